Context: an optimization exercise on an open-source flow, tuned for small area. The choices shown serve that exercise and are no tape-out recipe.
Only simulation tests tie the RTL to the original design; equivalence was not proved.
Runs are listed by start time; runs that overlapped did not see each other's results, and the first one shown may already differ from the original design.
The series may have gaps, and a smaller design here may also do less where the tests do not look.
No activity file was given, so power comes from the tool's default toggle rates.

==> flow/design.v <==
`timescale 1ns/1ps
module reorder_buffer #(
  parameter int ROB_WIDTH  = 4,
  parameter int ID_WIDTH   = 32,
  parameter int ADDR_WIDTH = 32,
  parameter int REG_WIDTH  = 5,
  parameter int OP_WIDTH   = 6
) (
  input  logic                  clk_in,
  input  logic                  rst_in,
  input  logic                  rdy_in,
  input  logic                  dispatch_en_in,
  input  logic [OP_WIDTH-1:0]   dispatch_opcode_in,
  input  logic [REG_WIDTH-1:0]  dispatch_dest_in,
  input  logic [ADDR_WIDTH-1:0] dispatch_pc_in,
  input  logic                  dispatch_taken_in,
  output logic [ROB_WIDTH-1:0]  b_out,
  output logic                  full_out,
  input  logic [ROB_WIDTH-1:0]  rs_h_in,
  input  logic [ROB_WIDTH-1:0]  rt_h_in,
  output logic                  rs_ready_out,
  output logic                  rt_ready_out,
  output logic [ID_WIDTH-1:0]   rs_value_out,
  output logic [ID_WIDTH-1:0]   rt_value_out,
  input  logic                  cdb_en_in,
  input  logic [ROB_WIDTH-1:0]  cdb_tag_in,
  input  logic [ID_WIDTH-1:0]   cdb_value_in,
  input  logic                  cdb_taken_in,
  input  logic [ADDR_WIDTH-1:0] cdb_target_in,
  output logic                  commit_en_out,
  output logic [REG_WIDTH-1:0]  commit_reg_out,
  output logic [ID_WIDTH-1:0]   commit_value_out,
  output logic [ROB_WIDTH-1:0]  commit_tag_out,
  output logic                  store_commit_out,
  input  logic                  lsb_store_done_in,
  output logic                  flush_out,
  output logic [ADDR_WIDTH-1:0] flush_pc_out
);
  localparam int DEPTH = 1 << ROB_WIDTH;
  localparam logic [ROB_WIDTH-1:0] LAST_TAG  = '1;
  localparam logic [ROB_WIDTH-1:0] FIRST_TAG = ROB_WIDTH'(1);
  localparam logic [OP_WIDTH-1:0] OP_JALR = OP_WIDTH'(4);
  localparam logic [OP_WIDTH-1:0] OP_BEQ  = OP_WIDTH'(5);
  localparam logic [OP_WIDTH-1:0] OP_BGEU = OP_WIDTH'(10);
  localparam logic [OP_WIDTH-1:0] OP_SB   = OP_WIDTH'(16);
  localparam logic [OP_WIDTH-1:0] OP_SW   = OP_WIDTH'(18);
  typedef enum logic {S_RUN, S_STORE_WAIT} state_t;
  state_t                 state_q, state_d;
  logic [ROB_WIDTH-1:0]   head_q, head_d;
  logic [ROB_WIDTH-1:0]   tail_q, tail_d;
  logic [ROB_WIDTH-1:0]   count_q, count_d;
  logic [DEPTH-1:0]       valid_q, valid_d;
  logic [DEPTH-1:0]       ready_q, ready_d;
  logic                   commit_en_q, commit_en_d;
  logic [REG_WIDTH-1:0]   commit_reg_q, commit_reg_d;
  logic [ID_WIDTH-1:0]    commit_value_q, commit_value_d;
  logic [ROB_WIDTH-1:0]   commit_tag_q, commit_tag_d;
  logic                   store_commit_q, store_commit_d;
  logic                   flush_q, flush_d;
  logic [ADDR_WIDTH-1:0]  flush_pc_q, flush_pc_d;
  logic [OP_WIDTH-1:0]    op_q     [DEPTH];
  logic [REG_WIDTH-1:0]   dest_q   [DEPTH];
  logic [ADDR_WIDTH-1:0]  pc_q     [DEPTH];
  logic                   pred_q   [DEPTH];
  logic                   act_q    [DEPTH];
  logic [ID_WIDTH-1:0]    value_q  [DEPTH];
  logic [ADDR_WIDTH-1:0]  target_q [DEPTH];
  logic full;
  logic active;
  logic disp_fire;
  logic cdb_fire;
  logic head_rdy;
  logic head_store;
  logic head_branch;
  logic head_jalr;
  logic run_commit;
  logic store_done;
  logic retire;
  function automatic logic [ROB_WIDTH-1:0] next_tag(input logic [ROB_WIDTH-1:0] t);
    next_tag = (t == LAST_TAG) ? FIRST_TAG : t + ROB_WIDTH'(1);
  endfunction
  assign full   = (count_q == LAST_TAG);
  assign active = rdy_in & ~flush_q;
  assign disp_fire = active & dispatch_en_in & ~full;
  assign cdb_fire  = active & cdb_en_in & (cdb_tag_in != '0) & valid_q[cdb_tag_in];
  assign head_rdy    = valid_q[head_q] & ready_q[head_q];
  assign head_store  = (op_q[head_q] >= OP_SB)  && (op_q[head_q] <= OP_SW);
  assign head_branch = (op_q[head_q] >= OP_BEQ) && (op_q[head_q] <= OP_BGEU);
  assign head_jalr   = (op_q[head_q] == OP_JALR);
  assign run_commit = active & (state_q == S_RUN) & head_rdy;
  assign store_done = active & (state_q == S_STORE_WAIT) & lsb_store_done_in;
  assign retire     = (run_commit & ~head_store) | store_done;
  always_comb begin
    state_d        = state_q;
    head_d         = head_q;
    tail_d         = tail_q;
    count_d        = count_q;
    valid_d        = valid_q;
    ready_d        = ready_q;
    commit_en_d    = 1'b0;
    commit_reg_d   = commit_reg_q;
    commit_value_d = commit_value_q;
    commit_tag_d   = commit_tag_q;
    store_commit_d = store_commit_q;
    flush_d        = 1'b0;
    flush_pc_d     = flush_pc_q;
    if (!rdy_in) begin
      flush_d = flush_q;
    end else if (flush_q) begin
      state_d        = S_RUN;
      head_d         = FIRST_TAG;
      tail_d         = FIRST_TAG;
      count_d        = '0;
      valid_d        = '0;
      ready_d        = '0;
      store_commit_d = 1'b0;
    end else begin
      if (cdb_fire) begin
        ready_d[cdb_tag_in] = 1'b1;
      end
      if (disp_fire) begin
        valid_d[tail_q] = 1'b1;
        ready_d[tail_q] = 1'b0;
        tail_d          = next_tag(tail_q);
      end
      if (run_commit) begin
        if (head_store) begin
          state_d        = S_STORE_WAIT;
          store_commit_d = 1'b1;
        end else begin
          commit_en_d    = ~head_branch & (dest_q[head_q] != '0);
          commit_reg_d   = dest_q[head_q];
          commit_value_d = value_q[head_q];
          commit_tag_d   = head_q;
          if (head_jalr) begin
            flush_d    = 1'b1;
            flush_pc_d = target_q[head_q];
          end else if (head_branch && (act_q[head_q] != pred_q[head_q])) begin
            flush_d    = 1'b1;
            flush_pc_d = act_q[head_q] ? target_q[head_q]
                                       : pc_q[head_q] + ADDR_WIDTH'(4);
          end
        end
      end
      if (store_done) begin
        state_d        = S_RUN;
        store_commit_d = 1'b0;
      end
      if (retire) begin
        valid_d[head_q] = 1'b0;
        ready_d[head_q] = 1'b0;
        head_d          = next_tag(head_q);
      end
      case ({disp_fire, retire})
        2'b10:   count_d = count_q + ROB_WIDTH'(1);
        2'b01:   count_d = count_q - ROB_WIDTH'(1);
        default: count_d = count_q;
      endcase
    end
  end
  always_ff @(posedge clk_in or negedge rst_in) begin
    if (!rst_in) begin
      state_q        <= S_RUN;
      head_q         <= FIRST_TAG;
      tail_q         <= FIRST_TAG;
      count_q        <= '0;
      valid_q        <= '0;
      ready_q        <= '0;
      commit_en_q    <= 1'b0;
      commit_reg_q   <= '0;
      commit_value_q <= '0;
      commit_tag_q   <= '0;
      store_commit_q <= 1'b0;
      flush_q        <= 1'b0;
      flush_pc_q     <= '0;
    end else begin
      state_q        <= state_d;
      head_q         <= head_d;
      tail_q         <= tail_d;
      count_q        <= count_d;
      valid_q        <= valid_d;
      ready_q        <= ready_d;
      commit_en_q    <= commit_en_d;
      commit_reg_q   <= commit_reg_d;
      commit_value_q <= commit_value_d;
      commit_tag_q   <= commit_tag_d;
      store_commit_q <= store_commit_d;
      flush_q        <= flush_d;
      flush_pc_q     <= flush_pc_d;
    end
  end
  always_ff @(posedge clk_in) begin
    if (disp_fire) begin
      op_q[tail_q]   <= dispatch_opcode_in;
      dest_q[tail_q] <= dispatch_dest_in;
      pc_q[tail_q]   <= dispatch_pc_in;
      pred_q[tail_q] <= dispatch_taken_in;
    end
    if (cdb_fire) begin
      value_q[cdb_tag_in]  <= cdb_value_in;
      act_q[cdb_tag_in]    <= cdb_taken_in;
      target_q[cdb_tag_in] <= cdb_target_in;
    end
  end
  always_comb begin
    rs_ready_out = 1'b0;
    rs_value_out = '0;
    if (rs_h_in != '0) begin
      if (cdb_en_in && (cdb_tag_in == rs_h_in)) begin
        rs_ready_out = 1'b1;
        rs_value_out = cdb_value_in;
      end else if (valid_q[rs_h_in] && ready_q[rs_h_in]) begin
        rs_ready_out = 1'b1;
        rs_value_out = value_q[rs_h_in];
      end
    end
  end
  always_comb begin
    rt_ready_out = 1'b0;
    rt_value_out = '0;
    if (rt_h_in != '0) begin
      if (cdb_en_in && (cdb_tag_in == rt_h_in)) begin
        rt_ready_out = 1'b1;
        rt_value_out = cdb_value_in;
      end else if (valid_q[rt_h_in] && ready_q[rt_h_in]) begin
        rt_ready_out = 1'b1;
        rt_value_out = value_q[rt_h_in];
      end
    end
  end
  assign b_out            = tail_q;
  assign full_out         = full;
  assign commit_en_out    = commit_en_q;
  assign commit_reg_out   = commit_reg_q;
  assign commit_value_out = commit_value_q;
  assign commit_tag_out   = commit_tag_q;
  assign store_commit_out = store_commit_q;
  assign flush_out        = flush_q;
  assign flush_pc_out     = flush_pc_q;
endmodule
==> flow/run.sh <==
#!/bin/bash
# synth_recipe.tcl (not shown) runs the flow's synth.tcl, then flattens the netlist and writes it again
# the make line also repeats each setting of config.mk as NAME=value (left out here)
make -C /OpenROAD-flow-scripts/flow DESIGN_CONFIG=/design/flow/config.mk WORK_HOME=/design/flow/orfs CLKGATE_MAP_FILE= SYNTH_SCRIPT=/design/flow/synth_recipe.tcl finish
==> flow/config.mk <==
export PLATFORM = sky130hd
export DESIGN_NAME = reorder_buffer
export DESIGN_NICKNAME = reorder_buffer
export VERILOG_FILES = /design/flow/design.v
export SDC_FILE = /design/flow/constraint.sdc
export NUM_CORES = 4
export LEC_CHECK = 0
export CAP_MARGIN = 20
export CORE_MARGIN = 2
export CORE_UTILIZATION = 40
export SLEW_MARGIN = 20
==> flow/constraint.sdc <==
create_clock -name core_clock -period 10.0 [get_ports {clk_in}]
set_input_delay 2.0000 -clock core_clock [delete_from_list [all_inputs] [get_ports {clk_in}]]
set_output_delay 2.0000 -clock core_clock [all_outputs]
set_load 0.01 [all_outputs]
==> flow_summary.ini, run 1 <==
[worst_setup_path]
crit_fanout = 32
crit_top_cell = clkdlybuf4s50_1
path_buf_inv = 2
cp_top_family = buffers and inverters
critPathKind = in2out
r2r_end = flush_pc_q[25]
start_kind = input port
setup.worst_path.end_class = output pin
slowest_delay_ns = 0.78
r2r_start = head_q[0]
arrival_ns = 5.75
required_ns = 8.00
r2r.worst_path.cells = 9
rrSetupSlack_ns = 4.50
cp_cell_sequence = clkdlybuf4s50_1 -> xor2_1 -> nor3_1 -> nand3_2 -> a21o_2 -> a21oi_1 -> clkdlybuf4s50_1
cpMaxStageDelayCell = clkdlybuf4s50_1

[sta]
slew_violations = 0
worstMarginPinSlew_ns = 1.09
max_freq_ghz = 0.129
fin_crit_sh = 0.775
finalCriticalPeriod_ns = 7.75
hold_viol = 0
setup_violations = 0
worst_slack_ns = 2.25
slew_headroom = 0.276
clock_skew_ns = 0.0733
tns_ns = 0
rsz0062_at_grt = no

[power]
ir_worst_vdd_uv = 275
power_density_nw_per_um2 = 250
p_leak_uw = 0.0298
power_uw = 23500

[final_layout]
syn2layout_area_growth_pct = 15.4
fillers = 16826
multi_input_area_um2 = 25200
final_area_um2 = 94200
final_nets = 4398
seq_area_um2 = 55400
drive_gt1_frac = 0.307

[clock_network]
cts_buffers = 196
cts_sinks = 1864
clk_pin_slew_ns = 0.06
ctsHoldBuffers = 0
cts_tree = done
worstSkewPairLatency_ns = 0.86
cts.repair.resized = 0
clockRootBuffer = clkbuf_16
cts_setup_buffers = 0
cts_buffer_depth = 3
h-tree-depth = 4

[floorplanning]
die_height_um = 456
boundaryPins = 274
rows = 165
die_area_um2 = 208000
initial_core_util = 0.403
chipWidth_um = 456
coreArea_um2 = 203000

[yosys]
async_reset_ff_frac = 0.0644
syn_area_per_cell_um2 = 21.0
yosysSeqAreaShare = 0.679
syn_inst = 3890
synth.largest_area_cell = edfxtp_1
ys_types = 85
yosys_warnings = 1
synth_edf_count = 1744
synth_top_cells_by_count = edfxtp_1 (1,744), mux4_2 (857), nand2_1 (205)
syn_area_um2 = 81600
synth_flop_cell = edfxtp_1
synth_top_area_frac = 0.642
ys_seq_elements = 1864
yosys-top-cells-area = edfxtp_1 (64%), mux4_2 (24%), dfrtp_1 (3.6%)
yosysMostFrequentCell = edfxtp_1

[placed_design]
place_ws_ns = 2.20
gp_congestion = 0.809
dp_hpwl_um = 128000
placed_area_um2 = 87600
portBuffers = 273

[detailed_routing]
drtIter0Drc = 4306
detail-route-antenna-nets = 0
dr.pass1.iters = 7
post_drt_via_cell_ratio = 6.01
wirelength_um = 226000
drc = 0
num_vias = 42696
detail_route.wl_per_cell_um = 31.8

[grt]
grt_pass1_vias = 43721
grt-ovfl-total = 0
grt_pass1_wl_um = 324000
grtUsageTotal = 0.216
grt_max_degree = 128
grt_antenna_before_repair = 33

[hold_path]
hp-start = commit_reg_q[1]
hold_end = commit_reg_q[1]
hp-class = reg2reg
whs_path_depth = 1

[job]
maxCapViolations = 0

[outcome]
status = no timing/DRC/antenna violations
-- per-layer routing --
layer,global-route usage,routed length (µm)
met5,0,151
met4,0.0722,6540
met3,0.0331,13800
met2,0.360,114000
met1,0.291,91000
-- worst register-to-register path, delay by kind of cell (launching register included) --
kind | cells | cell delay, ns
AOI/OAI and AO/OA | 3 | 0.80
buffers and inverters | 1 | 0.57
DFF | 1 | 1.07
muxes | 2 | 1.35
and+or+nand+nor | 3 | 1.66
-- report_power, final --
part           leakage, µW  internal [µW]  switching (µW)
clock              0.00318           4280            3120
sequential          0.0172           8900             360
combinational      0.00941           3210            3660
-- worst max path at each step --
stage                              from          endpoint  slack [ns]  cells past startpoint
after global placement    cdb_tag_in[2]  rt_value_out[26]        2.30                      7
after global routing      cdb_tag_in[2]  rt_value_out[18]        2.13                      7
final                     cdb_tag_in[3]  rt_value_out[21]        2.25                      7
after CTS                 cdb_tag_in[2]  rt_value_out[19]        2.21                      7
after floorplan           cdb_tag_in[0]          act_q[1]        1.46                      9
after detailed placement  cdb_tag_in[2]  rt_value_out[19]        2.20                      7
-- sequential cells by signal, summed over array words and instances (netlist names), 5 cells and up --
register,cells
value_q,512
op_q,96
act_q,16
valid_q,16
ready_q,16
flush_pc_q,32
target_q,512
dest_q,80
commit_value_q,32
commit_reg_q,5
pc_q,512
pred_q,16
-- kinds of logic after synthesis --
family / after synthesis / synth area share
buffers and inverters: 301 / 0.0180
adders and majority gates: 19 / 0.00291
and+or+nand+nor: 438 / 0.0258
muxes: 939 / 0.248
DFF: 1864 / 0.679
other: 1 / 0.0000460
xor gates and xnor gates: 37 / 0.00397
AOI/OAI and AO/OA: 291 / 0.0226
-- per-stage QoR --
stage | instances | util | hold slack (ns)
global placement | 6725 | 0.432 | 0.474
detailed placement | 6725 | 0.432 | 0.485
finish | 7105 | 0.465 | 0.498
floorplan | 3954 | - | 0.470
global route | 7102 | 0.465 | 0.535
CTS | 7093 | 0.465 | 0.504
-- cell type report --
| cell class | count | share of cell area |
|---|---|---|
| Clock buffer | 254 | 0.0558 |
| Sequential cell | 1864 | 0.588 |
| Tap cell | 2672 | 0.0355 |
| Multi-Input combinational cell | 1789 | 0.267 |
| Antenna cell | 11 | 0.000292 |
| Timing Repair Buffer | 367 | 0.0376 |
| Clock inverter | 114 | 0.0141 |
| Inverter | 34 | 0.00143 |
-- layout by cell type, fill, tap and decap left out, types with 21 or more instances in the layout --
cell type,Yosys,final
dfrtp_1,118,115
conb_1,1,65
nand3_1,32,30
mux2_2,46,46
clkinv_1,3,40
mux2i_1,28,28
a22oi_1,29,29
clkbuf_16,0,198
a21oi_1,105,105
bufinv_16,0,21
nand2_1,205,205
clkinv_2,0,28
nor2_1,71,57
nor3_1,29,25
clkdlybuf4s50_1,0,264
inv_1,30,30
clkbuf_1,141,47
buf_4,17,87
edfxtp_1,1744,1744
mux4_2,857,857
o21ai_0,38,38
==> run 2, diff against run 1 <==
==> flow/design.v (replaced) <==
`timescale 1ns/1ps
module reorder_buffer #(
  parameter int ROB_WIDTH  = 4,
  parameter int ID_WIDTH   = 32,
  parameter int ADDR_WIDTH = 32,
  parameter int REG_WIDTH  = 5,
  parameter int OP_WIDTH   = 6
) (
  input  logic                  clk_in,
  input  logic                  rst_in,
  input  logic                  rdy_in,
  input  logic                  dispatch_en_in,
  input  logic [OP_WIDTH-1:0]   dispatch_opcode_in,
  input  logic [REG_WIDTH-1:0]  dispatch_dest_in,
  input  logic [ADDR_WIDTH-1:0] dispatch_pc_in,
  input  logic                  dispatch_taken_in,
  output logic [ROB_WIDTH-1:0]  b_out,
  output logic                  full_out,
  input  logic [ROB_WIDTH-1:0]  rs_h_in,
  input  logic [ROB_WIDTH-1:0]  rt_h_in,
  output logic                  rs_ready_out,
  output logic                  rt_ready_out,
  output logic [ID_WIDTH-1:0]   rs_value_out,
  output logic [ID_WIDTH-1:0]   rt_value_out,
  input  logic                  cdb_en_in,
  input  logic [ROB_WIDTH-1:0]  cdb_tag_in,
  input  logic [ID_WIDTH-1:0]   cdb_value_in,
  input  logic                  cdb_taken_in,
  input  logic [ADDR_WIDTH-1:0] cdb_target_in,
  output logic                  commit_en_out,
  output logic [REG_WIDTH-1:0]  commit_reg_out,
  output logic [ID_WIDTH-1:0]   commit_value_out,
  output logic [ROB_WIDTH-1:0]  commit_tag_out,
  output logic                  store_commit_out,
  input  logic                  lsb_store_done_in,
  output logic                  flush_out,
  output logic [ADDR_WIDTH-1:0] flush_pc_out
);
  localparam int N = 15;
  localparam logic [1:0] C_REG   = 2'd0;
  localparam logic [1:0] C_JALR  = 2'd1;
  localparam logic [1:0] C_BR    = 2'd2;
  localparam logic [1:0] C_STORE = 2'd3;
  logic [3:0] head_q, tail_q;
  logic       sw_q;         
  logic       cm_q;         
  logic       fq_q;         
  logic [N:1] valid_q;
  logic [N:1] ready_q;
  logic [1:0]  cls_q  [1:N];
  logic [4:0]  dest_q [1:N];
  logic [31:0] x_q    [1:N];
  logic [31:0] y_q    [1:N];
  function automatic logic [3:0] next_tag(input logic [3:0] t);
    next_tag = (t == 4'd15) ? 4'd1 : t + 4'd1;
  endfunction
  function automatic logic [3:0] prev_tag(input logic [3:0] t);
    prev_tag = (t == 4'd1) ? 4'd15 : t - 4'd1;
  endfunction
  logic [15:0][31:0] x_v, y_v;
  logic [15:0][4:0]  dest_v;
  logic [15:0][1:0]  cls_v;
  logic [15:0]       vr_v, valid_v;
  always_comb begin
    for (int i = 1; i <= N; i++) begin
      x_v[i]     = x_q[i];
      y_v[i]     = y_q[i];
      dest_v[i]  = dest_q[i];
      cls_v[i]   = cls_q[i];
      vr_v[i]    = valid_q[i] & ready_q[i];
      valid_v[i] = valid_q[i];
    end
    x_v[0]     = x_q[1];
    y_v[0]     = y_q[1];
    dest_v[0]  = dest_q[1];
    cls_v[0]   = cls_q[1];
    vr_v[0]    = 1'b0;
    valid_v[0] = 1'b0;
  end
  logic [3:0] ct;
  assign ct = prev_tag(head_q);
  logic [1:0]  ct_cls;
  logic [4:0]  ct_dest;
  logic [31:0] ct_x, ct_y;
  assign ct_cls  = cls_v[ct];
  assign ct_dest = dest_v[ct];
  assign ct_x    = x_v[ct];
  assign ct_y    = y_v[ct];
  logic ct_br, ct_jalr;
  assign ct_br   = (ct_cls == C_BR);
  assign ct_jalr = (ct_cls == C_JALR);
  assign flush_out        = fq_q & (ct_jalr | (ct_br & (ct_dest[1] ^ ct_dest[0])));
  assign flush_pc_out     = (ct_br & ~ct_dest[1]) ? ct_x + 32'd4 : ct_y;
  assign commit_en_out    = cm_q & ~ct_br & (ct_dest != 5'd0);
  assign commit_reg_out   = ct_dest;
  assign commit_value_out = ct_x;
  assign commit_tag_out   = ct;
  assign store_commit_out = sw_q;
  assign b_out            = tail_q;
  logic head_valid, head_rdy, head_store;
  assign head_valid = valid_v[head_q];
  assign head_rdy   = vr_v[head_q];
  assign head_store = (cls_v[head_q] == C_STORE);
  assign full_out = (head_q == tail_q) & head_valid;
  logic active, disp_fire, cdb_go, run_commit, store_done, retire;
  assign active     = rdy_in & ~flush_out;
  assign disp_fire  = active & dispatch_en_in & ~full_out;
  assign cdb_go     = active & cdb_en_in;
  assign run_commit = active & ~sw_q & head_rdy;
  assign store_done = active & sw_q & lsb_store_done_in;
  assign retire     = (run_commit & ~head_store) | store_done;
  logic [1:0] d_cls;
  logic [4:0] d_dest;
  always_comb begin
    if (dispatch_opcode_in == 6'd4)
      d_cls = C_JALR;
    else if (dispatch_opcode_in >= 6'd5 && dispatch_opcode_in <= 6'd10)
      d_cls = C_BR;
    else if (dispatch_opcode_in >= 6'd16 && dispatch_opcode_in <= 6'd18)
      d_cls = C_STORE;
    else
      d_cls = C_REG;
  end
  assign d_dest = {dispatch_dest_in[4:1],
                   (d_cls == C_BR) ? dispatch_taken_in : dispatch_dest_in[0]};
  always_ff @(posedge clk_in or negedge rst_in) begin
    if (!rst_in) begin
      head_q  <= 4'd1;
      tail_q  <= 4'd1;
      sw_q    <= 1'b0;
      cm_q    <= 1'b0;
      fq_q    <= 1'b0;
      valid_q <= '0;
    end else if (rdy_in) begin
      cm_q <= run_commit & ~head_store;
      fq_q <= run_commit & ~head_store;
      if (flush_out) begin
        head_q  <= 4'd1;
        tail_q  <= 4'd1;
        sw_q    <= 1'b0;
        valid_q <= '0;
      end else begin
        if (disp_fire) tail_q <= next_tag(tail_q);
        if (retire)    head_q <= next_tag(head_q);
        if (run_commit & head_store) sw_q <= 1'b1;
        if (store_done)              sw_q <= 1'b0;
        for (int i = 1; i <= N; i++) begin
          if (retire && head_q == 4'(i))     valid_q[i] <= 1'b0;
          if (disp_fire && tail_q == 4'(i))  valid_q[i] <= 1'b1;
        end
      end
    end else begin
      cm_q <= 1'b0;
    end
  end
  always_ff @(posedge clk_in) begin
    for (int i = 1; i <= N; i++) begin
      if (cdb_go && cdb_tag_in == 4'(i) && !(retire && head_q == 4'(i))) begin
        ready_q[i] <= 1'b1;
        y_q[i]     <= cdb_target_in;
        if (cls_q[i] == C_BR) dest_q[i][1] <= cdb_taken_in;
        else                  x_q[i]       <= cdb_value_in;
      end
      if (disp_fire && tail_q == 4'(i)) begin
        ready_q[i] <= 1'b0;
        cls_q[i]   <= d_cls;
        dest_q[i]  <= d_dest;
        x_q[i]     <= dispatch_pc_in;
      end
    end
  end
  logic rs_byp, rt_byp;
  assign rs_byp = cdb_en_in & (cdb_tag_in == rs_h_in);
  assign rt_byp = cdb_en_in & (cdb_tag_in == rt_h_in);
  assign rs_ready_out = (rs_h_in != 4'd0) & (rs_byp | vr_v[rs_h_in]);
  assign rt_ready_out = (rt_h_in != 4'd0) & (rt_byp | vr_v[rt_h_in]);
  assign rs_value_out = rs_byp ? cdb_value_in : x_v[rs_h_in];
  assign rt_value_out = rt_byp ? cdb_value_in : x_v[rt_h_in];
endmodule
==> run 2 against run 1 <==
  * Register-to-register slack got worse by 2.6 ns
  * Clock-buffer cell count fell by 107
  * Clock power shrank 39%
  * Sequential share of layout area down 12 points
  * Area after synthesis is 25% lower
  * Sequential power shrank about 40%
  * Synthesized cell count rose by 15%
  * Global-route usage up 7.5 points
  * Routed wire length grew 3.1%
  * Clock skew is 0.00072 ns higher
  * Critical endpoint is now flush_pc_out[11]
  * Largest power group is now combinational logic
==> flow_summary.ini, run 2 <==
[grt]
grt_pass1_wl_um = 326000
grt_max_degree = 84
grt-ovfl-total = 0
grt_antenna_before_repair = 28
grtUsageTotal = 0.291
grt_pass1_vias = 42732

[yosys]
synth_xor_area_frac = 0.00373
synth_top_area_frac = 0.523
syn_area_um2 = 61100
synth_top_cells_by_count = edfxtp_1 (1,065), mux2_2 (584), mux4_2 (303)
syn_inst = 4462
synthSimpleGateAreaFrac = 0.0629
synth-adder-area-share = 0.00225
synth_compound_area_frac = 0.0964
synth_edf_count = 1065
ys_seq_elements = 1106
async_reset_ff_frac = 0.0235
syn_area_per_cell_um2 = 13.7
synth_comb_area_leader = multiplexers
yosysSeqAreaShare = 0.539
yosys-top-cells-area = edfxtp_1 (52%), mux4_2 (11%), mux2_2 (11%)
yosys_warnings = 5
ys_types = 91
synth.largest_area_cell = edfxtp_1
synthMuxAreaShare = 0.261
yosysMostFrequentCell = edfxtp_1
synth_flop_cell = edfxtp_1

[sta]
finalCriticalPeriod_ns = 9.77
slew_headroom = 0.150
rsz0062_at_grt = no
worst_slack_ns = 0.231
slew_violations = 0
setup_violations = 0
fin_crit_sh = 0.977
worstMarginPinSlew_ns = 1.27
tns_ns = 0
clock_skew_ns = 0.0740
hold_viol = 0
max_freq_ghz = 0.102

[clock_network]
h-tree-depth = 3
cts_sinks = 1106
clockRootBuffer = clkbuf_16
worstSkewPairLatency_ns = 0.79
cts_buffer_depth = 3
cts_buffers = 120
clk_pin_slew_ns = 0.07
cts_tree = done

[placed_design]
dp_cells = 6463
dp_hpwl_um = 144000
portBuffers = 273
gp_congestion = 0.936
place_ws_ns = 0.920

[hold_path]
hp-class = reg2reg

[detailed_routing]
post_drt_via_cell_ratio = 6.61
drc = 0
num_vias = 44217
detail-route-antenna-nets = 0
detail_route.wl_per_cell_um = 34.7
wirelength_um = 232000
dr.pass1.iters = 8
drtIter0Drc = 6252

[final_layout]
multi_input_area_um2 = 26500
mostFrequentLayoutCells = edfxtp_1 (1,065), mux2_2 (584), mux4_2 (303)
final_common_cell = edfxtp_1
reg_top3 = x_q (480), y_q (480), dest_q (75)
drive_gt1_frac = 0.281
fin_util = 0.461
final_nets = 4696
syn2layout_area_growth_pct = 14.6
seq_area_um2 = 32900
final_cells = 6692
fillers = 13447

[worst_setup_path]
setup.worst_path.end_class = output pin
critPathKind = reg2out
arrival_ns = 7.77
required_ns = 8.00
start_kind = register
crit_fanout = 49

[floorplanning]
chipWidth_um = 395
rows = 143
coreArea_um2 = 152000
initial_core_util = 0.402
die_height_um = 395
die_area_um2 = 156000
boundaryPins = 274

[job]
maxCapViolations = 0

[power]
p_leak_uw = 0.0234
power_uw = 21900
power_density_nw_per_um2 = 313
ir_worst_vdd_uv = 433

[outcome]
status = no timing/DRC/antenna violations
==> run 2: changes by cell type after synthesis, sizes merged, moves of 60 or more <==
| cell | delta |
|---|---|
| dfrtp | -94 |
| nor2 | +153 |
| o22ai | +74 |
| clkbuf | +120 |
| mux2 | +533 |
| edfxtp | -679 |
| nand3 | +60 |
| nand2 | +64 |
| a211oi | +103 |
| o21ai | +75 |
| a21oi | +65 |
| mux4 | -557 |
| mux2i | +229 |
==> run 2: layout make-up <==
class | instances | area share
sequential | 1106 | 0.470
multi-input combinational | 2860 | 0.378
timing repair buffer | 418 | 0.0567
clock buffer | 147 | 0.0449
tap | 2030 | 0.0362
clock inverter | 75 | 0.0109
inverter | 52 | 0.00305
antenna | 4 | 0.000143
==> run 2: stage by stage <==
| stage | area (µm²) | hold WS [ns] |
|---|---|---|
| after floorplan | 61200 | 0.441 |
| after global placement | 66000 | 0.453 |
| after detailed placement | 66100 | 0.458 |
| after CTS | 70000 | 0.472 |
| after global routing | 70100 | 0.488 |
| final | 70100 | 0.476 |
==> run 2: kinds of logic (layout without fill, tap and decap cells) <==
group	Yosys count	count (layout)
simple gates	819	819
compound gates	860	860
other cells	0	4
fa+ha+maj	11	11
buf+inv	496	692
mux	1144	1144
xor+xnor	26	26
flops	1106	1106
==> run 2: repair_timing <==
item	in CTS	in global routing
endpoints found under the setup margin	0	10
gates resized for setup	0	1
setup buffers	0	1
hold buffers	0	0
hold endpoints to repair	0	0
==> run 2: path summary, 6_finish.rpt <==
path                       startpoint                to  slack [ns]  cells past startpoint
min                        ready_q[4]        ready_q[4]        0.48                      1
max                         head_q[0]  flush_pc_out[11]        0.23                     13
max in group asynchronous      rst_in         head_q[2]        7.97                      2
max reg2reg                 head_q[0]        x_q[9][10]        1.88                     17
min in group asynchronous      rst_in         tail_q[1]        1.63                      2
min reg2reg                ready_q[4]        ready_q[4]        0.48                      1
==> run 2: power breakdown <==
| group | switching [µW] | leakage [µW] | total (µW) | internal (µW) |
|---|---|---|---|---|
| combinational | 7810 | 0.0115 | 11900 | 4050 |
| sequential | 249 | 0.0101 | 5600 | 5360 |
| clock | 1980 | 0.00190 | 4480 | 2500 |
==> run 2: critical path, cell delays in order, from the launching register on <==
cell and delay (ns):
dfstp_4 1.05, inv_6 0.06, ha_1 0.23, or2_2 0.34, o21ai_4 0.25, buf_4 0.81
o221ai_1 0.28, and3_1 0.25, o32ai_1 1.05, nand3_2 0.67, nor3_1 0.39, xnor2_1 0.10
o21ai_0 0.78, clkdlybuf4s50_1 0.71
==> run 2: layer usage <==
layer	vias to the layer above	part of all wire	global-route usage
met5	-	0.00082	0
met4	32	0.052	0.134
met3	631	0.11	0.0735
met2	2946	0.45	0.445
met1	22618	0.39	0.390
li1	17990	-	-
==> run 3, diff against run 2 <==
--- a/flow/design.v
+++ b/flow/design.v
@@ -1,2 +1,32 @@
 `timescale 1ns/1ps
+module rob_dec16 (
+  input  logic [3:0]  t,
+  output logic [15:0] oh
+);
+  assign oh = 16'd1 << t;
+endmodule
+module rob_mux #(
+  parameter int N = 15,
+  parameter int W = 32
+) (
+  input  logic [N-1:0]   sel,
+  input  logic [N*W-1:0] d,
+  output logic [W-1:0]   y
+);
+  always_comb begin
+    y = '0;
+    for (int i = 0; i < N; i++) y |= d[i*W +: W] & {W{sel[i]}};
+  end
+endmodule
+module rob_xnext (
+  input  logic [31:0] a,
+  input  logic        sa,
+  input  logic [31:0] b,
+  input  logic        sb,
+  input  logic [31:0] q,
+  input  logic        sq,
+  output logic [31:0] d
+);
+  assign d = (a & {32{sa}}) | (b & {32{sb}}) | (q & {32{sq}});
+endmodule
 module reorder_buffer #(
@@ -59,24 +89,23 @@
   endfunction
-  logic [15:0][31:0] x_v, y_v;
-  logic [15:0][4:0]  dest_v;
-  logic [15:0][1:0]  cls_v;
-  logic [15:0]       vr_v, valid_v;
+  logic [15:0] h_oh, t_oh, k_oh, rs_oh, rt_oh;
+  logic [N:1]  c_oh;       
+  rob_dec16 u_dec_h  (.t(head_q),     .oh(h_oh));
+  rob_dec16 u_dec_t  (.t(tail_q),     .oh(t_oh));
+  rob_dec16 u_dec_k  (.t(cdb_tag_in), .oh(k_oh));
+  rob_dec16 u_dec_rs (.t(rs_h_in),    .oh(rs_oh));
+  rob_dec16 u_dec_rt (.t(rt_h_in),    .oh(rt_oh));
+  assign c_oh = {h_oh[1], h_oh[15:2]};
+  logic [N*71-1:0] ent_c;    
+  logic [N*4-1:0]  ent_h;    
+  logic [16*33-1:0] ent_q;   
   always_comb begin
     for (int i = 1; i <= N; i++) begin
-      x_v[i]     = x_q[i];
-      y_v[i]     = y_q[i];
-      dest_v[i]  = dest_q[i];
-      cls_v[i]   = cls_q[i];
-      vr_v[i]    = valid_q[i] & ready_q[i];
-      valid_v[i] = valid_q[i];
-    end
-    x_v[0]     = x_q[1];
-    y_v[0]     = y_q[1];
-    dest_v[0]  = dest_q[1];
-    cls_v[0]   = cls_q[1];
-    vr_v[0]    = 1'b0;
-    valid_v[0] = 1'b0;
-  end
-  logic [3:0] ct;
-  assign ct = prev_tag(head_q);
+      ent_c[(i-1)*71 +: 71] = {cls_q[i], dest_q[i], y_q[i], x_q[i]};
+      ent_h[(i-1)*4 +: 4]   = {cls_q[i], valid_q[i], valid_q[i] & ready_q[i]};
+      ent_q[i*33 +: 33]     = {valid_q[i] & ready_q[i], x_q[i]};
+    end
+    ent_q[0 +: 33] = {1'b1, cdb_value_in};
+  end
+  logic [70:0] ct_rd;
+  rob_mux #(.N(N), .W(71)) u_rd_c (.sel(c_oh), .d(ent_c), .y(ct_rd));
   logic [1:0]  ct_cls;
@@ -84,6 +113,3 @@
   logic [31:0] ct_x, ct_y;
-  assign ct_cls  = cls_v[ct];
-  assign ct_dest = dest_v[ct];
-  assign ct_x    = x_v[ct];
-  assign ct_y    = y_v[ct];
+  assign {ct_cls, ct_dest, ct_y, ct_x} = ct_rd;
   logic ct_br, ct_jalr;
@@ -92,3 +118,3 @@
   assign flush_out        = fq_q & (ct_jalr | (ct_br & (ct_dest[1] ^ ct_dest[0])));
-  assign flush_pc_out     = (ct_br & ~ct_dest[1]) ? ct_x + 32'd4 : ct_y;
+  assign flush_pc_out     = (ct_br & ~ct_dest[1]) ? ct_x : ct_y;
   assign commit_en_out    = cm_q & ~ct_br & (ct_dest != 5'd0);
@@ -96,9 +122,11 @@
   assign commit_value_out = ct_x;
-  assign commit_tag_out   = ct;
+  assign commit_tag_out   = prev_tag(head_q);
   assign store_commit_out = sw_q;
   assign b_out            = tail_q;
+  logic [3:0] hd_rd;
+  rob_mux #(.N(N), .W(4)) u_rd_h (.sel(h_oh[N:1]), .d(ent_h), .y(hd_rd));
   logic head_valid, head_rdy, head_store;
-  assign head_valid = valid_v[head_q];
-  assign head_rdy   = vr_v[head_q];
-  assign head_store = (cls_v[head_q] == C_STORE);
+  assign head_rdy   = hd_rd[0];
+  assign head_valid = hd_rd[1];
+  assign head_store = (hd_rd[3:2] == C_STORE);
   assign full_out = (head_q == tail_q) & head_valid;
@@ -111,4 +139,5 @@
   assign retire     = (run_commit & ~head_store) | store_done;
-  logic [1:0] d_cls;
-  logic [4:0] d_dest;
+  logic [1:0]  d_cls;
+  logic [4:0]  d_dest;
+  logic [31:0] d_pc4;
   always_comb begin
@@ -125,2 +154,3 @@
                    (d_cls == C_BR) ? dispatch_taken_in : dispatch_dest_in[0]};
+  assign d_pc4  = dispatch_pc_in + 32'd4;
   always_ff @(posedge clk_in or negedge rst_in) begin
@@ -147,4 +177,4 @@
         for (int i = 1; i <= N; i++) begin
-          if (retire && head_q == 4'(i))     valid_q[i] <= 1'b0;
-          if (disp_fire && tail_q == 4'(i))  valid_q[i] <= 1'b1;
+          if (retire & h_oh[i])    valid_q[i] <= 1'b0;
+          if (disp_fire & t_oh[i]) valid_q[i] <= 1'b1;
         end
@@ -155,11 +185,30 @@
   end
+  logic [N:1] we_d, we_c, we_cx, we_ca, hold_x;
+  always_comb begin
+    for (int i = 1; i <= N; i++) begin
+      we_d[i]   = disp_fire & t_oh[i];
+      we_c[i]   = cdb_go & k_oh[i] & ~(retire & h_oh[i]);
+      we_cx[i]  = we_c[i] & (cls_q[i] != C_BR) & ~we_d[i];
+      we_ca[i]  = we_c[i] & (cls_q[i] == C_BR);
+      hold_x[i] = ~(we_d[i] | we_cx[i]);
+    end
+  end
+  logic [31:0] x_d [1:N];
+  for (genvar g = 1; g <= N; g++) begin : g_x
+    rob_xnext u_xn (
+      .a(d_pc4),        .sa(we_d[g]),
+      .b(cdb_value_in), .sb(we_cx[g]),
+      .q(x_q[g]),       .sq(hold_x[g]),
+      .d(x_d[g])
+    );
+  end
   always_ff @(posedge clk_in) begin
     for (int i = 1; i <= N; i++) begin
-      if (cdb_go && cdb_tag_in == 4'(i) && !(retire && head_q == 4'(i))) begin
+      x_q[i] <= x_d[i];
+      if (we_c[i]) begin
         ready_q[i] <= 1'b1;
         y_q[i]     <= cdb_target_in;
-        if (cls_q[i] == C_BR) dest_q[i][1] <= cdb_taken_in;
-        else                  x_q[i]       <= cdb_value_in;
       end
-      if (disp_fire && tail_q == 4'(i)) begin
+      if (we_ca[i]) dest_q[i][1] <= cdb_taken_in;
+      if (we_d[i]) begin
         ready_q[i] <= 1'b0;
@@ -167,3 +216,2 @@
         dest_q[i]  <= d_dest;
-        x_q[i]     <= dispatch_pc_in;
       end
@@ -172,8 +220,14 @@
   logic rs_byp, rt_byp;
+  logic [15:0] rs_sel, rt_sel;
+  logic [32:0] rs_rd, rt_rd;
   assign rs_byp = cdb_en_in & (cdb_tag_in == rs_h_in);
   assign rt_byp = cdb_en_in & (cdb_tag_in == rt_h_in);
-  assign rs_ready_out = (rs_h_in != 4'd0) & (rs_byp | vr_v[rs_h_in]);
-  assign rt_ready_out = (rt_h_in != 4'd0) & (rt_byp | vr_v[rt_h_in]);
-  assign rs_value_out = rs_byp ? cdb_value_in : x_v[rs_h_in];
-  assign rt_value_out = rt_byp ? cdb_value_in : x_v[rt_h_in];
-endmodule
+  assign rs_sel = rs_byp ? {15'd0, rs_h_in != 4'd0} : {rs_oh[15:1], 1'b0};
+  assign rt_sel = rt_byp ? {15'd0, rt_h_in != 4'd0} : {rt_oh[15:1], 1'b0};
+  rob_mux #(.N(16), .W(33)) u_rd_rs (.sel(rs_sel), .d(ent_q), .y(rs_rd));
+  rob_mux #(.N(16), .W(33)) u_rd_rt (.sel(rt_sel), .d(ent_q), .y(rt_rd));
+  assign rs_ready_out = rs_rd[32];
+  assign rt_ready_out = rt_rd[32];
+  assign rs_value_out = rs_rd[31:0];
+  assign rt_value_out = rt_rd[31:0];
+endmodule
--- a/flow/config.mk
+++ b/flow/config.mk
@@ -10,2 +10,6 @@
 export CORE_UTILIZATION = 40
+export CTS_BUF_LIST = sky130_fd_sc_hd__clkbuf_8
+export CTS_CLUSTER_DIAMETER = 40
+export CTS_CLUSTER_SIZE = 20
 export SLEW_MARGIN = 20
+export SYNTH_HIERARCHICAL = 1
==> run 3 against run 2 <==
  * Highest routed layer unchanged
  * Global-route usage rose by 4.1 points
  * Critical path depth fell by 2
  * Routed wire length rose by 1.2%
  * Critical endpoint is now flush_pc_out[10]
==> flow_summary.ini, run 3 <==
[clock_network]
clk_pin_slew_ns = 0.07
cts_tree = done
worstSkewPairLatency_ns = 0.94
cts.repair.resized = 0
h-tree-depth = 4
cts_buffers = 154
clockRootBuffer = clkbuf_8
cts_sinks = 1106
cts_buffer_depth = 3
cts_setup_buffers = 0
ctsHoldBuffers = 0

[grt]
grt_pass1_wl_um = 327000
grt_antenna_before_repair = 30
grt_pass1_vias = 43075
grt-ovfl-total = 0
grt_max_degree = 77
grtUsageTotal = 0.332

[yosys]
syn_area_per_cell_um2 = 12.3
yosys_warnings = 19
syn_area_um2 = 53100
syn_inst = 4331

[worst_setup_path]
arrival_ns = 6.26
required_ns = 8.00
crit_start = head_q[2]
setup.worst_path.end_class = output pin
r2r.worst_path.cells = 16
rrSetupSlack_ns = 2.98
r2r_end = x_q[10][29]
crit_fanout = 29
start_kind = register
critPathKind = reg2out
r2r_start = head_q[2]

[job]
maxCapViolations = 0

[sta]
hold_viol = 0
max_freq_ghz = 0.121
fin_crit_sh = 0.826
worst_slack_ns = 1.74
rsz0062_at_grt = no
clock_skew_ns = 0.101
worstMarginPinSlew_ns = 1.28
setup_violations = 0
finalCriticalPeriod_ns = 8.26
tns_ns = 0
slew_headroom = 0.145
slew_violations = 0

[final_layout]
fillers = 11962
final_nets = 4602
syn2layout_area_growth_pct = 12.7
reg_top3 = x_q (480), y_q (480), dest_q (75)
mostFrequentLayoutCells = edfxtp_1 (585), a222oi_1 (555), inv_1 (536)
drive_gt1_frac = 0.147
final_common_cell = edfxtp_1

[floorplanning]
rows = 133
die_area_um2 = 136000
initial_core_util = 0.404
die_height_um = 369
chipWidth_um = 369
coreArea_um2 = 132000
boundaryPins = 274

[placed_design]
gp_congestion = 0.909
dp_hpwl_um = 134000
portBuffers = 273
place_ws_ns = 1.99

[power]
power_density_nw_per_um2 = 279
p_leak_uw = 0.0230
power_uw = 16700
ir_worst_vdd_uv = 233

[detailed_routing]
drc = 0
detail-route-antenna-nets = 0
drtIter0Drc = 11433
dr.pass1.iters = 15
detail_route.wl_per_cell_um = 37.0
num_vias = 46479
wirelength_um = 235000
post_drt_via_cell_ratio = 7.30

[outcome]
status = no timing/DRC/antenna violations

[hold_path]
hold_end = ready_q[10]
whs_path_depth = 2
hp-class = reg2reg
hp-start = ready_q[10]
[run 3: worst max-delay path by stage]
| stage | to | cells after the start |
|---|---|---|
| finish | flush_pc_out[10] | 11 |
| global route | flush_out | 10 |
| global placement | rs_value_out[27] | 10 |
| detailed placement | rt_value_out[31] | 9 |
| CTS | flush_out | 10 |
| floorplan | x_q[11][10] | 15 |
[run 3: layer usage]
layer	global-route usage	wire length (µm)	vias to the layer above
li1	-	-	18464
met1	0.426	85600	22684
met4	0.172	14300	34
met3	0.118	35300	1038
met2	0.490	99800	4259
met5	0	273	-
[run 3: cell type report]
class / count / area, µm² / share of cell area
Inverter: 517 / 1940 / 0.0324
Multi-Input combinational cell: 2272 / 20300 / 0.339
Tap cell: 1755 / 2200 / 0.0367
Clock buffer: 166 / 2280 / 0.0382
Timing Repair Buffer: 418 / 3830 / 0.0640
Antenna cell: 8 / 20.0 / 0.000334
Clock inverter: 121 / 1190 / 0.0199
Sequential cell: 1106 / 28100 / 0.470
[run 3: report_power, final]
| group | internal [µW] | total [µW] | switching (µW) |
|---|---|---|---|
| sequential | 5810 | 7060 | 1250 |
| clock | 1940 | 4010 | 2080 |
| combinational | 2310 | 5630 | 3320 |
| total | 10100 | 16700 | 6650 |
[run 3: critical path, cell delays in order (launching register included)]
cell and delay, ns:
dfrtp_1 1.02, and4_4 0.83, buf_4 0.59, buf_4 0.56, a22oi_1 0.13, and3_1 0.29, nand4_1 0.23, nand2b_1 0.22
nor2_4 0.13, buf_4 0.34, mux2_2 0.40, clkdlybuf4s50_1 0.58
[run 3: through the flow]
step / hold WS [ns] / area (µm²) / utilization / cells
finish: 0.465 / 59900 / 0.455 / 6363
global route: 0.494 / 59900 / 0.455 / 6359
CTS: 0.466 / 59900 / 0.455 / 6355
detailed placement: 0.455 / 56400 / 0.428 / 6068
global placement: 0.441 / 56400 / 0.428 / 6068
floorplan: 0.432 / 53100 / - / 4332
==> run 4, diff against run 3 <==
==> flow/flow/run.sh (new file) <==
#!/bin/bash
# Standard layout with two changes: the port buffers are buf_1 cells and
# CTS inserts no dummy loads.
set -e
cp standard.sh standard_sh_copy.txt
cp config.mk config_mk_copy.txt
export BUFFER_PORTS_ARGS="-buffer_cell sky130_fd_sc_hd__buf_1"
export CTS_ARGS="-sink_clustering_enable -repair_clock_nets -buf_list sky130_fd_sc_hd__clkbuf_8 -sink_clustering_size 20 -sink_clustering_max_diameter 40 -dont_use_dummy_load"
bash standard.sh > standard.log 2>&1
==> flow/standard.sh (new file) <==
#!/bin/bash
# synth_recipe.tcl (not shown) runs the flow's synth.tcl, then flattens the netlist and writes it again
# the make line also repeats each setting of config.mk as NAME=value (left out here)
make -C /OpenROAD-flow-scripts/flow DESIGN_CONFIG=/design/flow/config.mk WORK_HOME=/design/flow/orfs CLKGATE_MAP_FILE= SYNTH_SCRIPT=/design/flow/synth_recipe.tcl "${@:-finish}"
--- a/flow/config.mk
+++ b/flow/config.mk
@@ -8,2 +8,4 @@
 export CAP_MARGIN = 20
+export CELL_PAD_IN_SITES_DETAIL_PLACEMENT = 1
+export CELL_PAD_IN_SITES_GLOBAL_PLACEMENT = 1
 export CORE_MARGIN = 2
@@ -13,2 +15,3 @@
 export CTS_CLUSTER_SIZE = 20
+export PLACE_DENSITY = 0.5
 export SLEW_MARGIN = 20
removed: flow/run.sh
==> run 4 against run 3 <==
  * Combinational power fell by 8.7%
  * Sequential share of layout area rose by 2.0 points
  * Utilization fell by 1.8 points
  * Routed wire length rose by 15%
  * Non-clock buffer count rose by 17
  * Critical path depth fell by 1
  * Hold slack improved by 0.0013 ns
  * Clock power fell by 16%
  * Critical endpoint is now flush_pc_out[11]
  * Largest cell class unchanged
==> flow_summary.ini, run 4 <==
[clock_network]
clk_pin_slew_ns = 0.05
cts_setup_buffers = 0
cts_buffers = 185
clockRootBuffer = clkbuf_8
cts.repair.resized = 0
ctsHoldBuffers = 0
cts_tree = done
worstSkewPairLatency_ns = 0.97
h-tree-depth = 4
cts_buffer_depth = 3
cts_sinks = 1106

[sta]
fin_crit_sh = 0.768
worstMarginPinSlew_ns = 1.30
tns_ns = 0
slew_violations = 0
hold_viol = 0
clock_skew_ns = 0.128
setup_violations = 0
max_freq_ghz = 0.130
finalCriticalPeriod_ns = 7.68
slew_headroom = 0.130
rsz0062_at_grt = no

[job]
maxCapViolations = 0

[outcome]
status = no timing/DRC/antenna violations

[power]
p_sw_uw = 6440
sw_frac_of_total = 0.412
ir_worst_vdd_uv = 174
power_density_nw_per_um2 = 272
internal_power_uw = 9180
p_leak_uw = 0.0220
power_uw = 15600
comb_power_share = 0.329
seq_power_share = 0.456
clock_power_share = 0.215

[floorplanning]
die_area_um2 = 136000
rows = 133
boundaryPins = 274
coreArea_um2 = 132000
initial_core_util = 0.404
chipWidth_um = 369
die_height_um = 369

[worst_setup_path]
critPathKind = reg2out
cp_top_family = simple AND/OR/NAND/NOR gates
r2r_end = x_q[11][29]
cp_cell_sequence = and4_4 -> buf_4 -> a22oi_1 -> and3_1 -> nand4_1 -> nand2b_1 -> nor2_4 -> buf_4 -> mux2_2 -> buf_1
start_kind = register
crit_top_cell = buf_4
cpMaxStageDelayCell = dfrtp_1
setup.worst_path.end_class = output pin
rrSetupSlack_ns = 3.12
arrival_ns = 5.68
crit_fanout = 36
r2r.worst_path.cells = 16
r2r_start = head_q[2]
required_ns = 8.00
slowest_delay_ns = 1.01
path_buf_inv = 3

[grt]
grt_max_degree = 78
grt-ovfl-total = 0
grt_antenna_before_repair = 24
grtUsageTotal = 0.384
grt_pass1_vias = 45339
grt_pass1_wl_um = 368000

[placed_design]
dp_hpwl_um = 147000
placed_area_um2 = 54900
gp_congestion = 0.876
portBuffers = 273

[detailed_routing]
drtIter0Drc = 9682
wirelength_um = 270000
detail-route-antenna-nets = 0
post_drt_via_cell_ratio = 7.42
num_vias = 46586
detail_route.wl_per_cell_um = 43.0
drc = 0
dr.pass1.iters = 14

[yosys]
syn_inst = 4331
syn_area_per_cell_um2 = 12.3
syn_area_um2 = 53100
yosys_warnings = 19

[final_layout]
mostFrequentLayoutCells = edfxtp_1 (585), a222oi_1 (555), inv_1 (517)
final_area_um2 = 57500
fin_util = 0.437
seq_area_um2 = 28100
drive_gt1_frac = 0.139
multi_input_area_um2 = 20400
final_nets = 4650
fillers = 13814
final_common_cell = edfxtp_1
reg_top3 = x_q (480), y_q (480), dest_q (75)
syn2layout_area_growth_pct = 8.14

[hold_path]
hold_end = ready_q[1]
whs_path_depth = 2
hp-start = ready_q[1]
hp-class = reg2reg
## run 4: changes by cell type in the layout (fill, tap and decap cells not counted), sizes merged
cell / change
clkbuf: +20
clkdlybuf4s50: -273
diode: +1
bufinv: -11
inv: -58
buf: +289
clkinvlp: -18
clkinv: -34
## run 4: stage by stage
step,hold slack (ns),setup slack (ns),instances
finish,0.466,2.32,6279
global placement,0.442,2.69,6085
detailed placement,0.458,2.65,6085
CTS,0.468,2.32,6270
global route,0.499,2.21,6273
floorplan,0.432,3.58,4332
## run 4: worst max path at each step
stage | from | to | slack (ns) | depth (start not counted)
after floorplan | head_q[0] | x_q[11][10] | 3.58 | 15
after global placement | cdb_tag_in[1] | rs_value_out[31] | 2.69 | 10
after detailed placement | rs_h_in[2] | rs_value_out[30] | 2.65 | 10
after CTS | head_q[2] | flush_pc_out[11] | 2.32 | 10
after global routing | head_q[2] | flush_pc_out[11] | 2.21 | 10
final | head_q[2] | flush_pc_out[11] | 2.32 | 10
## run 4: per-layer routing
layer / vias up / wire length [µm] / global-route usage
met5: - / 165 / 0
met4: 21 / 15000 / 0.189
met3: 854 / 30000 / 0.0971
met2: 3333 / 118000 / 0.582
met1: 23985 / 107000 / 0.512
li1: 18393 / - / -
## run 4: layout make-up
class	instances	area share
Inverter	517	0.0338
Timing Repair Buffer	435	0.0394
Antenna cell	9	0.000392
Tap cell	1755	0.0382
Sequential cell	1106	0.489
Clock buffer	185	0.0443
Multi-Input combinational cell	2272	0.354
## run 4: worst min-delay path, delay by kind of cell, from the launching register on
kind             cells  cell delay (ns)
flip-flops           1             0.31
AND/OR/NAND/NOR      2             0.12
## run 4: power by group through the flow
stage / Sequential (µW) / Clock, µW / Combinational (µW)
after floorplan: 6690 / 0 / 2990
after detailed placement: 7120 / 0 / 5020
after global routing: 7230 / 3590 / 5380
final: 7120 / 3370 / 5140
after CTS: 7050 / 3410 / 5030
after global placement: 7130 / 0 / 4940
==> run 5, diff against run 4 <==
==> flow/flow/run.sh (replaced) <==
#!/bin/bash
# Standard layout with two changes: the port buffers are buf_1 cells and
# CTS inserts no dummy loads.
set -e
cp standard.sh standard_sh_copy.txt
cp config.mk config_mk_copy.txt
export BUFFER_PORTS_ARGS="-buffer_cell sky130_fd_sc_hd__buf_1"
export CTS_ARGS="-sink_clustering_enable -repair_clock_nets -buf_list sky130_fd_sc_hd__clkbuf_8 -sink_clustering_size 14 -sink_clustering_max_diameter 80 -dont_use_dummy_load"
bash standard.sh > standard.log 2>&1
--- a/flow/config.mk
+++ b/flow/config.mk
@@ -13,4 +13,4 @@
 export CTS_BUF_LIST = sky130_fd_sc_hd__clkbuf_8
-export CTS_CLUSTER_DIAMETER = 40
-export CTS_CLUSTER_SIZE = 20
+export CTS_CLUSTER_DIAMETER = 80
+export CTS_CLUSTER_SIZE = 14
 export PLACE_DENSITY = 0.5
==> run 5 against run 4 <==
  * Total power shrank 6.1%
  * Utilization shrank 0.95 points
  * Critical endpoint unchanged
  * Flip-flop and latch count stayed put
  * Combinational power about the same
  * Routed wire length shrank 0.23%
  * Critical path depth did not move
  * Still clean on timing, DRC and antenna
  * Area after synthesis is the same
  * Critical path type unchanged
  * Worst setup slack worse by 0.011 ns
==> flow_summary.ini, run 5 <==
[final_layout]
drive_gt1_frac = 0.121
final_common_cell = edfxtp_1
mostFrequentLayoutCells = edfxtp_1 (585), a222oi_1 (555), inv_1 (517)
final_nets = 4558
final_area_um2 = 56200
syn2layout_area_growth_pct = 5.78
reg_top3 = x_q (480), y_q (480), dest_q (75)

[grt]
busiest_layer = met2
grt_util_met1 = 0.513
grt_pass1_vias = 44503
grt_antenna_before_repair = 22
gr-usage-met3 = 0.0933
grtUsageTotal = 0.382
grt_pass1_wl_um = 366000
use_met2 = 0.580
grt-ovfl-total = 0
grt_max_degree = 78

[placed_design]
dp_hpwl_um = 147000
gp_congestion = 0.876
place_ws_ns = 2.65
portBuffers = 273
placed_area_um2 = 54900

[clock_network]
clk_pin_slew_ns = 0.08
cts_buffers = 93
cts.repair.resized = 0
cts_sinks = 1106
cts_buffer_depth = 3
cts_tree = done
ctsHoldBuffers = 0
clockRootBuffer = clkbuf_8
cts_setup_buffers = 0
h-tree-depth = 3
worstSkewPairLatency_ns = 0.87

[floorplanning]
die_area_um2 = 136000
die_height_um = 369
coreArea_um2 = 132000
chipWidth_um = 369
boundaryPins = 274
initial_core_util = 0.404
rows = 133

[sta]
hold_viol = 0
tns_ns = 0
clock_skew_ns = 0.0759
fin_crit_sh = 0.769
rsz0062_at_grt = no
max_freq_ghz = 0.130
finalCriticalPeriod_ns = 7.69
slew_headroom = 0.128
slew_violations = 0
setup_violations = 0
worst_slack_ns = 2.31
worstMarginPinSlew_ns = 1.31

[yosys]
yosys_warnings = 19
syn_inst = 4331
syn_area_um2 = 53100
syn_area_per_cell_um2 = 12.3

[detailed_routing]
detail_route.wl_per_cell_um = 43.5
dr.pass1.iters = 14
num_vias = 46302
drc = 0
post_drt_via_cell_ratio = 7.48
wirelength_um = 269000
detail-route-antenna-nets = 0
drtIter0Drc = 9752

[worst_setup_path]
rrSetupSlack_ns = 3.04
critPathKind = reg2out
r2r.worst_path.cells = 16
r2r_start = head_q[2]
slowest_delay_ns = 1.03
start_kind = register
r2r_end = x_q[11][8]
arrival_ns = 5.69
crit_fanout = 36
cpMaxStageDelayCell = dfrtp_1
required_ns = 8.00
cp_cell_sequence = and4_4 -> buf_4 -> a22oi_1 -> and3_1 -> nand4_1 -> nand2b_1 -> nor2_4 -> buf_4 -> mux2_2 -> buf_1
crit_top_cell = buf_4
setup.worst_path.end_class = output pin

[power]
clock_power_share = 0.165
seq_power_share = 0.484
ir_worst_vdd_uv = 169
p_sw_uw = 6280
internal_power_uw = 8380
sw_frac_of_total = 0.428
p_leak_uw = 0.0213
comb_power_share = 0.351
power_density_nw_per_um2 = 261

[hold_path]
whs_path_depth = 2
hp-start = ready_q[8]
hp-class = reg2reg
hold_end = ready_q[8]

[job]
maxCapViolations = 0

[outcome]
status = no timing/DRC/antenna violations
==> run 5: power groups by stage <==
stage	registers [µW]	clock network, µW	logic (µW)
6_report	7100	2420	5150
5_1_grt	7220	2590	5380
4_1_cts	7030	2450	5020
3_5_place_dp	7120	0	5020
3_3_place_gp	7130	0	4940
2_1_floorplan	6690	0	2990
==> run 5: through the flow <==
| step | hold WS, ns | utilization | instances | total power [µW] |
|---|---|---|---|---|
| 2_1_floorplan | 0.432 | - | 4332 | 9680 |
| 3_3_place_gp | 0.442 | 0.417 | 6085 | 12100 |
| 3_5_place_dp | 0.458 | 0.417 | 6085 | 12100 |
| 4_1_cts | 0.476 | 0.427 | 6178 | 14500 |
| 5_1_grt | 0.502 | 0.427 | 6182 | 15200 |
| 6_report | 0.472 | 0.427 | 6191 | 14700 |
==> run 5: layer usage <==
| metal | up-vias | share of wire | wire length (µm) |
|---|---|---|---|
| met1 | 23935 | 0.40 | 107000 |
| met3 | 792 | 0.11 | 29800 |
| li1 | 18200 | - | - |
| met4 | 16 | 0.053 | 14100 |
| met5 | - | 0.00034 | 92 |
| met2 | 3359 | 0.44 | 118000 |
==> run 5: layout make-up <==
type / instances / area [µm²]
inverter: 517 / 1940
antenna: 13 / 32.5
tap: 1755 / 2200
timing repair buffer: 435 / 2270
sequential: 1106 / 28100
clock buffer: 93 / 1280
multi-input combinational: 2272 / 20400
fill: 13860 / 75400
==> run 5: how the worst max path moves through the flow <==
stage / from / end / depth (start not counted)
floorplan: head_q[0] / x_q[11][10] / 15
global placement: cdb_tag_in[1] / rs_value_out[31] / 10
detailed placement: rs_h_in[2] / rs_value_out[30] / 10
CTS: head_q[2] / flush_pc_out[11] / 10
global route: head_q[2] / flush_pc_out[11] / 10
finish: head_q[2] / flush_pc_out[11] / 10
==> run 5: worst max-delay path: cells and delay by family, from the launching register on <==
kind,cells,cell delay (ns)
AO/OA/AOI/OAI,1,0.14
buffers and inverters,3,1.34
flip-flops,1,1.03
multiplexers,1,0.44
AND/OR/NAND/NOR,5,1.77
==> run 6, diff against run 5 <==
--- a/flow/config.mk
+++ b/flow/config.mk
@@ -7,3 +7,3 @@
 export LEC_CHECK = 0
-export CAP_MARGIN = 20
+export CAP_MARGIN = 5
 export CELL_PAD_IN_SITES_DETAIL_PLACEMENT = 1
@@ -16,3 +16,3 @@
 export PLACE_DENSITY = 0.5
-export SLEW_MARGIN = 20
+export SLEW_MARGIN = 5
 export SYNTH_HIERARCHICAL = 1
==> run 6 against run 5 <==
  * Still clean
  * Routed wire length about the same
  * Clock-buffer cell count stayed put
  * Total power about the same
  * Synthesized cell count is the same
  * Area after synthesis did not move
  * Design area is essentially flat
  * Register-to-register slack barely moved
  * Utilization about the same
  * Critical path type unchanged
  * Critical endpoint unchanged
  * Highest routed layer unchanged
==> flow_summary.ini, run 6 <==
[placed_design]
dp_hpwl_um = 147000
dp_cells = 6085
placed_area_um2 = 54900
gp_congestion = 0.876
place_ws_ns = 2.65
portBuffers = 273

[yosys]
syn_area_um2 = 53100
syn_inst = 4331
syn_area_per_cell_um2 = 12.3
yosys_warnings = 19

[final_layout]
drive_gt1_frac = 0.121
final_common_cell = edfxtp_1
final_nets = 4558
fin_util = 0.427
final_area_um2 = 56200
final_cells = 6190
reg_top3 = x_q (480), y_q (480), dest_q (75)
mostFrequentLayoutCells = edfxtp_1 (585), a222oi_1 (555), inv_1 (517)
syn2layout_area_growth_pct = 5.77

[power]
sw_frac_of_total = 0.428
seq_power_share = 0.484
internal_power_uw = 8380
ir_worst_vdd_uv = 170
clock_power_share = 0.165
comb_power_share = 0.351
p_sw_uw = 6280
power_density_nw_per_um2 = 261
p_leak_uw = 0.0213

[clock_network]
h-tree-depth = 3
clockRootBuffer = clkbuf_8
cts_tree = done
worstSkewPairLatency_ns = 0.86
cts_buffer_depth = 3
clk_pin_slew_ns = 0.08
cts_sinks = 1106
ctsHoldBuffers = 0
cts.repair.resized = 0
cts_setup_buffers = 0
cts_buffers = 93

[sta]
worst_slack_ns = 2.32
setup_violations = 0
finalCriticalPeriod_ns = 7.68
slew_violations = 0
worstMarginPinSlew_ns = 1.28
max_freq_ghz = 0.130
rsz0062_at_grt = no
tns_ns = 0
hold_viol = 0
fin_crit_sh = 0.768
clock_skew_ns = 0.0716
slew_headroom = 0.142

[detailed_routing]
drc = 0
drtIter0Drc = 9752
num_vias = 46430
detail-route-antenna-nets = 0
wirelength_um = 270000
post_drt_via_cell_ratio = 7.50
detail_route.wl_per_cell_um = 43.6
dr.pass1.iters = 14

[floorplanning]
coreArea_um2 = 132000
chipWidth_um = 369
initial_core_util = 0.404
boundaryPins = 274
rows = 133
die_area_um2 = 136000
die_height_um = 369

[grt]
grt_pass1_vias = 44503
grt-ovfl-total = 0
grt_pass1_wl_um = 366000
gr-usage-met3 = 0.0933
grt_util_met1 = 0.513
busiest_layer = met2
grt_max_degree = 78
grtUsageTotal = 0.382
grt_antenna_before_repair = 22
use_met2 = 0.580

[worst_setup_path]
crit_fanout = 36
setup.worst_path.end_class = output pin
arrival_ns = 5.68
start_kind = register
required_ns = 8.00
critPathKind = reg2out

[job]
maxCapViolations = 0

[outcome]
status = no timing/DRC/antenna violations

[hold_path]
hp-class = reg2reg
-- run 6: final cells by class --
cell class	instances	area, µm²
sequential	1106	28100
clock buffer	93	1280
timing repair buffer	435	2270
multi-input combinational	2272	20400
fill	13861	75400
tap	1755	2200
inverter	517	1940
antenna	12	30.0
-- run 6: critical path: stages (launching register included) --
cell	delay, ns
dfrtp_1	1.03
and4_4	0.73
buf_4	0.72
a22oi_1	0.14
and3_1	0.26
nand4_1	0.18
nand2b_1	0.14
nor2_4	0.46
buf_4	0.47
mux2_2	0.44
buf_1	0.15
-- run 6: through the flow --
stage	power, µW	hold WS [ns]
after floorplan	9680	0.432
after global placement	12100	0.442
after detailed placement	12100	0.458
after CTS	14500	0.476
after global routing	15200	0.502
final	14700	0.475
-- run 6: power by group through the flow --
stage | logic (µW) | registers, µW | clock network, µW
after floorplan | 2990 | 6690 | 0
after global placement | 4940 | 7130 | 0
after detailed placement | 5020 | 7120 | 0
after CTS | 5020 | 7030 | 2450
after global routing | 5380 | 7220 | 2590
final | 5140 | 7100 | 2420
-- run 6: routing by layer --
metal,share of wire,vias up
li1,-,18202
met1,0.40,23928
met2,0.44,3456
met3,0.11,828
met4,0.054,16
met5,0.00034,-
-- run 6: worst paths after layout --
kind	start	to	slack (ns)	depth (start not counted)
setup / recovery	head_q[2]	flush_pc_out[11]	2.32	10
hold / removal	ready_q[8]	ready_q[8]	0.48	2
setup reg to reg	head_q[2]	x_q[11][29]	3.03	16
hold reg to reg	ready_q[8]	ready_q[8]	0.48	2
max in group asynchronous	rst_in	valid_q[8]	8.14	1
min in group asynchronous	rst_in	tail_q[3]	1.24	1
==> run 7, diff against run 6 <==
--- a/flow/config.mk
+++ b/flow/config.mk
@@ -7,3 +7,3 @@
 export LEC_CHECK = 0
-export CAP_MARGIN = 5
+export CAP_MARGIN = 20
 export CELL_PAD_IN_SITES_DETAIL_PLACEMENT = 1
@@ -11,3 +11,3 @@
 export CORE_MARGIN = 2
-export CORE_UTILIZATION = 40
+export CORE_UTILIZATION = 50
 export CTS_BUF_LIST = sky130_fd_sc_hd__clkbuf_8
@@ -15,4 +15,4 @@
 export CTS_CLUSTER_SIZE = 14
-export PLACE_DENSITY = 0.5
-export SLEW_MARGIN = 5
+export PLACE_DENSITY = 0.6
+export SLEW_MARGIN = 20
 export SYNTH_HIERARCHICAL = 1
==> run 7 against run 6 <==
  * Hold slack lost 0.010 ns
  * Still clean on timing, DRC and antenna
  * Via count grew 2.6%
  * Routed wire length down 4.9%
  * Worst setup slack got worse by 0.31 ns
  * Cell count is 6.3% lower
  * First-iteration DRC count increased by 15%
  * Critical endpoint is now flush_pc_out[0]
==> flow_summary.ini, run 7 <==
[worst_setup_path]
setup.worst_path.end_class = output pin
rrSetupSlack_ns = 2.60
cpMaxStageDelayCell = dfrtp_1
crit_fanout = 32
r2r_start = head_q[2]
r2r.worst_path.cells = 15
start_kind = register
cp_cell_sequence = and4b_4 -> buf_4 -> buf_4 -> a221oi_2 -> nand4_1 -> nand2b_1 -> nor2_4 -> buf_4 -> mux2_2 -> buf_1
slowest_delay_ns = 1.12
r2r_end = x_q[9][20]
arrival_ns = 5.99
crit_top_cell = buf_4
required_ns = 8.00
critPathKind = reg2out

[placed_design]
portBuffers = 273
dp_hpwl_um = 137000
gp_congestion = 0.891

[detailed_routing]
num_vias = 47648
detail_route.wl_per_cell_um = 44.2
detail-route-antenna-nets = 0
dr.pass1.iters = 28
drtIter0Drc = 11186
drc = 0
post_drt_via_cell_ratio = 8.21
wirelength_um = 256000

[power]
clock_power_share = 0.160
seq_power_share = 0.489
power_density_nw_per_um2 = 261
sw_frac_of_total = 0.424
internal_power_uw = 8340
ir_worst_vdd_uv = 240
power_uw = 14500
p_sw_uw = 6140
comb_power_share = 0.351
p_leak_uw = 0.0212

[final_layout]
reg_top3 = x_q (480), y_q (480), dest_q (75)
mostFrequentLayoutCells = edfxtp_1 (585), a222oi_1 (555), inv_1 (517)
drive_gt1_frac = 0.117
syn2layout_area_growth_pct = 4.55
final_nets = 4536
final_common_cell = edfxtp_1

[grt]
grt_pass1_vias = 45381
grt_antenna_before_repair = 26
grt-ovfl-total = 0
grt_max_degree = 77
grt_pass1_wl_um = 350000
grtUsageTotal = 0.455

[yosys]
yosys_warnings = 19
syn_area_um2 = 53100
syn_inst = 4331
syn_area_per_cell_um2 = 12.3

[sta]
slew_violations = 0
clock_skew_ns = 0.0983
hold_viol = 0
worstMarginPinSlew_ns = 1.24
tns_ns = 0
fin_crit_sh = 0.799
max_freq_ghz = 0.125
finalCriticalPeriod_ns = 7.99
setup_violations = 0
slew_headroom = 0.173
rsz0062_at_grt = no

[clock_network]
worstSkewPairLatency_ns = 0.85
clockRootBuffer = clkbuf_8
cts.repair.resized = 0
ctsHoldBuffers = 0
cts_setup_buffers = 0
clk_pin_slew_ns = 0.11
cts_sinks = 1106
cts_tree = done
cts_buffer_depth = 3
cts_buffers = 89
h-tree-depth = 3

[outcome]
status = no timing/DRC/antenna violations

[hold_path]
hp-class = reg2reg
whs_path_depth = 2
hold_end = ready_q[10]
hp-start = ready_q[10]

[floorplanning]
die_height_um = 330
initial_core_util = 0.504
die_area_um2 = 109000
rows = 119
coreArea_um2 = 105000
chipWidth_um = 330
boundaryPins = 274

[job]
maxCapViolations = 0
## run 7: cell types whose count changed in the layout (fill, tap and decap cells not counted), moves of 2 or more
cell,delta
xor2_1,-2
xor2_2,+2
buf_4,-19
and2_2,+6
diode_2,-3
clkbuf_8,-4
and2_4,-6
## run 7: metrics by stage
step	util	area (µm²)	setup WS (ns)	hold WS, ns	instances
5_1_grt	0.527	55600	2.00	0.486	5797
3_5_place_dp	0.515	54300	2.60	0.450	5702
6_report	0.527	55600	2.01	0.465	5801
3_3_place_gp	0.515	54300	2.69	0.441	5702
2_1_floorplan	-	53100	3.58	0.432	4332
4_1_cts	0.527	55500	2.17	0.471	5791
## run 7: worst max path at each step
stage | startpoint | to | slack (ns) | cells past startpoint
floorplan | head_q[0] | x_q[11][10] | 3.58 | 15
global placement | cdb_tag_in[2] | rs_value_out[29] | 2.69 | 10
detailed placement | cdb_tag_in[3] | rt_value_out[31] | 2.60 | 10
CTS | head_q[2] | flush_pc_out[0] | 2.17 | 10
global route | head_q[2] | flush_pc_out[6] | 2.00 | 10
finish | head_q[2] | flush_pc_out[0] | 2.01 | 10
## run 7: layout make-up
cell class / count / area, µm²
Multi-Input combinational cell: 2272 / 20400
Tap cell: 1391 / 1740
Sequential cell: 1106 / 28100
Antenna cell: 9 / 22.5
Timing Repair Buffer: 417 / 2130
Fill cell: 10890 / 49900
Clock buffer: 89 / 1220
Inverter: 517 / 1940
## run 7: power by group through the flow
stage / sequential [µW] / clock (µW) / combinational [µW]
2_1_floorplan: 6690 / 0 / 2990
3_3_place_gp: 7070 / 0 / 4720
3_5_place_dp: 7090 / 0 / 4850
4_1_cts: 7000 / 2320 / 4860
5_1_grt: 7190 / 2470 / 5280
6_report: 7080 / 2320 / 5080
## run 7: per-layer routing
layer | track usage | routed length [µm] | vias to the layer above
met2 | 0.663 | 107000 | 4475
met3 | 0.174 | 40100 | 1203
met1 | 0.585 | 91400 | 23803
li1 | - | - | 18145
met4 | 0.239 | 17500 | 22
met5 | 0.00391 | 162 | -
## run 7: worst max-delay path: cells and delay by family, from the launching register on
family	cells	cell delay [ns]
multiplexers	1	0.49
AO/OA/AOI/OAI	1	0.16
buffers and inverters	4	2.03
flip-flops	1	1.12
AND/OR/NAND/NOR	4	1.30
==> run 8, diff against run 7 <==
==> flow/flow/run.sh (replaced) <==
#!/bin/bash
# Standard layout with these changes: the port buffers are buf_1 cells, CTS
# uses clkbuf_8 with its own clustering and inserts no dummy loads, and
# global routing downsizes non-critical gates (repair_timing -recover_power).
set -e
cp standard.sh standard_sh_copy.txt
cp config.mk config_mk_copy.txt
export BUFFER_PORTS_ARGS="-buffer_cell sky130_fd_sc_hd__buf_1"
export CTS_ARGS="-sink_clustering_enable -repair_clock_nets -buf_list sky130_fd_sc_hd__clkbuf_8 -sink_clustering_size 14 -sink_clustering_max_diameter 80 -dont_use_dummy_load"
export RECOVER_POWER=100
bash standard.sh > standard.log 2>&1
--- a/flow/config.mk
+++ b/flow/config.mk
@@ -11,3 +11,3 @@
 export CORE_MARGIN = 2
-export CORE_UTILIZATION = 50
+export CORE_UTILIZATION = 40
 export CTS_BUF_LIST = sky130_fd_sc_hd__clkbuf_8
@@ -15,3 +15,3 @@
 export CTS_CLUSTER_SIZE = 14
-export PLACE_DENSITY = 0.6
+export PLACE_DENSITY = 0.5
 export SLEW_MARGIN = 20
==> run 8 against run 7 <==
  * Now fails the layout checks on capacitance limit, slew limit
  * Hold slack gained 0.012 ns
  * Flip-flop and latch count did not move
  * Synthesized cell count stayed put
  * Die area grew 25%
  * Total power grew 0.92%
  * Via count down 3.0%
  * Worst setup slack worse by 0.82 ns
==> flow_summary.ini, run 8 <==
[power]
p_leak_uw = 0.0212
ir_worst_vdd_uv = 168
power_density_nw_per_um2 = 261
power_uw = 14600

[clock_network]
cts_tree = done
cts_sinks = 1106
h-tree-depth = 3
clockRootBuffer = clkbuf_8
worstSkewPairLatency_ns = 0.86
clk_pin_slew_ns = 0.09
ctsHoldBuffers = 0
cts_setup_buffers = 0
cts_buffer_depth = 3
cts.repair.resized = 0
cts_buffers = 93

[grt]
grt_pass1_wl_um = 366000
grt_max_degree = 78
grt_antenna_before_repair = 24
grt-ovfl-total = 0
grt_pass1_vias = 44503
grtUsageTotal = 0.382

[detailed_routing]
post_drt_via_cell_ratio = 7.47
drc = 0
wirelength_um = 269000
drtIter0Drc = 9579
num_vias = 46205
detail-route-antenna-nets = 0
detail_route.wl_per_cell_um = 43.6
dr.pass1.iters = 13

[worst_setup_path]
start_kind = register
rrSetupSlack_ns = 1.19
r2r_start = head_q[2]
critPathKind = reg2reg
r2r.worst_path.cells = 13
crit_fanout = 42
r2r_end = dest_q[5][1]
setup.worst_path.end_class = register
required_ns = 10.58
arrival_ns = 9.40

[sta]
slew_headroom = -0.430
finalCriticalPeriod_ns = 8.81
timing.hold.ws_ns = 0.476
fin_crit_sh = 0.881
clock_skew_ns = 0.0732
worstMarginPinSlew_ns = 2.14
hold_viol = 0
worst_slack_ns = 1.19
max_freq_ghz = 0.113
rsz0062_at_grt = no
setup_violations = 0
slew_violations = 347
tns_ns = 0

[placed_design]
portBuffers = 273
dp_cells = 6085
gp_congestion = 0.876
place_ws_ns = 2.65
dp_hpwl_um = 147000

[hold_path]
whs_path_depth = 2
hp-class = reg2reg
hold_end = ready_q[8]
hp-start = ready_q[8]

[final_layout]
reg_top3 = x_q (480), y_q (480), dest_q (75)
final_nets = 4558
final_cells = 6187
drive_gt1_frac = 0.111
fillers = 13889
syn2layout_area_growth_pct = 5.41
mostFrequentLayoutCells = edfxtp_1 (585), a222oi_1 (555), inv_1 (517)
final_common_cell = edfxtp_1

[floorplanning]
chipWidth_um = 369
rows = 133
initial_core_util = 0.404
coreArea_um2 = 132000
die_area_um2 = 136000
boundaryPins = 274
die_height_um = 369

[yosys]
syn_inst = 4331
syn_area_per_cell_um2 = 12.3
syn_area_um2 = 53100
yosys_warnings = 19

[job]
maxCapViolations = 16

[outcome]
so.violations = capacitance limit, slew limit
status = failed layout checks
-- run 8: cell types whose count changed in the layout (fill, tap and decap cells not counted), moves of 4 or more --
cell / previous run / this run
and2_2: 6 / 0
clkbuf_8: 89 / 93
buf_1: 273 / 235
clkbuf_2: 0 / 10
and2_0: 0 / 7
clkbuf_1: 0 / 46
mux2_4: 7 / 1
mux2_2: 41 / 31
mux2_1: 0 / 16
-- run 8: power breakdown --
group / internal, µW / total [µW] / switching, µW / leakage, µW
clock network: 829 / 2410 / 1580 / 0.000669
logic: 1720 / 5100 / 3370 / 0.0108
registers: 5810 / 7100 / 1290 / 0.00974
-- run 8: critical path, stage by stage, from the launching register on --
cell and delay (ns):
dfrtp_1 1.03, and4_1 1.40, buf_4 0.81, a22oi_1 0.13, and3_1 0.24, nand4_1 0.34
inv_1 0.09, ha_1 0.35, nand4b_1 0.24, nand4_1 0.13, a21oi_1 1.17, and2_0 0.64
clkbuf_2 1.47, mux2_1 0.40
-- run 8: area by class of cell --
class,count,area [µm²],area share
flip-flops and latches,1106,28100,0.502
multi-input cells,2272,20200,0.361
repair buffers,435,2210,0.0395
clock buffers,93,1280,0.0228
well taps,1755,2200,0.0392
diodes,9,22.5,0.000402
inverters,517,1940,0.0346
-- run 8: routing by layer --
layer / vias up / part of all wire / track usage
met1: 23887 / 0.40 / 0.513
met3: 796 / 0.11 / 0.0933
met4: 20 / 0.055 / 0.176
met2: 3303 / 0.44 / 0.580
met5: - / 0.00047 / 0
li1: 18199 / - / -
-- run 8: how the worst max path moves through the flow --
stage                        startpoint          endpoint  slack (ns)  depth (start not counted)
after floorplan               head_q[0]       x_q[11][10]        3.58                         15
after global placement    cdb_tag_in[1]  rs_value_out[31]        2.69                         10
after detailed placement     rs_h_in[2]  rs_value_out[30]        2.65                         10
after CTS                     head_q[2]  flush_pc_out[11]        2.30                         10
after global routing          head_q[2]        x_q[15][1]        1.10                         14
final                         head_q[2]      dest_q[5][1]        1.19                         13
-- run 8: stage by stage --
step / instance area, µm² / utilization
floorplan: 53100 / -
global placement: 54900 / 0.417
detailed placement: 54900 / 0.417
CTS: 56200 / 0.427
global route: 56000 / 0.426
finish: 56000 / 0.426

-- re-timing with driven ports --
Ports are ideal in the flow. The routed layouts listed here were re-timed in OpenROAD.
Step 1 (the two cells are an assumption about what drives the block):
set clk [get_ports {clk_in}]
set_driving_cell -lib_cell sky130_fd_sc_hd__clkbuf_16 $clk
set_driving_cell -lib_cell sky130_fd_sc_hd__buf_2 [delete_from_list [all_inputs] $clk]
Step 2 adds t to the input delays and takes it off the output delays; t is the mean of the earliest and latest rising clock arrival at the registers after step 1. Input paths then give back, and output paths get back, about the clock's delay inside the block.
Three values: no drivers, after step 1, after step 2; two values: the first two.
| run | shift t [ns] | setup WS [ns] | latest minus earliest clock arrival (ns) |
|---|---|---|---|
| run 1 | 0.906 | 2.250 / 2.222 / 2.222 | 0.079 / 0.078 |
| run 2 | 0.831 | 0.231 / 0.155 / 0.986 | 0.076 / 0.076 |
| run 3 | 0.970 | 1.742 / 1.663 / 1.735 | 0.100 / 0.101 |
| run 4 | 0.989 | 2.320 / 2.234 / 2.454 | 0.127 / 0.128 |
| run 5 | 0.911 | 2.309 / 2.233 / 2.473 | 0.078 / 0.078 |
| run 6 | 0.904 | 2.320 / 2.244 / 2.497 | 0.072 / 0.072 |
| run 7 | 0.881 | 2.009 / 1.932 / 2.361 | 0.098 / 0.098 |
| run 8 | 0.901 | 1.186 / 1.186 / 1.186 | 0.075 / 0.075 |
The setup slack of run 1, which loses most, moves by -0.028 ns with the drivers and by -0.028 ns with both steps.
